Source: an optimization exercise on an open RTL-to-GDS flow (aim: a short achievable clock period and few clock cycles per item). Production flows keep margins and buffers that such runs may drop.
The RTL was checked by simulation tests, not by an equivalence proof against the original design.
Runs are listed by start time; runs that overlapped did not see each other's results, and the first one shown may already differ from the original design.
Some runs may be left out. An edit can pass the tests and still lose a function that they never use.
Power figures rest on the tool's default switching activity, not on a simulated workload.

==> flow/design.v <==
`timescale 1ns / 1ps
package cpbm_pkg;
    localparam logic [2:0] CMD_READ     = 3'd0;
    localparam logic [2:0] CMD_ALLOC    = 3'd1;
    localparam logic [2:0] CMD_UNPIN    = 3'd2;
    localparam logic [2:0] CMD_DISPOSE  = 3'd3;
    localparam logic [2:0] CMD_FLUSH    = 3'd4;
    localparam logic [2:0] STAT_OK          = 3'd0;
    localparam logic [2:0] STAT_ALL_PINNED  = 3'd1;
    localparam logic [2:0] STAT_NOT_RESIDENT = 3'd2;
    localparam logic [2:0] STAT_NOT_PINNED  = 3'd3;
    localparam logic [2:0] STAT_FLUSH_PINNED = 3'd4;
    localparam logic [1:0] OP_PIN     = 2'd0;
    localparam logic [1:0] OP_UNPIN   = 2'd1;
    localparam logic [1:0] OP_DISPOSE = 2'd2;
    localparam logic [1:0] OP_FLUSH   = 2'd3;
    localparam int TAG_W = 40;
    localparam int IN_W  = 44;
    localparam int OUT_W = 51;
    localparam int JOB_W = 43;
    typedef struct packed {
        logic [2:0]  cmd;
        logic [7:0]  file_id;
        logic [31:0] page_id;
        logic        mark_dirty;
    } t_in_item;
    typedef struct packed {
        logic [3:0]  frame;
        logic        hit;
        logic        evicted_valid;
        logic [7:0]  evicted_file;
        logic [31:0] evicted_page;
        logic        write_back;
        logic [2:0]  status;
        logic        last;
    } t_out_item;
    typedef struct packed {
        logic [1:0]  op;
        logic [7:0]  file_id;
        logic [31:0] page_id;
        logic        mark_dirty;
    } t_job;
endpackage
`timescale 1ns / 1ps
module cpbm_fifo #(
    parameter int W     = 8,
    parameter int DEPTH = 4
) (
    input  logic                       i_clk,
    input  logic                       i_rst_n,
    input  logic                       i_push,
    input  logic [W-1:0]               i_data,
    output logic [$clog2(DEPTH+1)-1:0] o_cnt_n,    
    input  logic                       i_pop,
    output logic [W-1:0]               o_data,
    output logic                       o_empty
);
    localparam int CW = $clog2(DEPTH + 1);
    logic [W-1:0]  r_mem [DEPTH];
    logic [CW-1:0] r_cnt, wpos;
    logic          r_ne, do_pop;
    assign o_cnt_n = r_cnt + CW'(i_push) - CW'(do_pop);
    assign o_empty = !r_ne;
    assign o_data  = r_mem[0];
    assign do_pop  = i_pop && r_ne;
    assign wpos    = do_pop ? r_cnt - 1'b1 : r_cnt;
    always_ff @(posedge i_clk) begin
        if (!i_rst_n) begin
            r_cnt <= '0;
            r_ne  <= 1'b0;
        end else begin
            r_cnt <= o_cnt_n;
            r_ne  <= i_push || (r_cnt > CW'(do_pop));
        end
    end
    always_ff @(posedge i_clk) begin
        for (int k = 0; k < DEPTH; k++) begin
            if (i_push && wpos == CW'(k)) begin
                r_mem[k] <= i_data;
            end else if (do_pop) begin
                r_mem[k] <= (k + 1 < DEPTH) ? r_mem[(k + 1) % DEPTH] : r_mem[k];
            end
        end
    end
endmodule
`timescale 1ns / 1ps
module cpbm_front (
    input  logic               i_clk,
    input  logic               i_rst_n,
    input  logic               i_push,
    input  cpbm_pkg::t_in_item i_item,
    output logic               o_full,
    input  logic               i_adv,       
    output cpbm_pkg::t_in_item o_cmd,
    output logic               o_cmd_v
);
    cpbm_pkg::t_in_item r_cmd, r_skid;
    logic               r_cmd_v, r_skid_v;
    logic               take_in, known, load;
    assign o_full  = r_skid_v;
    assign o_cmd   = r_cmd;
    assign o_cmd_v = r_cmd_v;
    assign known   = (i_item.cmd <= cpbm_pkg::CMD_FLUSH);
    assign take_in = i_push && !r_skid_v && known;
    assign load    = !r_cmd_v || i_adv;
    always_ff @(posedge i_clk) begin
        if (!i_rst_n) begin
            r_cmd_v  <= 1'b0;
            r_skid_v <= 1'b0;
        end else if (load) begin
            r_cmd_v  <= r_skid_v || take_in;
            r_skid_v <= 1'b0;
        end else if (take_in) begin
            r_skid_v <= 1'b1;
        end
    end
    always_ff @(posedge i_clk) begin
        if (load) begin
            r_cmd <= r_skid_v ? r_skid : i_item;
        end
        if (!r_skid_v) begin
            r_skid <= i_item;
        end
    end
endmodule
`timescale 1ns / 1ps
module cpbm_engine #(
    parameter int NUM_FRAMES = 16
) (
    input  logic                i_clk,
    input  logic                i_rst_n,
    input  cpbm_pkg::t_in_item  i_cmd,
    input  logic                i_cmd_v,
    output logic                o_cmd_adv,
    output logic                o_res_push,
    output cpbm_pkg::t_out_item o_res,
    input  logic [1:0]          i_res_cnt_n
);
    localparam int DEPTH = 3;     
    localparam int N  = NUM_FRAMES;
    localparam int FW = $clog2(NUM_FRAMES);
    localparam int TW = cpbm_pkg::TAG_W;
    function automatic logic [N-1:0] pre_or(input logic [N-1:0] v);
        logic [N-1:0] p;
        p[0] = 1'b0;
        for (int i = 1; i < N; i++) p[i] = p[i-1] | v[i-1];
        pre_or = p;
    endfunction
    function automatic logic [FW-1:0] enc(input logic [N-1:0] v);
        logic [FW-1:0] e;
        e = '0;
        for (int i = 0; i < N; i++) if (v[i]) e = e | FW'(i);
        enc = e;
    endfunction
    function automatic logic [TW-1:0] tmux(input logic [N-1:0] v,
                                          input logic [N-1:0][TW-1:0] t);
        logic [TW-1:0] r;
        r = '0;
        for (int i = 0; i < N; i++) r = r | (t[i] & {TW{v[i]}});
        tmux = r;
    endfunction
    logic [N-1:0]          r_valid, r_z, r_ref, r_dirty;    
    logic [N-1:0][7:0]     r_pins;
    logic [N-1:0][TW-1:0]  r_tag;
    logic [N-1:0]          r_ca;        
    logic [N-1:0]          r_tk;        
    logic [TW-1:0]         r_wtag;      
    logic [N-1:0]          r_after;
    logic                  r_v;
    logic                  r_pin, r_unpin, r_disp, r_flush, r_md;
    logic [TW-1:0]         r_ctag;
    logic [N-1:0]          r_m, r_fm;
    logic                  r_fl;
    logic [N-1:0]          r_fl_d;
    logic                  r_fl_p;
    logic [N-1:0]          r_fl_pv;
    logic [TW-1:0]         ctag1;
    logic [N-1:0]          m1, fm1, m1p, fm1p, m1n, fm1n;
    logic                  same1, samef1, same2, samef2;
    assign ctag1 = {i_cmd.file_id, i_cmd.page_id};
    always_comb begin
        for (int i = 0; i < N; i++) begin
            fm1[i] = r_valid[i] && (r_tag[i][TW-1 -: 8] == i_cmd.file_id);
            m1[i]  = fm1[i] && (r_tag[i][31:0] == i_cmd.page_id);
        end
    end
    assign samef1 = (r_ctag[TW-1 -: 8] == i_cmd.file_id);
    assign same1  = samef1 && (r_ctag[31:0] == i_cmd.page_id);
    assign samef2 = (r_wtag[TW-1 -: 8] == i_cmd.file_id);
    assign same2  = samef2 && (r_wtag[31:0] == i_cmd.page_id);
    assign m1p  = (m1 & ~r_tk) | (r_tk & {N{same2}});
    assign fm1p = (fm1 & ~r_tk) | (r_tk & {N{samef2}});
    logic [N-1:0] u_take, u_free;
    assign m1n  = (m1p & ~(u_take | u_free)) | (u_take & {N{same1}});
    assign fm1n = (fm1p & ~(u_take | u_free)) | (u_take & {N{samef1}});
    logic                  exec, emit, load2;
    logic [N-1:0]          m2, fm2, pinned;
    logic                  hit;
    logic                  r3_v, r_room;
    assign exec  = r_v && !r_fl && r_room;
    assign emit  = r_fl && r_room;
    assign load2 = !r_v || exec;
    assign o_cmd_adv = load2;
    assign m2     = r_m;
    assign fm2    = r_fm;
    assign pinned = ~r_z;
    assign hit    = |m2;
    logic [N-1:0] ca, cb, x1, x2, x3, x4, p1, p2, p3, p4, f1, f2, f3, f4;
    logic         s1, s2, s3, s4, any_b;
    logic [N-1:0] take_v, after_n, refclr;
    always_comb begin
        ca = r_ca;
        cb = r_z;                
        x1 = ca & r_after;
        x2 = ca;
        x3 = cb & r_after;
        x4 = cb;
        p1 = pre_or(x1);
        p2 = pre_or(x2);
        p3 = pre_or(x3);
        p4 = pre_or(x4);
        f1 = x1 & ~p1;
        f2 = x2 & ~p2;
        f3 = x3 & ~p3;
        f4 = x4 & ~p4;
        s1 = |x1;
        s2 = !s1 && (|x2);
        s3 = !(|x2) && (|x3);
        s4 = !(|x2) && !(|x3) && (|x4);
        any_b = |x4;
        take_v  = ({N{s1}} & f1) | ({N{s2}} & f2) | ({N{s3}} & f3) | ({N{s4}} & f4);
        after_n = ({N{s1}} & p1) | ({N{s2}} & p2) | ({N{s3}} & p3) | ({N{s4}} & p4);
        refclr  = s1 ? (r_after & ~p1 & r_z) :
                  s2 ? ((r_after | ~p2) & r_z) : r_z;
    end
    logic [N-1:0] fx, fxp, fq, fpp, fstop, freed, fl_d;
    logic         fq_any, fq_pin, fstop_any;
    always_comb begin
        fx        = fm2 & (pinned | r_dirty);
        fxp       = pre_or(fx);
        fq        = fx & ~fxp;
        fq_any    = |fx;
        fq_pin    = |(fq & pinned);
        fpp       = pre_or(fm2 & pinned);
        fstop     = fm2 & pinned & ~fpp;
        fstop_any = |(fm2 & pinned);
        freed     = fm2 & ~fpp & ~fstop;
        fl_d      = freed & r_dirty & ~fq;
    end
    logic [N-1:0] u_pin, u_unpin, u_clr;
    logic         miss_pin;
    assign miss_pin = exec && r_pin && !hit && any_b;
    always_comb begin
        u_pin   = {N{exec && r_pin}} & m2;
        u_unpin = {N{exec && r_unpin}} & m2 & ~r_z;
        u_free  = ({N{exec && r_disp}} & m2) | ({N{exec && r_flush}} & freed);
        u_take  = {N{miss_pin}} & take_v;
        u_clr   = {N{miss_pin}} & refclr;
    end
    logic [N-1:0] fl_first;
    assign fl_first = r_fl_d & ~pre_or(r_fl_d);
    logic [N-1:0] n3_fr;
    logic         n3_hit, n3_ev, n3_wb, n3_last, n3_mv;
    logic [2:0]   n3_st;
    logic [N-1:0] r3_fr;
    logic         r3_hit, r3_ev, r3_wb, r3_last, r3_mv;
    logic [N-1:0] r3_valid, r3_dirty;    
    logic         ev3, wb3;
    logic [2:0]   r3_st;
    always_comb begin
        n3_fr   = '0;
        n3_hit  = 1'b0;
        n3_ev   = 1'b0;
        n3_wb   = 1'b0;
        n3_st   = cpbm_pkg::STAT_OK;
        n3_last = 1'b1;
        n3_mv   = 1'b0;
        if (r_fl) begin
            if (|r_fl_d) begin
                n3_fr   = fl_first;
                n3_ev   = 1'b1;
                n3_wb   = 1'b1;
                n3_last = 1'b0;
            end else if (r_fl_p) begin
                n3_fr   = r_fl_pv;
                n3_st   = cpbm_pkg::STAT_FLUSH_PINNED;
            end
        end else if (r_flush) begin
            if (fq_any && fq_pin) begin
                n3_fr   = fq;
                n3_st   = cpbm_pkg::STAT_FLUSH_PINNED;
            end else if (fq_any) begin
                n3_fr   = fq;
                n3_ev   = 1'b1;
                n3_wb   = 1'b1;
                n3_last = 1'b0;
            end
        end else if (hit) begin
            n3_fr   = m2;
            n3_hit  = r_pin;
            if (r_unpin && |(m2 & r_z)) begin
                n3_st = cpbm_pkg::STAT_NOT_PINNED;
            end
        end else if (r_pin) begin
            if (!any_b) begin
                n3_st = cpbm_pkg::STAT_ALL_PINNED;
            end else begin
                n3_fr = take_v;
                n3_ev = 1'b1;
                n3_wb = 1'b1;
                n3_mv = 1'b1;
            end
        end else begin
            n3_st = cpbm_pkg::STAT_NOT_RESIDENT;
        end
    end
    assign o_res_push = r3_v;
    assign ev3 = r3_ev && (!r3_mv || |(r3_fr & r3_valid));
    assign wb3 = r3_wb && (!r3_mv || |(r3_fr & r3_dirty));
    always_comb begin
        o_res       = '0;
        o_res.frame = enc(r3_fr);
        o_res.hit   = r3_hit;
        o_res.evicted_valid = ev3;
        {o_res.evicted_file, o_res.evicted_page} = tmux(r3_fr & {N{ev3}}, r_tag);
        o_res.write_back = wb3;
        o_res.status     = r3_st;
        o_res.last       = r3_last;
    end
    always_ff @(posedge i_clk) begin
        if (!i_rst_n) begin
            r_valid <= '0;
            r_z     <= '1;
            r_ref   <= '0;
            r_dirty <= '0;
            r_after <= '0;
            for (int i = 0; i < N; i++) r_pins[i] <= 8'd0;
            r_v     <= 1'b0;
            r_fl    <= 1'b0;
            r3_v    <= 1'b0;
            r_room  <= 1'b1;
            r_tk    <= '0;
            r_ca    <= '1;
        end else begin
            for (int i = 0; i < N; i++) begin
                if (u_take[i]) begin
                    r_valid[i] <= 1'b1;
                    r_pins[i]  <= 8'd1;
                    r_z[i]     <= 1'b0;
                    r_ref[i]   <= 1'b1;
                    r_ca[i]    <= 1'b0;
                    r_dirty[i] <= 1'b0;
                end else if (u_free[i]) begin
                    r_valid[i] <= 1'b0;
                    r_pins[i]  <= 8'd0;
                    r_z[i]     <= 1'b1;
                    r_ref[i]   <= 1'b0;
                    r_ca[i]    <= 1'b1;
                    r_dirty[i] <= 1'b0;
                end else if (u_pin[i]) begin
                    r_ref[i]   <= 1'b1;
                    r_ca[i]    <= 1'b0;
                    r_z[i]     <= 1'b0;
                    if (r_pins[i] != 8'hFF) r_pins[i] <= r_pins[i] + 8'd1;
                end else if (u_unpin[i]) begin
                    r_pins[i]  <= r_pins[i] - 8'd1;
                    r_z[i]     <= (r_pins[i] == 8'd1);
                    r_ca[i]    <= (r_pins[i] == 8'd1) && !r_ref[i];
                    if (r_md) r_dirty[i] <= 1'b1;
                end else if (u_clr[i]) begin
                    r_ref[i]   <= 1'b0;
                    r_ca[i]    <= 1'b1;
                end
            end
            if (miss_pin) r_after <= after_n;
            r_tk   <= u_take;
            r_room <= ({1'b0, i_res_cnt_n} + {2'b00, exec || emit}) <= 3'(DEPTH - 1);
            if (load2) r_v <= i_cmd_v;
            r3_v <= exec || emit;
            if (exec && r_flush) begin
                r_fl <= fq_any && !fq_pin;
            end else if (emit && !(|r_fl_d)) begin
                r_fl <= 1'b0;
            end
        end
    end
    always_ff @(posedge i_clk) begin
        for (int i = 0; i < N; i++) begin
            if (r_tk[i]) r_tag[i] <= r_wtag;
        end
        r_wtag   <= r_ctag;
        r3_fr    <= n3_fr;
        r3_hit   <= n3_hit;
        r3_ev    <= n3_ev;
        r3_wb    <= n3_wb;
        r3_st    <= n3_st;
        r3_last  <= n3_last;
        r3_mv    <= n3_mv;
        r3_valid <= r_valid;
        r3_dirty <= r_dirty;
        if (load2) begin
            r_pin   <= (i_cmd.cmd == cpbm_pkg::CMD_READ) || (i_cmd.cmd == cpbm_pkg::CMD_ALLOC);
            r_unpin <= (i_cmd.cmd == cpbm_pkg::CMD_UNPIN);
            r_disp  <= (i_cmd.cmd == cpbm_pkg::CMD_DISPOSE);
            r_flush <= (i_cmd.cmd == cpbm_pkg::CMD_FLUSH);
            r_md    <= i_cmd.mark_dirty;
            r_ctag  <= ctag1;
            r_m     <= m1n;
            r_fm    <= fm1n;
        end
        if (exec && r_flush) begin
            r_fl_d    <= fl_d;
            r_fl_p    <= fstop_any;
            r_fl_pv   <= fstop;
        end else if (emit) begin
            r_fl_d    <= r_fl_d & ~fl_first;
        end
    end
endmodule
`timescale 1ns / 1ps
module clock_page_buffer_manager #(
    parameter int NUM_FRAMES = 16
) (
    input  logic                i_clk,
    input  logic                i_rst_n,
    input  logic                push,
    output logic                full,
    input  logic [43:0]         i_item,
    output logic                empty,
    input  logic                pop,
    output logic [50:0]         o_item
);
    cpbm_pkg::t_in_item  cmd;
    logic                cmd_v, cmd_adv;
    cpbm_pkg::t_out_item res;
    logic                res_push;
    logic [1:0]          res_cnt_n;
    cpbm_front u_front (
        .i_clk   (i_clk),
        .i_rst_n (i_rst_n),
        .i_push  (push),
        .i_item  (i_item),
        .o_full  (full),
        .i_adv   (cmd_adv),
        .o_cmd   (cmd),
        .o_cmd_v (cmd_v)
    );
    cpbm_engine #(
        .NUM_FRAMES (NUM_FRAMES)
    ) u_engine (
        .i_clk      (i_clk),
        .i_rst_n    (i_rst_n),
        .i_cmd      (cmd),
        .i_cmd_v    (cmd_v),
        .o_cmd_adv  (cmd_adv),
        .o_res_push (res_push),
        .o_res      (res),
        .i_res_cnt_n (res_cnt_n)
    );
    cpbm_fifo #(
        .W     (cpbm_pkg::OUT_W),
        .DEPTH (3)
    ) u_res_q (
        .i_clk   (i_clk),
        .i_rst_n (i_rst_n),
        .i_push  (res_push),
        .i_data  (res),
        .o_cnt_n (res_cnt_n),
        .i_pop   (pop),
        .o_data  (o_item),
        .o_empty (empty)
    );
endmodule
==> flow/run.sh <==
#!/bin/bash
# synth_recipe.tcl (not shown) runs the flow's synth.tcl, then flattens the netlist and writes it again
# the make line also repeats each setting of config.mk as NAME=value (left out here)
make -C /OpenROAD-flow-scripts/flow DESIGN_CONFIG=/design/flow/config.mk WORK_HOME=/design/flow/orfs CLKGATE_MAP_FILE= SYNTH_SCRIPT=/design/flow/synth_recipe.tcl finish
==> flow/config.mk <==
export PLATFORM = sky130hd
export DESIGN_NAME = clock_page_buffer_manager
export DESIGN_NICKNAME = clock_page_buffer_manager
export VERILOG_FILES = /design/flow/design.v
export SDC_FILE = /design/flow/constraint.sdc
export NUM_CORES = 4
export LEC_CHECK = 0
export ABC_CLOCK_PERIOD_IN_PS = 2500
export CAP_MARGIN = 20
export CORE_MARGIN = 2
export CORE_UTILIZATION = 25
export SETUP_SLACK_MARGIN = 2.8
export SLEW_MARGIN = 20
export TNS_END_PERCENT = 100
==> flow/constraint.sdc <==
create_clock -name core_clock -period 5.5 [get_ports {i_clk}]
set_input_delay 1.1000 -clock core_clock [delete_from_list [all_inputs] [get_ports {i_clk}]]
set_output_delay 1.1000 -clock core_clock [all_outputs]
set_load 0.01 [all_outputs]
==> results of run 1 <==
==> flip-flops by register name, indices dropped and copies added (netlist names), 40 cells and up <==
signal and flops:
u_res_q.r_mem 153, u_front.r_cmd 44, u_engine.r_ctag 40, u_engine.r_wtag 40, u_front.r_skid 44, u_engine.r_tag 640, u_engine.r_pins 128
==> power groups by stage <==
stage                     logic [mW]  registers (mW)  clock network, mW
final                           1.90            11.1               9.83
after global routing            1.92            11.1               10.3
after CTS                       1.75            11.1               9.89
after detailed placement        1.41            11.4                  0
after global placement          1.41            11.4                  0
after floorplan                0.772            11.3                  0
==> routing by layer <==
layer  wire length (um)  GRT usage, %  up-vias
met1             103000          26.6    25380
met2             119000          31.5     3982
met5                126             0        -
met4              21800          13.3       18
met3              42100          8.68      986
li1                   -             -    20818
==> how the worst max path moves through the flow <==
stage               depth (start not counted)  slack (ps)                    to         startpoint
floorplan                                  10        2650       u_engine.r_room                pop
global placement                            6        1400       u_engine.r_m[4]  u_front.r_cmd[36]
detailed placement                          6        1490  u_res_q.r_mem[1][17]                pop
CTS                                         8        2670       u_engine.r_m[8]  u_front.r_cmd[33]
global route                                8        2540       u_engine.r_m[7]  u_front.r_cmd[39]
finish                                      9        2450      u_engine.r_m[12]  u_front.r_cmd[21]
==> layout by cell type (no fill, tap or decap), types with 53 or more instances in the layout <==
cell	instances
nor4_1	55
dfxtp_2	66
xor2_1	236
inv_1	94
nand4_1	197
a22o_1	59
nor2_1	318
a221oi_1	53
o21ai_0	123
a222oi_1	59
nand2_1	398
a22oi_1	185
nor3_1	76
clkbuf_16	146
dfxtp_1	303
a21oi_1	183
ha_1	53
mux2_2	110
edfxtp_1	947
xnor2_1	562
a31oi_1	56
buf_4	349
nand3_1	111
==> layout make-up <==
class,instances,area (um^2)
fill,25022,171000
antenna,4,10.0
sequential,1334,36300
timing repair buffer,540,5020
multi-input combinational,3609,27300
timing repair inverter,1,5.00
clock buffer,192,3880
clock inverter,71,727
inverter,104,400
tap,3330,4170
==> metrics by stage <==
step / instances / instance area [um^2] / setup slack [ps] / util [%]
after floorplan: 5357 / 62600 / 2650 / -
after global placement: 8645 / 67900 / 1400 / 27.3
after detailed placement: 8647 / 68000 / 1490 / 27.4
after CTS: 9100 / 76100 / 2670 / 30.6
after global routing: 9181 / 77800 / 2540 / 31.3
final: 9185 / 77900 / 2450 / 31.3
==> timing repair <==
item / in CTS / in global routing
gates resized for setup: 481 / 225
endpoints found under the setup margin: 736 / 310
pin swaps: 69 / 87
gates cloned: 8 / 4
setup buffers: 182 / 77
==> logic make-up (layout without fill, tap and decap cells) <==
family / count (synthesis) / in the layout / synth area share, %
flip-flops: 1334 / 1334 / 58.0
XOR/XNOR: 840 / 840 / 11.8
AND/OR/NAND/NOR: 1564 / 1569 / 12.6
multiplexers: 133 / 133 / 2.38
adder cells (fa/ha/maj): 55 / 55 / 1.10
other: 1 / 5 / 0.00601
buffers and inverters: 419 / 908 / 2.59
AO/OA/AOI/OAI: 1011 / 1011 / 11.5
==> run notes, run 1 <==
total CTS buffers=about 140; share of flip-flops with an asynchronous set or reset=0%; P&R area growth vs syn=24.8%; Placeable Area=248000 um^2; CTS tree=built; RSZ-0062 raised after global routing=true; largest cells by area after synthesis=edfxtp_1 46%, dfxtp_1 12%, xnor2_1 8.4%, xor2_1 3.4%, nand2_1 2.5%; Seq/Total Area, Yosys=between 50% and 60%; Die Span X=~500 um; Avg Synthesized Cell Area=11.6 um^2; clk slew on worst S/H paths=60 ps; worst-path cell chain=buf_4 > xor2_1 > nor4_1 > nand4_1 > nor3_4 > buf_6 > buf_12 > buf_16 > mux2_4; via count=51184; worst reg2reg setup slack=2450 ps; Clock power frac=43.0%; Max rail drop VDD=approximately 0.00032 V; GRT Total Usage=21.6%; share of cells above drive strength 1=21.0%; Hold Vio Cnt, Final=0; Hold Path Class=reg2reg; Post-synth EDFFs=about 950; Sink Count=roughly 1300; Cells after Synth=5357; CP peak stage delay=730 ps; P_sw=5.87 mW; Ys Warns=4; worst hold endpoint=u_engine.r3_valid[12]; setup violators final=0; Die Ht=between 500 and 600 um; switching part of the total=between 20% and 30%; type of origin of the critical path=flop; Core Rows=183; die area=254000 um^2; Crit Path Class=reg2reg; internal power=about 17 mW; grt ovf=0; post-synthesis cell type count=101; Total Nets Final=~6000; via/cell ratio=5.57; Worst R2R Start=u_front.r_cmd[21]; # hold bufs at CTS=0; Post-DP HPWL=~190000 um; initial antenna violation count=23; register bit total from synthesis=1334; Crit path max-delay family=simple AND/OR/NAND/NOR gates; clock skew=57.7 ps; Fmax=approximately 0.33 GHz; Max-Cap Viols=0; initial DRC count=around 9000; fin crit period=about 3000 ps; outcome=timing/DRC/antenna clean; first-pass GRT wire length=385000 um; final hold slack=between 300 and 400 ps; Skew-Pair Late Insertion Delay=roughly 840 ps; # DRC=0; Max Slew Vio Count=0; fin crit share=55.5%; Sum Neg Setup Slack=0 ps; Leak=approximately 27 nW; io pins=101; total power=22.9 mW; ys flop type=edfxtp_1; Seq pwr share=48.7%; mapped cell area=62400 um^2; worst slew pin tran=approximately 1200 ps; WP data required=6170 ps; Synth top area share=roughly 46%; CTS root buffer=clkbuf_16; largest net degree at the start of global routing=59; WL final=~290000 um; R2R cell count=9; count leader, synth=edfxtp_1; Synth Net Count=5460; hold path start=u_engine.r_valid[12]; max_slew headroom=between 20% and 30%; number of global-route vias before repair=47711; CTS H-tree lvls=4; DRT antenna net count=0; PwrDens=294 nW/um^2; wire length per cell=31.1 um; initial core utilization=between 20% and 30%; CP Capture Type=flop; Max Fanout on Critical Path=8; CP Buf/Inv Count=4; routability congestion estimate=around 1.1; r2r endpoint=u_engine.r_m[12]; Synth area leader=edfxtp_1; logic gate share of total power=8.3%; slowest CP cell=nand4_1; Worst EP arrival=3730 ps; buffers added on ports=100; Pre-Repair DR Iteration Count=10; Synth top cells by count=947 x edfxtp_1, 599 x xnor2_1, 419 x nand2_1; clock buffer depth=3; hold path depth=0
Testbench counts, summed over its fixed seeds: cycles 12,305, items 12,000.
==> run 2, diff against run 1 <==
--- a/flow/design.v
+++ b/flow/design.v
@@ -177,4 +177,4 @@
     logic [TW-1:0]         ctag1;
-    logic [N-1:0]          m1, fm1, m1p, fm1p, m1n, fm1n;
-    logic                  same1, samef1, same2, samef2;
+    logic [N-1:0]          m1, fm1;
+    logic                  same_w, samef_w, same_x, samef_x;
     assign ctag1 = {i_cmd.file_id, i_cmd.page_id};
@@ -186,12 +186,25 @@
     end
-    assign samef1 = (r_ctag[TW-1 -: 8] == i_cmd.file_id);
-    assign same1  = samef1 && (r_ctag[31:0] == i_cmd.page_id);
-    assign samef2 = (r_wtag[TW-1 -: 8] == i_cmd.file_id);
-    assign same2  = samef2 && (r_wtag[31:0] == i_cmd.page_id);
-    assign m1p  = (m1 & ~r_tk) | (r_tk & {N{same2}});
-    assign fm1p = (fm1 & ~r_tk) | (r_tk & {N{samef2}});
-    logic [N-1:0] u_take, u_free;
-    assign m1n  = (m1p & ~(u_take | u_free)) | (u_take & {N{same1}});
-    assign fm1n = (fm1p & ~(u_take | u_free)) | (u_take & {N{samef1}});
-    logic                  exec, emit, load2;
+    assign samef_w = (r_wtag[TW-1 -: 8] == i_cmd.file_id);
+    assign same_w  = samef_w && (r_wtag[31:0] == i_cmd.page_id);
+    assign samef_x = (r_ctag[TW-1 -: 8] == i_cmd.file_id);
+    assign same_x  = samef_x && (r_ctag[31:0] == i_cmd.page_id);
+    logic                  r1_v;
+    cpbm_pkg::t_in_item    r1_cmd;
+    logic [N-1:0]          r1_m, r1_fm, r1_tk;
+    logic                  r1_same_w, r1_samef_w, r1_same_x, r1_samef_x;
+    logic [N-1:0]          r_chg_p, r_take_p;     
+    logic [N-1:0]          m1c, fm1c, m1n, fm1n;
+    logic [TW-1:0]         ctag1b;
+    logic                  same_y, samef_y, load1;
+    logic [N-1:0]          u_take, u_free;       
+    assign ctag1b = {r1_cmd.file_id, r1_cmd.page_id};
+    assign m1c  = (((r1_m & ~r1_tk) | (r1_tk & {N{r1_same_w}})) & ~r_chg_p) |
+                  (r_take_p & {N{r1_same_x}});
+    assign fm1c = (((r1_fm & ~r1_tk) | (r1_tk & {N{r1_samef_w}})) & ~r_chg_p) |
+                  (r_take_p & {N{r1_samef_x}});
+    assign samef_y = (r_ctag[TW-1 -: 8] == r1_cmd.file_id);
+    assign same_y  = samef_y && (r_ctag[31:0] == r1_cmd.page_id);
+    assign m1n  = (m1c & ~(u_take | u_free)) | (u_take & {N{same_y}});
+    assign fm1n = (fm1c & ~(u_take | u_free)) | (u_take & {N{samef_y}});
+    logic                  exec, emit, load2, done, lap;
     logic [N-1:0]          m2, fm2, pinned;
@@ -201,4 +214,5 @@
     assign emit  = r_fl && r_room;
-    assign load2 = !r_v || exec;
-    assign o_cmd_adv = load2;
+    assign load2 = !r_v || done;
+    assign load1 = !r1_v || load2;
+    assign o_cmd_adv = load1;
     assign m2     = r_m;
@@ -207,29 +221,18 @@
     assign hit    = |m2;
-    logic [N-1:0] ca, cb, x1, x2, x3, x4, p1, p2, p3, p4, f1, f2, f3, f4;
-    logic         s1, s2, s3, s4, any_b;
+    logic [N-1:0] x1, x2, p1, p2, f1, f2;
+    logic         s1, any_a, any_b;
     logic [N-1:0] take_v, after_n, refclr;
     always_comb begin
-        ca = r_ca;
-        cb = r_z;                
-        x1 = ca & r_after;
-        x2 = ca;
-        x3 = cb & r_after;
-        x4 = cb;
+        x1 = r_ca & r_after;     
+        x2 = r_ca;               
         p1 = pre_or(x1);
         p2 = pre_or(x2);
-        p3 = pre_or(x3);
-        p4 = pre_or(x4);
         f1 = x1 & ~p1;
         f2 = x2 & ~p2;
-        f3 = x3 & ~p3;
-        f4 = x4 & ~p4;
         s1 = |x1;
-        s2 = !s1 && (|x2);
-        s3 = !(|x2) && (|x3);
-        s4 = !(|x2) && !(|x3) && (|x4);
-        any_b = |x4;
-        take_v  = ({N{s1}} & f1) | ({N{s2}} & f2) | ({N{s3}} & f3) | ({N{s4}} & f4);
-        after_n = ({N{s1}} & p1) | ({N{s2}} & p2) | ({N{s3}} & p3) | ({N{s4}} & p4);
-        refclr  = s1 ? (r_after & ~p1 & r_z) :
-                  s2 ? ((r_after | ~p2) & r_z) : r_z;
+        any_a = |x2;
+        any_b = |r_z;            
+        take_v  = s1 ? f1 : f2;
+        after_n = s1 ? p1 : p2;
+        refclr  = s1 ? (r_after & ~p1 & r_z) : ((r_after | ~p2) & r_z);
     end
@@ -251,3 +254,5 @@
     logic         miss_pin;
-    assign miss_pin = exec && r_pin && !hit && any_b;
+    assign miss_pin = exec && r_pin && !hit && any_a;
+    assign lap      = exec && r_pin && !hit && !any_a && any_b;
+    assign done     = exec && !lap;
     always_comb begin
@@ -257,3 +262,3 @@
         u_take  = {N{miss_pin}} & take_v;
-        u_clr   = {N{miss_pin}} & refclr;
+        u_clr   = ({N{miss_pin}} & refclr) | ({N{lap}} & r_z);
     end
@@ -324,3 +329,3 @@
         o_res.evicted_valid = ev3;
-        {o_res.evicted_file, o_res.evicted_page} = tmux(r3_fr & {N{ev3}}, r_tag);
+        {o_res.evicted_file, o_res.evicted_page} = tmux(r3_fr, r_tag) & {TW{ev3}};
         o_res.write_back = wb3;
@@ -338,2 +343,5 @@
             r_v     <= 1'b0;
+            r1_v    <= 1'b0;
+            r_chg_p <= '0;
+            r_take_p <= '0;
             r_fl    <= 1'b0;
@@ -376,5 +384,8 @@
             r_tk   <= u_take;
-            r_room <= ({1'b0, i_res_cnt_n} + {2'b00, exec || emit}) <= 3'(DEPTH - 1);
-            if (load2) r_v <= i_cmd_v;
-            r3_v <= exec || emit;
+            r_room <= ({1'b0, i_res_cnt_n} + {2'b00, done || emit}) <= 3'(DEPTH - 1);
+            if (load2) r_v <= r1_v;
+            if (load1) r1_v <= i_cmd_v;
+            r_chg_p  <= u_take | u_free;
+            r_take_p <= u_take;
+            r3_v <= done || emit;
             if (exec && r_flush) begin
@@ -400,9 +411,23 @@
         r3_dirty <= r_dirty;
+        if (load1) begin
+            r1_cmd     <= i_cmd;
+            r1_m       <= m1;
+            r1_fm      <= fm1;
+            r1_tk      <= r_tk;
+            r1_same_w  <= same_w;
+            r1_samef_w <= samef_w;
+            r1_same_x  <= same_x;
+            r1_samef_x <= samef_x;
+        end else begin
+            r1_m       <= m1c;
+            r1_fm      <= fm1c;
+            r1_tk      <= '0;
+        end
         if (load2) begin
-            r_pin   <= (i_cmd.cmd == cpbm_pkg::CMD_READ) || (i_cmd.cmd == cpbm_pkg::CMD_ALLOC);
-            r_unpin <= (i_cmd.cmd == cpbm_pkg::CMD_UNPIN);
-            r_disp  <= (i_cmd.cmd == cpbm_pkg::CMD_DISPOSE);
-            r_flush <= (i_cmd.cmd == cpbm_pkg::CMD_FLUSH);
-            r_md    <= i_cmd.mark_dirty;
-            r_ctag  <= ctag1;
+            r_pin   <= (r1_cmd.cmd == cpbm_pkg::CMD_READ) || (r1_cmd.cmd == cpbm_pkg::CMD_ALLOC);
+            r_unpin <= (r1_cmd.cmd == cpbm_pkg::CMD_UNPIN);
+            r_disp  <= (r1_cmd.cmd == cpbm_pkg::CMD_DISPOSE);
+            r_flush <= (r1_cmd.cmd == cpbm_pkg::CMD_FLUSH);
+            r_md    <= r1_cmd.mark_dirty;
+            r_ctag  <= ctag1b;
             r_m     <= m1n;
--- a/flow/config.mk
+++ b/flow/config.mk
@@ -11,3 +11,3 @@
 export CORE_UTILIZATION = 25
-export SETUP_SLACK_MARGIN = 2.8
+export SETUP_SLACK_MARGIN = 3.1
 export SLEW_MARGIN = 20
==> run 2 against run 1 <==
- clock skew up 11 ps
- clock power up 11%
- sequential share of layout area is 1.3 points lower
- non-clock buffer count up 141
- clock-buffer cell count up 26
- power grew 6.7%
- sequential power is 8% higher
- critical path depth is 3 lower
- global-route usage decreased by 1.0 points
- cell area increased by 11%
- register-to-register slack improved by 220 ps
- area after synthesis up 5.1%
==> run notes, run 2 <==
outcome=timing/DRC/antenna clean; Post-DP HPWL=184000 um (-5.7%); share of cells above drive strength 1=26.6% (+5.6 points); setup violators final=0 (unchanged); initial core utilization=25.1% (-0.039 points); number of global-route vias before repair=49145 (+3.0%); register bit total from synthesis=1447 (+8.5%); Worst EP arrival=3370 ps (-360 ps); Cells after Synth=5543 (+3.5%); most frequent cells in the layout=995 x edfxtp_1, 466 x xnor2_1, 414 x xor2_1, 385 x dfxtp_1, 366 x nand2_1; Hold Path Class=reg2reg; Worst R2R Start=u_engine.r_fl_d[1]; die area=266000 um^2 (+5.1%); first-pass GRT wire length=390000 um (+1.2%); total power=24.4 mW (+6.7%); Max rail drop VDD=0.000382 V (+20%); mapped cell area=65600 um^2 (+5.1%); worst slew pin tran=1150 ps (-8.10 ps); largest cells by area after synthesis=edfxtp_1 46%, dfxtp_1 14%, xnor2_1 6.3%, xor2_1 5.5%, nand2_1 2.4%; Top reg by flops=u_engine.r_tag; hold path depth=0 (unchanged); hold path start=u_engine.r1_cmd[0]; fin crit period=2830 ps (-224 ps); Die Ht=516 um (+2.5%); WL final=286000 um (+0.37%); internal power=18.4 mW (+8.3%); Synth top area share=45.6% (about the same); buffers added on ports=100 (unchanged); PwrDens=283 nW/um^2 (-3.6%); final hold slack=389 ps (+24.9 ps); via/cell ratio=5.38 (-3.5%); Post-synth EDFFs=995 (+5.1%); Clock power frac=44.8% (+1.8 points); CP Capture Type=flop; fin crit share=51.5% (-4.1 points); CTS tree=built; io pins=101 (unchanged); Synth Net Count=5645 (+3.4%); Pre-Repair DR Iteration Count=8 (-2); CTS root buffer=clkbuf_16; grt ovf=0 (unchanged); # DRC=0 (unchanged); Skew-Pair Late Insertion Delay=860 ps (+20 ps); Crit Path Class=reg2reg; via count=52241 (+2.1%); Max Fanout on Critical Path=4 (-4); Hold Vio Cnt, Final=0 (unchanged); Max Slew Vio Count=0 (unchanged); # hold bufs at CTS=0 (unchanged); worst reg2reg setup slack=2670 ps (+220 ps); fin cells=9714 (+5.8%); max_slew headroom=23.6% (+0.54 points); clock buffer depth=3 (unchanged); initial antenna violation count=12 (-48%); share of flip-flops with an asynchronous set or reset=0% (unchanged); worst hold endpoint=u_engine.r_md; Synth area leader=edfxtp_1; DP Cell Count=8951 (+3.5%); r2r endpoint=u_engine.r_fl_d[14]; ys flop type=edfxtp_1; logic gate share of total power=6.1% (-2.2 points); max reg flops=640 (unchanged); R2R cell count=6 (-3); RSZ-0062 raised after global routing=true; Placeable Area=262000 um^2 (+5.3%); Synth top cells by count=995 x edfxtp_1, 473 x xnor2_1, 452 x dfxtp_1; routability congestion estimate=1.01 (-7.2%); initial DRC count=8753 (-2.5%); commonest non-fill, non-tap cell in the layout=edfxtp_1; type of origin of the critical path=flop; count leader, synth=edfxtp_1; switching part of the total=24.5% (-1.1 points); Top Registers=u_engine.r_tag (640), u_res_q.r_mem (153), u_engine.r_pins (128); Core Rows=188 (+2.7%); WP data required=6040 ps (-130 ps); CTS H-tree lvls=4 (unchanged); largest net degree at the start of global routing=48 (-19%); Max-Cap Viols=0 (unchanged); clk slew on worst S/H paths=70 ps (about the same); DRT antenna net count=0 (unchanged); Seq/Total Area, Yosys=59.4% (+1.4 points); Sum Neg Setup Slack=0 ps (unchanged); Seq pwr share=49.0% (+0.3 points); Ys Warns=4 (unchanged); Fmax=0.353 GHz (+7.9%); wire length per cell=29.5 um (-5.1%); Avg Synthesized Cell Area=11.8 um^2 (+1.6%); Sink Count=1447 (+8.5%); clock skew=68.9 ps (+11.2 ps); P_sw=5.99 mW (+2.0%); total CTS buffers=159 (+11%); Leak=30.0 nW (+11%); post-synthesis cell type count=95 (-5.9%); GRT Total Usage=20.6% (-1.0 points); Core Util, Final=32.9% (+1.6 points); Die Span X=516 um (+2.5%); Total Nets Final=6162 (+5.6%); P&R area growth vs syn=31.4%
## run 2: cell count changes in the layout (fill, tap and decap cells not counted), sizes merged, moves of 29 or more
cell,delta
mux2i,+32
dlygate4sd2,-36
dfxtp,+65
xor2,+173
a22oi,-79
a22o,+71
mux2,-29
edfxtp,+48
and3,+38
a222oi,-52
a221oi,+72
nor4,+30
xnor2,-126
buf,+192
## run 2: cells by family (layout without fill, tap and decap cells)
family | Yosys count | after routing | share of synthesized area, %
mux | 136 | 136 | 2.25
simple gates | 1551 | 1575 | 11.9
other cells | 1 | 7 | 0.00572
xor+xnor | 887 | 887 | 11.8
fa+ha+maj | 54 | 54 | 1.03
buf+inv | 450 | 1075 | 2.66
flops | 1447 | 1447 | 59.4
compound gates | 1017 | 1018 | 11.0
## run 2: repair_timing
| action | in CTS | in global routing |
|---|---|---|
| hold endpoints to repair | 0 | 0 |
| gates resized for setup | 902 | 393 |
| pin swaps | 172 | 154 |
| endpoints found under the setup margin | 889 | 698 |
| setup buffers | 299 | 98 |
| cloned | 60 | 5 |
## run 2: power by group through the flow
stage | logic [mW] | clock network (mW) | registers (mW)
after floorplan | 0.653 | 0 | 12.1
after global placement | 1.10 | 0 | 12.2
after detailed placement | 1.10 | 0 | 12.2
after CTS | 1.37 | 11.1 | 11.9
after global routing | 1.54 | 11.4 | 12.0
final | 1.50 | 10.9 | 12.0
## run 2: worst max path at each step
stage	depth (start not counted)	to	startpoint	slack (ps)
detailed placement	7	u_res_q.r_mem[1][22]	pop	1290
finish	6	u_engine.r_fl_d[14]	u_engine.r_fl_d[1]	2670
global placement	7	u_res_q.r_mem[1][11]	pop	1260
CTS	7	u_engine.r3_fr[4]	u_engine.r_fl_d[1]	2670
floorplan	7	u_engine.r_ctag[0]	u_engine.r_m[15]	2360
global route	10	u_engine.r1_cmd[28]	u_engine.r_ca[3]	2640
## run 2: metrics by stage
step | setup WS, ps | area, um^2
after floorplan | 2360 | 66600
after global placement | 1260 | 71500
after global routing | 2640 | 86200
after CTS | 2670 | 83500
final | 2670 | 86200
after detailed placement | 1290 | 71500
## run 2: layer usage
metal  vias up  track usage (%)  share of wire (%)
met4        12             9.99                6.0
li1      21721                -                  -
met1     26085             27.5                 39
met5         -                0              0.031
met2      3711             29.9                 41
met3       712             6.71                 13
## run 2: layout make-up
class	instances	area [um^2]
clock buffers	218	4480
diodes	6	15.0
well taps	3515	4400
fillers	25780	175000
repair inverters	1	6.26
inverters	99	405
clock inverters	76	807
multi-input cells	3671	29300
repair buffers	681	7620
flip-flops and latches	1447	39100
## run 2: worst max-delay path: stages (launching register included)
cell and delay, ps:
edfxtp_1 470, or4_4 590, or4_4 490, or3_4 360, or2_4 250, o211ai_1 260
o31ai_2 130
Testbench counts for the RTL of run 2, summed over its fixed seeds: cycles 12,318, items 12,000.
==> run 3, diff against run 2 <==
--- a/flow/design.v
+++ b/flow/design.v
@@ -46,3 +46,3 @@
     parameter int W     = 8,
-    parameter int DEPTH = 4
+    parameter int DEPTH = 3
 ) (
@@ -57,18 +57,30 @@
 );
+    localparam int RN = DEPTH - 1;                  
+    localparam int RW = (RN > 1) ? $clog2(RN) : 1;
     localparam int CW = $clog2(DEPTH + 1);
-    logic [W-1:0]  r_mem [DEPTH];
-    logic [CW-1:0] r_cnt, wpos;
-    logic          r_ne, do_pop;
-    assign o_cnt_n = r_cnt + CW'(i_push) - CW'(do_pop);
-    assign o_empty = !r_ne;
-    assign o_data  = r_mem[0];
-    assign do_pop  = i_pop && r_ne;
-    assign wpos    = do_pop ? r_cnt - 1'b1 : r_cnt;
+    logic [W-1:0]  r_head;
+    logic          r_hv;
+    logic [W-1:0]  r_ring [RN];
+    logic [RW-1:0] r_wp, r_rp;
+    logic [CW-1:0] r_rcnt;                           
+    logic          hload, from_ring, direct;
+    logic [CW-1:0] rcnt_n;
+    assign o_data    = r_head;
+    assign o_empty   = !r_hv;
+    assign hload     = !r_hv || i_pop;
+    assign from_ring = hload && (r_rcnt != '0);
+    assign direct    = hload && (r_rcnt == '0) && i_push;
+    assign rcnt_n    = r_rcnt + CW'(i_push && !direct) - CW'(from_ring);
+    assign o_cnt_n   = rcnt_n + CW'((r_hv && !i_pop) || from_ring || direct);
     always_ff @(posedge i_clk) begin
         if (!i_rst_n) begin
-            r_cnt <= '0;
-            r_ne  <= 1'b0;
+            r_hv   <= 1'b0;
+            r_wp   <= '0;
+            r_rp   <= '0;
+            r_rcnt <= '0;
         end else begin
-            r_cnt <= o_cnt_n;
-            r_ne  <= i_push || (r_cnt > CW'(do_pop));
+            if (hload) r_hv <= from_ring || i_push;
+            if (i_push && !direct) r_wp <= (r_wp == RW'(RN - 1)) ? '0 : r_wp + 1'b1;
+            if (from_ring) r_rp <= (r_rp == RW'(RN - 1)) ? '0 : r_rp + 1'b1;
+            r_rcnt <= rcnt_n;
         end
@@ -76,8 +88,7 @@
     always_ff @(posedge i_clk) begin
-        for (int k = 0; k < DEPTH; k++) begin
-            if (i_push && wpos == CW'(k)) begin
-                r_mem[k] <= i_data;
-            end else if (do_pop) begin
-                r_mem[k] <= (k + 1 < DEPTH) ? r_mem[(k + 1) % DEPTH] : r_mem[k];
-            end
+        if (hload) begin
+            r_head <= (r_rcnt != '0) ? r_ring[r_rp] : i_data;
+        end
+        if (i_push) begin
+            r_ring[r_wp] <= i_data;
         end
@@ -208,3 +219,4 @@
     assign fm1n = (fm1c & ~(u_take | u_free)) | (u_take & {N{samef_y}});
-    logic                  exec, emit, load2, done, lap;
+    logic                  exec, emit, load2, done, lap, pre;
+    logic                  r_fewca, r_lapd;
     logic [N-1:0]          m2, fm2, pinned;
@@ -249,3 +261,3 @@
         fstop_any = |(fm2 & pinned);
-        freed     = fm2 & ~fpp & ~fstop;
+        freed     = fm2 & ~pinned & ~fpp;
         fl_d      = freed & r_dirty & ~fq;
@@ -254,7 +266,8 @@
     logic         miss_pin;
-    assign miss_pin = exec && r_pin && !hit && any_a;
-    assign lap      = exec && r_pin && !hit && !any_a && any_b;
-    assign done     = exec && !lap;
+    assign pre      = exec && r_pin && r_fewca && !r_lapd;
+    assign done     = exec && !pre;
+    assign miss_pin = done && r_pin && !hit && any_b;
+    assign lap      = pre && !hit && !any_a && any_b;
     always_comb begin
-        u_pin   = {N{exec && r_pin}} & m2;
+        u_pin   = {N{done && r_pin}} & m2;
         u_unpin = {N{exec && r_unpin}} & m2 & ~r_z;
@@ -351,2 +364,4 @@
             r_ca    <= '1;
+            r_fewca <= 1'b1;
+            r_lapd  <= 1'b0;
         end else begin
@@ -383,2 +398,8 @@
             if (miss_pin) r_after <= after_n;
+            r_fewca <= !(|(r_ca & pre_or(r_ca)));
+            if (pre) begin
+                r_lapd <= 1'b1;
+            end else if (done) begin
+                r_lapd <= 1'b0;
+            end
             r_tk   <= u_take;
==> run 3 against run 2 <==
- critical endpoint is now u_engine.r_ca[7]
- area after synthesis increased by 0.36%
- register-to-register slack is essentially flat
- first-iteration DRC count grew 4.4%
- flip-flop and latch count grew 5
- highest routed layer unchanged
- clock power hardly changed
==> run notes, run 3 <==
routability congestion estimate=1.05 (+4.7%); io pins=101 (unchanged); clock skew=68.4 ps (-0.455 ps); Fmax=0.353 GHz (-0.14%); Sum Neg Setup Slack=0 ps (unchanged); Die Ht=517 um (+0.18%); worst slew pin tran=1190 ps (+43.8 ps); slowest CP cell=edfxtp_1; setup violators final=0 (unchanged); ys flop type=edfxtp_1; CTS H-tree lvls=4 (unchanged); Post-synth EDFFs=995 (unchanged); Synth top area share=45.4% (-0.16 points); Top reg by flops=u_engine.r_tag; buffers added on ports=100 (unchanged); largest cells by area after synthesis=edfxtp_1 45%, dfxtp_1 14%, xor2_1 6.1%, xnor2_1 5.7%, nand2_1 2.0%; PwrDens=315 nW/um^2 (+11%); fin crit period=2830 ps (+4.04 ps); die area=267000 um^2 (+0.36%); register bit total from synthesis=1452 (+0.35%); wire length per cell=28.9 um (-2.1%); initial antenna violation count=17 (+5); Seq/Total Area, Yosys=59.3% (-0.062 points); total CTS buffers=160 (+0.63%); Leak=29.0 nW (-3.5%); RSZ-0062 raised after global routing=true; Core Rows=188 (unchanged); P&R area growth vs syn=29.4%; Synth area leader=edfxtp_1; Hold Vio Cnt, Final=0 (unchanged); worst-path cell chain=nor4_4 > nand4_4 > nor4_4 > buf_6 > buf_4 > buf_6 > a22oi_2 > o22ai_1 > nor3b_1 > o221ai_1; via/cell ratio=5.52 (+2.6%); DRT antenna net count=0 (unchanged); commonest non-fill, non-tap cell in the layout=edfxtp_1; total power=26.9 mW (+10%); Max-Cap Viols=0 (unchanged); fin crit share=51.5% (+0.073 points); first-pass GRT wire length=376000 um (-3.5%); Max Fanout on Critical Path=7 (+3); max_slew headroom=20.6% (-3.0 points); WL final=280000 um (-2.3%); CTS tree=built; Crit Path Class=reg2reg; Top Registers=u_engine.r_tag (640), u_engine.r_pins (128), u_res_q.r_ring (102); outcome=timing/DRC/antenna clean; # hold bufs at CTS=0 (unchanged); number of global-route vias before repair=49218 (+0.15%); mapped cell area=65800 um^2 (+0.36%); Sink Count=1452 (+0.35%); Placeable Area=262000 um^2 (+0.18%); Avg Synthesized Cell Area=11.8 um^2 (+0.15%); initial DRC count=9136 (+4.4%); post-synthesis cell type count=95 (unchanged); WP data required=6250 ps (+210 ps); Worst EP arrival=3580 ps (+210 ps); GRT Total Usage=19.6% (-1.0 points); CP Capture Type=flop; Pre-Repair DR Iteration Count=12 (+4); max reg flops=640 (unchanged); type of origin of the critical path=flop; most frequent cells in the layout=995 x edfxtp_1, 447 x xor2_1, 404 x xnor2_1, 376 x dfxtp_1, 361 x buf_4; Hold Path Class=reg2reg; Total Nets Final=6139 (-0.37%); largest net degree at the start of global routing=71 (+48%); # DRC=0 (unchanged); Post-DP HPWL=179000 um (-2.4%); share of cells above drive strength 1=26.1% (-0.48 points); Skew-Pair Late Insertion Delay=850 ps (about the same); Max Slew Vio Count=0 (unchanged); via count=53524 (+2.5%); grt ovf=0 (unchanged); count leader, synth=edfxtp_1; Synth top cells by count=995 x edfxtp_1, 457 x dfxtp_1, 456 x xor2_1; clock buffer depth=3 (unchanged); CTS root buffer=clkbuf_16; Max rail drop VDD=0.000360 V (-5.8%); Cells after Synth=5555 (+0.22%); Die Span X=517 um (+0.18%); initial core utilization=25.1% (+0.046 points); Ys Warns=3 (-1); Synth Net Count=5657 (+0.21%); CP peak stage delay=610 ps (+20 ps); clk slew on worst S/H paths=60 ps (about the same); share of flip-flops with an asynchronous set or reset=0% (unchanged)
## run 3: cell types whose count changed after synthesis, sizes merged, moves of 18 or more
cell	previous run	this run
nand3	93	143
nor2	342	316
nand2	425	347
nor2b	28	10
nor4	143	163
xnor2	473	429
clkbuf	280	257
mux2	90	44
o21ai	170	243
xor2	414	456
nand3b	12	30
mux2i	46	84
## run 3: path summary, 6_finish.rpt
check | start | to | depth (start not counted) | slack (ps)
setup / recovery | u_engine.r_m[10] | u_engine.r_ca[7] | 10 | 2670
hold / removal | u_engine.r_valid[14] | u_engine.r3_valid[14] | 0 | 390
setup reg to reg | u_engine.r_m[10] | u_engine.r_ca[7] | 10 | 2670
hold reg to reg | u_engine.r_valid[14] | u_engine.r3_valid[14] | 0 | 390
## run 3: final cells by class
class	instances	area, um^2
repair buffers	630	6180
clock inverters	90	898
inverters	86	350
multi-input cells	3707	29700
well taps	3515	4400
fillers	25725	177000
flip-flops and latches	1452	39200
diodes	13	32.5
clock buffers	208	4360
## run 3: cell families after synthesis
| group | Yosys count | synth area share (%) |
|---|---|---|
| AND/OR/NAND/NOR | 1539 | 12.1 |
| flip-flops | 1452 | 59.3 |
| AO/OA/AOI/OAI | 1086 | 11.3 |
| XOR/XNOR | 885 | 11.8 |
| buffers and inverters | 409 | 2.40 |
| multiplexers | 128 | 2.03 |
| adder cells (fa/ha/maj) | 55 | 1.04 |
| other | 1 | 0.00570 |
## run 3: what timing repair did
action	in CTS	in global routing
pin swaps	108	274
endpoints found under the setup margin	761	480
setup buffers	235	154
cloned	16	13
resized for setup	756	646
## run 3: stage by stage
| step | area [um^2] | hold WS [ps] | worst slack (ps) | cells | utilization [%] |
|---|---|---|---|---|---|
| final | 85200 | 385 | 2670 | 9701 | 32.5 |
| after global routing | 85100 | 387 | 2650 | 9689 | 32.5 |
| after CTS | 80900 | 376 | 2860 | 9521 | 30.9 |
| after detailed placement | 71100 | 394 | 1840 | 8972 | 27.1 |
| after global placement | 71100 | 394 | 1810 | 8970 | 27.1 |
| after floorplan | 66000 | 350 | 2100 | 5555 | - |
## run 3: worst max-delay path: cells and delay by family (launching register included)
family | cells | cell delay [ps]
AO/OA/AOI/OAI | 3 | 600
AND/OR/NAND/NOR | 4 | 1170
flip-flops | 1 | 610
buffers and inverters | 3 | 360
## run 3: metal layers
layer | routed length (um) | GRT usage [%] | vias to the layer above
met5 | 155 | 0 | -
met4 | 21200 | 11.9 | 16
met3 | 41200 | 6.80 | 1091
met2 | 113000 | 27.8 | 4402
met1 | 104000 | 25.4 | 26179
li1 | - | - | 21836
## run 3: where the power goes
group	internal (mW)	leakage [nW]	switching (mW)
combinational	1.33	13.3	2.12
sequential	12.1	13.2	0.443
clock	5.97	2.54	4.87
total	19.4	29.0	7.43
Testbench counts for the RTL of run 3, summed over its fixed seeds: cycles 12,377, items 12,000.
==> run 4, diff against run 3 <==
--- a/flow/design.v
+++ b/flow/design.v
@@ -57,30 +57,25 @@
 );
-    localparam int RN = DEPTH - 1;                  
-    localparam int RW = (RN > 1) ? $clog2(RN) : 1;
+    localparam int AW = (DEPTH > 1) ? $clog2(DEPTH) : 1;
     localparam int CW = $clog2(DEPTH + 1);
-    logic [W-1:0]  r_head;
-    logic          r_hv;
-    logic [W-1:0]  r_ring [RN];
-    logic [RW-1:0] r_wp, r_rp;
-    logic [CW-1:0] r_rcnt;                           
-    logic          hload, from_ring, direct;
-    logic [CW-1:0] rcnt_n;
-    assign o_data    = r_head;
-    assign o_empty   = !r_hv;
-    assign hload     = !r_hv || i_pop;
-    assign from_ring = hload && (r_rcnt != '0);
-    assign direct    = hload && (r_rcnt == '0) && i_push;
-    assign rcnt_n    = r_rcnt + CW'(i_push && !direct) - CW'(from_ring);
-    assign o_cnt_n   = rcnt_n + CW'((r_hv && !i_pop) || from_ring || direct);
+    logic [W-1:0]  r_ring [DEPTH];
+    logic [W-1:0]  r_out;
+    logic [AW-1:0] r_wp, r_rp, rp1;
+    logic [CW-1:0] r_cnt;
+    logic          r_ne, do_pop;
+    assign o_data  = r_out;
+    assign o_empty = !r_ne;
+    assign do_pop  = i_pop && r_ne;
+    assign rp1     = (r_rp == AW'(DEPTH - 1)) ? '0 : r_rp + 1'b1;
+    assign o_cnt_n = r_cnt + CW'(i_push) - CW'(do_pop);
     always_ff @(posedge i_clk) begin
         if (!i_rst_n) begin
-            r_hv   <= 1'b0;
-            r_wp   <= '0;
-            r_rp   <= '0;
-            r_rcnt <= '0;
+            r_wp  <= '0;
+            r_rp  <= '0;
+            r_cnt <= '0;
+            r_ne  <= 1'b0;
         end else begin
-            if (hload) r_hv <= from_ring || i_push;
-            if (i_push && !direct) r_wp <= (r_wp == RW'(RN - 1)) ? '0 : r_wp + 1'b1;
-            if (from_ring) r_rp <= (r_rp == RW'(RN - 1)) ? '0 : r_rp + 1'b1;
-            r_rcnt <= rcnt_n;
+            if (i_push) r_wp <= (r_wp == AW'(DEPTH - 1)) ? '0 : r_wp + 1'b1;
+            if (do_pop) r_rp <= rp1;
+            r_cnt <= o_cnt_n;
+            r_ne  <= (o_cnt_n != '0);
         end
@@ -88,5 +83,2 @@
     always_ff @(posedge i_clk) begin
-        if (hload) begin
-            r_head <= (r_rcnt != '0) ? r_ring[r_rp] : i_data;
-        end
         if (i_push) begin
@@ -94,2 +86,7 @@
         end
+        if (do_pop ? (r_cnt > CW'(1)) : (r_cnt != '0)) begin
+            r_out <= r_ring[do_pop ? rp1 : r_rp];
+        end else begin
+            r_out <= i_data;
+        end
     end
@@ -223,6 +220,8 @@
     logic                  hit;
-    logic                  r3_v, r_room;
-    assign exec  = r_v && !r_fl && r_room;
+    logic                  r3_v, r_room, r_va, room_n, v_n;
+    assign exec  = r_va && !r_fl;
     assign emit  = r_fl && r_room;
     assign load2 = !r_v || done;
+    assign room_n = ({1'b0, i_res_cnt_n} + {2'b00, done || emit}) <= 3'(DEPTH - 1);
+    assign v_n    = load2 ? r1_v : r_v;
     assign load1 = !r1_v || load2;
@@ -362,2 +361,3 @@
             r_room  <= 1'b1;
+            r_va    <= 1'b0;
             r_tk    <= '0;
@@ -405,4 +405,5 @@
             r_tk   <= u_take;
-            r_room <= ({1'b0, i_res_cnt_n} + {2'b00, done || emit}) <= 3'(DEPTH - 1);
-            if (load2) r_v <= r1_v;
+            r_room <= room_n;
+            r_va   <= v_n && room_n;
+            r_v    <= v_n;
             if (load1) r1_v <= i_cmd_v;
==> run 4 against run 3 <==
- still clean
- hold slack better by 8.4 ps
- first-iteration DRC count down 14%
- worst setup slack better by 230 ps
- critical path depth down 4
- combinational power down 17%
- clock skew down 11 ps
- fmax up 8.9%
- wire length up 1.3%
- power up 1.6%
- sequential power about the same
- cell area down 0.13%
- largest cell class unchanged
- largest power group unchanged
==> run notes, run 4 <==
outcome=timing/DRC/antenna clean; fin crit share=47.3% (-4.2 points); most frequent cells in the layout=995 x edfxtp_1, 426 x xnor2_1, 420 x xor2_1, 410 x nand2_1, 397 x dfxtp_1; first-pass GRT wire length=389000 um (+3.4%); PwrDens=321 nW/um^2 (+1.7%); Cells after Synth=5731 (+3.2%); setup violators final=0 (unchanged); share of cells above drive strength 1=21.9% (-4.2 points); fillers=26774 (+4.1%); clock skew=57.8 ps (-10.7 ps); max_slew headroom=19.2% (-1.4 points); Core Util, Final=31.7% (-0.78 points); WP data required=6270 ps (+20 ps); commonest non-fill, non-tap cell in the layout=edfxtp_1; Synth area leader=edfxtp_1; Die Span X=523 um (+1.2%); WL final=283000 um (+1.3%); Top Registers=u_engine.r_tag (640), u_res_q.r_ring (153), u_engine.r_pins (128); CP Capture Type=flop; grt ovf=0 (unchanged); Max rail drop VDD=0.000259 V (-28%); Clock power frac=42.2% (+1.8 points); Placeable Area=268000 um^2 (+2.3%); routability congestion estimate=1.02 (-3.1%); Sequential cell area=40400 um^2 (+2.9%); CP Buf/Inv Count=1 (-2); post-synthesis cell type count=99 (+4.2%); worst-path cell chain=buf_12 > xor2_1 > nor4_2 > nand4_1 > or3_1 > o21ai_1; initial DRC count=7852 (-14%); io pins=101 (unchanged); Skew-Pair Late Insertion Delay=850 ps (about the same); max reg flops=640 (unchanged); P_sw=7.16 mW (-3.7%); Seq pwr share=47.3% (+0.5 points); clk slew on worst S/H paths=70 ps (about the same); Synth Net Count=5832 (+3.1%); DRT antenna net count=0 (unchanged); Total Nets Final=6227 (+1.4%); Max-Cap Viols=0 (unchanged); Synth top area share=44.3% (-1.1 points); CTS tree=built; R2R cell count=6 (-4); mapped cell area=67500 um^2 (+2.5%); slowest CP cell=nand4_1; Crit path max-delay family=simple AND/OR/NAND/NOR gates; largest cells by area after synthesis=edfxtp_1 44%, dfxtp_1 15%, xnor2_1 5.8%, xor2_1 5.6%, nand2_1 2.4%; Pre-Repair DR Iteration Count=6 (-6); Post-DP HPWL=190000 um (+5.9%); Sum Neg Setup Slack=0 ps (unchanged); Sink Count=1505 (+3.7%); largest net degree at the start of global routing=69 (-2.8%); # DRC=0 (unchanged); pre-CTS setup slack=1890 ps (+54.2 ps); via/cell ratio=5.39 (-2.3%); Worst EP arrival=3370 ps (-210 ps); clock buffer depth=3 (unchanged); switching part of the total=26.2% (-1.4 points); count leader, synth=edfxtp_1; RSZ-0062 raised after global routing=true; ys flop type=edfxtp_1; final setup margin=2900 ps (+231 ps); Max Fanout on Critical Path=4 (-3); Hold Vio Cnt, Final=0 (unchanged); Fmax=0.384 GHz (+8.9%); Hold Path Class=reg2reg; total CTS buffers=167 (+4.4%); GRT Total Usage=19.9% (+0.28 points); Max Slew Vio Count=0 (unchanged); initial antenna violation count=17 (unchanged); hold path depth=0 (unchanged); type of origin of the critical path=flop; area of the multi-input gates=28900 um^2 (-2.7%); Synth top cells by count=995 x edfxtp_1, 510 x dfxtp_1, 450 x xnor2_1; internal power=20.1 mW (+3.6%); Seq/Total Area, Yosys=59.4% (+0.13 points); Die Ht=523 um (+1.2%); Top reg by flops=u_engine.r_tag; share of flip-flops with an asynchronous set or reset=0% (unchanged); CP peak stage delay=650 ps (+40 ps); buffers added on ports=100 (unchanged); via count=52946 (-1.1%); number of global-route vias before repair=49835 (+1.3%); Crit Path Class=reg2reg; fin crit period=2600 ps (-231 ps); Avg Synthesized Cell Area=11.8 um^2 (-0.65%); Leak=29.3 nW (+1.2%); Post-synth EDFFs=995 (unchanged); # hold bufs at CTS=0 (unchanged); worst slew pin tran=1210 ps (+23.1 ps); register bit total from synthesis=1505 (+3.7%); Core Rows=190 (+1.1%); CTS root buffer=clkbuf_16; logic gate share of total power=10.5% (-2.3 points); CTS H-tree lvls=4 (unchanged); initial core utilization=25.2% (+0.040 points); die area=274000 um^2 (+2.5%); P&R area growth vs syn=26.1%; wire length per cell=28.9 um (about the same); Worst path depth=6 (-4); Ys Warns=3 (unchanged)
## run 4: cell count changes after synthesis, sizes merged, moves of 13 or more
cell   before  now
nand2     347  443
dfxtp     457  510
o21ai     243  295
buf        66   89
xor2      456  433
xnor2     429  450
and3       96   83
nor3       92   79
## run 4: routing by layer
metal / track usage (%) / up-vias / wire length [um]
li1: - / 22179 / -
met1: 26.5 / 26261 / 111000
met2: 28.8 / 3722 / 117000
met3: 5.72 / 774 / 36600
met4: 11.0 / 10 / 18900
met5: 0 / - / 68
## run 4: final timing paths
check	from	endpoint	slack, ps
max	u_front.r_cmd[11]	u_engine.r1_m[1]	2900
min	u_engine.r_valid[5]	u_engine.r3_valid[5]	390
max reg2reg	u_front.r_cmd[11]	u_engine.r1_m[1]	2900
min reg2reg	u_engine.r_valid[5]	u_engine.r3_valid[5]	390
## run 4: power by group through the flow
stage          Combinational (mW)  Clock, mW  Sequential, mW
2_1_floorplan                1.28          0            12.9
3_3_place_gp                 2.34          0            13.2
3_5_place_dp                 2.34          0            13.2
4_1_cts                      2.75       11.6            12.9
5_1_grt                      3.01       12.1            12.9
6_report                     2.87       11.5            12.9
## run 4: through the flow
stage / hold slack [ps] / power (mW) / cells / cell area [um^2]
3_3_place_gp: 381 / 15.5 / 9188 / 72800
6_report: 393 / 27.3 / 9823 / 85100
4_1_cts: 387 / 27.3 / 9699 / 82800
3_5_place_dp: 382 / 15.5 / 9188 / 72800
5_1_grt: 395 / 28.0 / 9819 / 85000
2_1_floorplan: 350 / 14.1 / 5731 / 67500
## run 4: logic make-up (layout without fill, tap and decap cells)
group | count (synthesis) | in the layout | synth area share, %
and+or+nand+nor | 1594 | 1597 | 12.1
buffers and inverters | 430 | 959 | 2.52
DFF | 1505 | 1505 | 59.4
xor gates and xnor gates | 883 | 883 | 11.5
adders and majority gates | 56 | 56 | 1.03
muxes | 143 | 143 | 2.21
AOI/OAI and AO/OA | 1119 | 1122 | 11.3
other | 1 | 6 | 0.00556
## run 4: worst reg2reg max path, cell delays in order, from the launching register on
cell and delay [ps]:
edfxtp_1 510, buf_12 190, xor2_1 160, nor4_2 350
nand4_1 650, or3_1 580, o21ai_1 120
## run 4: layout make-up
class / count / share of cell area, %
diodes: 5 / 0.0147
clock buffers: 223 / 5.50
clock inverters: 86 / 1.04
inverters: 95 / 0.440
multi-input cells: 3802 / 34.0
flip-flops and latches: 1505 / 47.5
well taps: 3552 / 5.22
repair buffers: 555 / 6.30
## run 4: what timing repair did
action,4_1_cts,5_1_grt
pin swaps,104,144
endpoints found under the setup margin,735,435
setup buffers,197,112
gates resized for setup,845,278
gates cloned,5,7
Testbench counts for the RTL of run 4, summed over its fixed seeds: cycles 12,377, items 12,000.
==> run 5, diff against run 4 <==
--- a/flow/config.mk
+++ b/flow/config.mk
@@ -10,3 +10,3 @@
 export CORE_MARGIN = 2
-export CORE_UTILIZATION = 25
+export CORE_UTILIZATION = 30
 export SETUP_SLACK_MARGIN = 3.1
==> run 5 against run 4 <==
- still clean on timing, DRC and antenna
- cell area down 1.0%
- flip-flop and latch count unchanged
- cell count down 5.9%
- clock-buffer cell count up 13
- via count up 0.34%
- fmax down 0.89%
- critical path type unchanged
- largest cell class unchanged
==> run notes, run 5 <==
register bit total from synthesis=1505 (unchanged); worst reg2reg setup slack=2870 ps (-20 ps); via/cell ratio=5.75 (+6.6%); clock buffer depth=3 (unchanged); outcome=timing/DRC/antenna clean; Max-Cap Viols=0 (unchanged); CP dominant cell by count=buf_4; buffers added on ports=100 (unchanged); WL final=277000 um (-2.4%); share of flip-flops with an asynchronous set or reset=0% (unchanged); # DRC=0 (unchanged); io pins=101 (unchanged); worst slew pin tran=1260 ps (+44.7 ps); DRT antenna net count=0 (unchanged); Core Rows=174 (-8.4%); number of global-route vias before repair=49476 (-0.72%); internal power=20.1 mW (about the same); Cells after Synth=5731 (unchanged); count leader, synth=edfxtp_1; share of cells above drive strength 1=21.0% (-0.94 points); worst hold endpoint=u_engine.r3_valid[3]; Seq pwr share=47.5% (+0.2 points); Sequential cell area=40400 um^2 (about the same); CP Capture Type=flop; worst-path cell chain=buf_4 > clkbuf_16 > buf_4 > inv_1 > nand2_1 > a21oi_1 > a21boi_1; Max Slew Vio Count=0 (unchanged); wire length per cell=29.9 um (+3.7%); initial DRC count=8089 (+3.0%); Max rail drop VDD=0.000378 V (+46%); Crit path max-delay family=compound AO/OA/AOI/OAI gates; Die Ht=478 um (-8.6%); Max Fanout on Critical Path=9 (+5); PwrDens=324 nW/um^2 (+0.96%); Avg Synthesized Cell Area=11.8 um^2 (unchanged); Ys Warns=3 (unchanged); Die Span X=478 um (-8.6%); post-synthesis cell type count=99 (unchanged); type of origin of the critical path=flop; P_sw=7.15 mW (-0.11%); hold path start=u_engine.r_valid[3]; Worst EP arrival=3300 ps (-70 ps); largest net degree at the start of global routing=92 (+33%); CTS H-tree lvls=4 (unchanged); max_slew headroom=16.2% (-3.0 points); CTS root buffer=clkbuf_16; Fmax=0.381 GHz (-0.89%); total power=27.3 mW (about the same); Synth Net Count=5832 (unchanged); total CTS buffers=167 (unchanged); Sum Neg Setup Slack=0 ps (unchanged); Synth top cells by count=995 x edfxtp_1, 510 x dfxtp_1, 450 x xnor2_1; Skew-Pair Late Insertion Delay=870 ps (+20 ps); GRT Total Usage=23.1% (+3.2 points); first-pass GRT wire length=380000 um (-2.3%); largest cells by area after synthesis=edfxtp_1 44%, dfxtp_1 15%, xnor2_1 5.8%, xor2_1 5.6%, nand2_1 2.4%; Post-synth EDFFs=995 (unchanged); Synth top area share=44.3% (unchanged); Worst R2R Start=u_engine.r_fl; final setup margin=2870 ps (-23.4 ps); Leak=29.3 nW (-0.21%); most frequent cells in the layout=995 x edfxtp_1, 434 x xnor2_1, 417 x xor2_1, 416 x nand2_1, 394 x dfxtp_1; Seq/Total Area, Yosys=59.4% (unchanged); fin crit share=47.8% (+0.43 points); ys flop type=edfxtp_1; hold path depth=0 (unchanged); Synth area leader=edfxtp_1; Pre-Repair DR Iteration Count=8 (+2); die area=229000 um^2 (-17%); # hold bufs at CTS=0 (unchanged); logic gate share of total power=10.4% (about the same); area of the multi-input gates=28700 um^2 (-0.70%); grt ovf=0 (unchanged); Total Nets Final=6203 (-0.39%); Top Registers=u_engine.r_tag (640), u_res_q.r_ring (153), u_engine.r_pins (128); CP Buf/Inv Count=4 (+3); P&R area growth vs syn=24.8%; slowest CP cell=a21boi_1; switching part of the total=26.2% (about the same); r2r endpoint=u_engine.r3_st[1]; WP data required=6170 ps (-100 ps); Post-DP HPWL=182000 um (-4.0%); via count=53128 (+0.34%); initial antenna violation count=21 (+4); clk slew on worst S/H paths=70 ps (about the same); setup violators final=0 (unchanged); Clock power frac=42.0% (-0.2 points); R2R cell count=7 (+1); RSZ-0062 raised after global routing=true; Hold Path Class=reg2reg; routability congestion estimate=1.04 (+1.9%); CP peak stage delay=600 ps (-50 ps); pre-CTS setup slack=1760 ps (-130 ps); Hold Vio Cnt, Final=0 (unchanged); mapped cell area=67500 um^2 (unchanged); Placeable Area=224000 um^2 (-16%); fillers=21471 (-20%); Crit Path Class=reg2reg; max reg flops=640 (unchanged); CTS tree=built; Top reg by flops=u_engine.r_tag; initial core utilization=30.1% (+4.9 points); Core Util, Final=37.5% (+5.8 points); Sink Count=1505 (unchanged); clock skew=65.7 ps (+7.92 ps); fin crit period=2630 ps (+23.4 ps); commonest non-fill, non-tap cell in the layout=edfxtp_1
## run 5: final cells by class
type	instances	share of cell area, %
clock buffer	236	5.56
tap	2992	4.45
clock inverter	77	1.05
multi-input combinational	3802	34.1
sequential	1505	48.0
antenna	5	0.0149
inverter	95	0.459
timing repair buffer	531	6.37
## run 5: power groups by stage
stage | registers, mW | logic, mW | clock network (mW)
2_1_floorplan | 12.9 | 1.28 | 0
3_3_place_gp | 13.2 | 2.27 | 0
3_5_place_dp | 13.2 | 2.28 | 0
4_1_cts | 12.9 | 2.66 | 11.6
5_1_grt | 13.0 | 2.97 | 12.0
6_report | 13.0 | 2.84 | 11.5
## run 5: metrics by stage
stage | cell area, um^2 | instances | hold slack, ps
floorplan | 67500 | 5731 | 350
global placement | 72000 | 8623 | 374
detailed placement | 72100 | 8624 | 372
CTS | 82000 | 9130 | 381
global route | 84200 | 9239 | 399
finish | 84200 | 9243 | 383
## run 5: how the worst max path moves through the flow
stage | cells after the start | start | slack (ps) | to
2_1_floorplan | 2 | u_engine.r3_v | 2580 | u_res_q.r_ring[0][0]
3_3_place_gp | 9 | pop | 1760 | u_res_q.r_out[21]
3_5_place_dp | 9 | pop | 1760 | u_res_q.r_out[32]
4_1_cts | 2 | u_front.r_skid_v | 2930 | full
5_1_grt | 11 | u_engine.r_fl | 2920 | u_engine.r_ref[9]
6_report | 7 | u_engine.r_fl | 2870 | u_engine.r3_st[1]
## run 5: kinds of logic (layout without fill, tap and decap cells)
kind of cell	Yosys count	after routing	share of synthesized area, %
DFF	1505	1505	59.4
buffers and inverters	430	939	2.52
xor gates and xnor gates	883	883	11.5
adders and majority gates	56	56	1.03
muxes	143	143	2.21
other	1	6	0.00556
and+or+nand+nor	1594	1595	12.1
AOI/OAI and AO/OA	1119	1124	11.3
## run 5: per-layer routing
metal	part of all wire [%]	wire length, um	track usage (%)
met1	38	106000	30.6
met2	41	114000	33.3
met3	14	38000	7.38
met4	6.8	18900	12.4
met5	0.035	97	0
## run 5: timing repair
item,CTS,global route
setup buffers,184,103
cloned,9,5
gates resized for setup,831,276
pin swaps,95,140
endpoints found under the setup margin,739,454
==> run 6, diff against run 5 <==
--- a/flow/config.mk
+++ b/flow/config.mk
@@ -10,4 +10,4 @@
 export CORE_MARGIN = 2
-export CORE_UTILIZATION = 30
-export SETUP_SLACK_MARGIN = 3.1
+export CORE_UTILIZATION = 25
+export SETUP_SLACK_MARGIN = 3.3
 export SLEW_MARGIN = 20
==> run 6 against run 5 <==
- cell area increased by 7.7%
- flip-flop and latch count did not move
- global-route usage fell by 2.9 points
- clock-buffer cell count down 16
- critical path type unchanged
- largest cell class unchanged
- highest routed layer unchanged
==> run notes, run 6 <==
hold path start=u_engine.r_valid[5]; P&R area growth vs syn=34.4%; routability congestion estimate=1.05 (+1.0%); Top Registers=u_engine.r_tag (640), u_res_q.r_ring (153), u_engine.r_pins (128); largest net degree at the start of global routing=64 (-30%); via/cell ratio=5.52 (-4.0%); CP Buf/Inv Count=4 (unchanged); Max Slew Vio Count=0 (unchanged); initial antenna violation count=22 (+4.8%); Crit path max-delay family=compound AO/OA/AOI/OAI gates; worst reg2reg setup slack=2630 ps (-240 ps); grt ovf=0 (unchanged); RSZ-0062 raised after global routing=true; Post-DP HPWL=188000 um (+2.9%); Skew-Pair Late Insertion Delay=870 ps (about the same); total CTS buffers=169 (+1.2%); count leader, synth=edfxtp_1; Die Ht=523 um (+9.5%); Leak=31.2 nW (+6.7%); type of origin of the critical path=flop; Hold Vio Cnt, Final=0 (unchanged); GRT Total Usage=20.2% (-2.9 points); Die Span X=523 um (+9.5%); clock buffer depth=4 (+1); first-pass GRT wire length=399000 um (+5.0%); pre-CTS setup slack=1780 ps (+17.4 ps); WL final=293000 um (+6.1%); Post-DP Area=73100 um^2 (+1.4%); Fmax=0.348 GHz (-8.5%); Pre-Repair DR Iteration Count=6 (-2); final setup margin=2630 ps (-245 ps); Worst EP arrival=3530 ps (+230 ps); outcome=timing/DRC/antenna clean; Post-synth EDFFs=995 (unchanged); Max rail drop VDD=0.000266 V (-30%); Synth area leader=edfxtp_1; Core Rows=190 (+9.2%); Placeable Area=268000 um^2 (+20%); worst-path cell chain=nor4_4 > buf_4 > buf_6 > nand3_4 > buf_6 > nor4_4 > buf_4 > a21o_1 > a41o_1 > a31oi_4 > a311oi_2; DRT antenna net count=0 (unchanged); most frequent cells in the layout=995 x edfxtp_1, 410 x xor2_1, 401 x xnor2_1, 386 x dfxtp_1, 374 x buf_4; # hold bufs at CTS=0 (unchanged); mapped cell area=67500 um^2 (unchanged); number of global-route vias before repair=51797 (+4.7%); Hold Path Class=reg2reg; setup violators final=0 (unchanged); fin crit share=52.2% (+4.5 points); # DRC=0 (unchanged); worst slew pin tran=1200 ps (-53.0 ps); Sink Count=1505 (unchanged); CTS root buffer=clkbuf_16; Crit Path Class=reg2reg; share of cells above drive strength 1=30.1% (+9.1 points); Cells after Synth=5731 (unchanged); WP data required=6160 ps (about the same); max_slew headroom=19.7% (+3.5 points); post-synthesis cell type count=99 (unchanged); register bit total from synthesis=1505 (unchanged); fillers=26084 (+21%); Synth Net Count=5832 (unchanged); Ys Warns=3 (unchanged); hold path depth=0 (unchanged); wire length per cell=29.2 um (-2.4%); Sum Neg Setup Slack=0 ps (unchanged); Synth top cells by count=995 x edfxtp_1, 510 x dfxtp_1, 450 x xnor2_1; Worst R2R Start=u_engine.r_ca[3]; via count=55385 (+4.2%); Seq/Total Area, Yosys=59.4% (unchanged); final hold slack=378 ps (-5.52 ps); Top reg by flops=u_engine.r_tag; CTS tree=built; CP peak stage delay=560 ps (-40 ps); Max Fanout on Critical Path=6 (-3); CP Capture Type=flop; clk slew on worst S/H paths=60 ps (about the same); die area=274000 um^2 (+20%); fin crit period=2870 ps (+245 ps); Max-Cap Viols=0 (unchanged); Synth top area share=44.3% (unchanged); buffers added on ports=100 (unchanged); Finished Cell Area=90600 um^2 (+7.7%); r2r endpoint=u_engine.r_ca[5]; R2R cell count=11 (+4); initial core utilization=25.2% (-4.9 points); Avg Synthesized Cell Area=11.8 um^2 (unchanged); share of flip-flops with an asynchronous set or reset=0% (unchanged); Total Nets Final=6457 (+4.1%); ys flop type=edfxtp_1; Core Util, Final=33.8% (-3.7 points); PwrDens=302 nW/um^2 (-6.7%); CTS H-tree lvls=4 (unchanged); largest cells by area after synthesis=edfxtp_1 44%, dfxtp_1 15%, xnor2_1 5.8%, xor2_1 5.6%, nand2_1 2.4%; io pins=101 (unchanged); initial DRC count=8728 (+7.9%); commonest non-fill, non-tap cell in the layout=edfxtp_1; clock skew=81.7 ps (+16.0 ps); slowest CP cell=a311oi_2; worst hold endpoint=u_engine.r3_valid[5]; max reg flops=640 (unchanged)
==> run 6: cells by family (layout without fill, tap and decap cells) <==
logic type,count (synthesis),count (layout),share of synthesized area (%)
compound gates,1119,1121,11.3
xor+xnor,883,883,11.5
simple gates,1594,1596,12.1
other cells,1,7,0.00556
buf+inv,430,1179,2.52
fa+ha+maj,56,56,1.03
mux,143,143,2.21
flops,1505,1505,59.4
==> run 6: where the power goes <==
group	leakage, nW	switching (mW)	internal, mW
sequential	13.5	0.399	12.4
combinational	15.1	1.96	1.36
clock	2.61	4.82	6.45
==> run 6: metal layers <==
metal	wire length, um	vias up	track usage (%)
met4	21000	14	11.2
met3	40500	1097	6.73
li1	-	22644	-
met1	109000	27261	26.0
met5	128	-	0
met2	122000	4369	29.6
==> run 6: worst max-delay path by stage <==
stage	startpoint	to	slack [ps]	depth (start not counted)
5_1_grt	u_engine.r_ca[3]	u_engine.r_ca[5]	2610	11
6_report	u_engine.r_ca[3]	u_engine.r_ca[5]	2630	11
3_5_place_dp	u_engine.r1_cmd[30]	u_engine.r_m[5]	1780	5
4_1_cts	u_front.r_skid_v	full	2940	2
3_3_place_gp	u_engine.r_ctag[29]	u_engine.r_m[5]	1720	5
2_1_floorplan	u_engine.r3_v	u_res_q.r_ring[0][0]	2580	2
==> run 6: repair_timing <==
action / 4_1_cts / 5_1_grt
gates resized for setup: 1354 / 523
setup endpoints to repair: 788 / 596
pin swaps: 311 / 338
cloned: 15 / 2
setup buffers: 397 / 135
==> run 6: through the flow <==
step           power, mW  cells
2_1_floorplan       14.2   5731
3_3_place_gp        15.4   9188
3_5_place_dp        15.4   9188
4_1_cts             27.2   9899
5_1_grt             28.1  10038
6_report            27.4  10042
==> run 6: final cells by class <==
class | count | area (um^2) | share of cell area [%]
clock buffers | 220 | 4630 | 5.10
repair buffers | 784 | 8340 | 9.21
flip-flops and latches | 1505 | 40400 | 44.5
multi-input cells | 3800 | 31700 | 35.0
well taps | 3552 | 4440 | 4.90
clock inverters | 79 | 733 | 0.809
repair inverters | 1 | 6.26 | 0.00690
diodes | 6 | 15.0 | 0.0166
inverters | 95 | 388 | 0.428

[what the ideal ports hide]
In the flow no input, the clock included, has a driving cell. The finished layouts below were timed again as built, in two steps.
Step 1: set_driving_cell puts a clkbuf_16 on i_clk and a buf_2 on each other input, an assumption about the parent block.
Step 2 moves the port delays by t, midway between the first and last clock arrival at a register: inputs arrive t later, outputs are due t later. That takes back most of the time a late clock gives input paths.
Three values: ideal, step 1, step 2; two values: the first two.
| run | shift t [ns] | setup slack, ns | worst setup path at the end | clock arrival spread, ns | slew at the worst register clock pin (ns) |
|---|---|---|---|---|---|
| run 1 | 0.906 | 2.445 / 2.445 / 2.071 | input to register | 0.063 / 0.062 | 0.07 / 0.07 |
| run 2 | 0.905 | 2.669 / 2.669 / 1.974 | input to register | 0.069 / 0.068 | 0.07 / 0.07 |
| run 3 | 0.901 | 2.665 / 2.665 / 2.225 | input to register | 0.071 / 0.071 | 0.07 / 0.07 |
| run 4 | 0.909 | 2.896 / 2.896 / 2.489 | input to register | 0.057 / 0.057 | 0.07 / 0.07 |
| run 5 | 0.915 | 2.873 / 2.873 / 2.390 | input to register | 0.068 / 0.068 | 0.07 / 0.07 |
| run 6 | 0.921 | 2.628 / 2.628 / 2.260 | input to register | 0.086 / 0.086 | 0.07 / 0.07 |
After both steps setup and hold are still met in every run listed. The setup slack of run 2, which loses most, moves by 0.000 ns with the drivers and by -0.695 ns with both steps.
